Source: an optimization exercise on an open RTL-to-GDS flow (aim: small area). Production flows keep margins and buffers that such runs may drop.
RTL that was checked went through simulation tests only; none was proved equivalent to the original.
Runs are listed by start time; runs that overlapped did not see each other's results, and the first one shown may already differ from the original design.
Some runs may be left out. An edit can pass the tests and still lose a function that they never use.
Function not checked in runs 2 and 3: the RTL went through the layout flow alone.
Power figures rest on the tool's default switching activity, not on a simulated workload.

### run.sh
#!/bin/bash
# synth_recipe.tcl (not shown) runs the flow's synth.tcl, then flattens the netlist and writes it again
# the make line also repeats each setting of config.mk as NAME=value (left out here)
make -C /OpenROAD-flow-scripts/flow DESIGN_CONFIG=/design/flow/config.mk WORK_HOME=/design/flow/orfs CLKGATE_MAP_FILE= SYNTH_SCRIPT=/design/flow/synth_recipe.tcl finish
### config.mk
export PLATFORM = sky130hd
export DESIGN_NAME = rtf_nimplus
export DESIGN_NICKNAME = rtf_nimplus
export VERILOG_FILES = /design/flow/design.v
export SDC_FILE = /design/flow/constraint.sdc
export NUM_CORES = 4
export LEC_CHECK = 0
export CAP_MARGIN = 20
export CORE_MARGIN = 2
export CORE_UTILIZATION = 45
export PLACE_DENSITY = 0.65
export SLEW_MARGIN = 20
### constraint.sdc
create_clock -name core_clock -period 5.0 [get_ports {clk_160}]
set_input_delay 1.0000 -clock core_clock [delete_from_list [all_inputs] [get_ports {clk_160}]]
set_output_delay 1.0000 -clock core_clock [all_outputs]
set_load 0.01 [all_outputs]
### design.v
`timescale 1ns/1ps
package nimplus_pkg;
   localparam int REG_ADDR_W = 8;      
   localparam int REG_DATA_W = 32;     
   localparam int SRC_SEL_W  = 8;      
   localparam int N_NIM_IN  = 8;
   localparam int N_LVDS_IN = 4;
   localparam int N_PULSE   = 2;       
   localparam int N_RJ45_IN = 8;       
   localparam int N_SMA     = 2;       
   localparam int N_NIM_OUT  = 4;
   localparam int N_RJ45_OUT = 12;     
   localparam int N_MUX      = N_NIM_OUT + 2*N_RJ45_OUT + N_SMA;       
   localparam int N_LOCAL_SRC = N_NIM_IN + N_LVDS_IN + N_PULSE;        
   localparam int N_ALL_SRC   = N_LOCAL_SRC + 2*N_RJ45_IN + N_SMA;     
   localparam int LEN_WIDTH = 6;       
   localparam int SRC_NIM_BASE    = 0;
   localparam int SRC_LVDS_BASE   = SRC_NIM_BASE + N_NIM_IN;           
   localparam int SRC_PULSE_BASE  = SRC_LVDS_BASE + N_LVDS_IN;         
   localparam int SRC_RJ45_1_BASE = SRC_PULSE_BASE + N_PULSE;          
   localparam int SRC_RJ45_2_BASE = SRC_RJ45_1_BASE + N_RJ45_IN;       
   localparam int SRC_SMA_BASE    = SRC_RJ45_2_BASE + N_RJ45_IN;       
   localparam int MUX_NIM_BASE    = 0;
   localparam int MUX_RJ45_1_BASE = MUX_NIM_BASE + N_NIM_OUT;          
   localparam int MUX_RJ45_2_BASE = MUX_RJ45_1_BASE + N_RJ45_OUT;      
   localparam int MUX_SMA_BASE    = MUX_RJ45_2_BASE + N_RJ45_OUT;      
   localparam logic [7:0] REG_CTRL     = 8'd0;     
   localparam logic [7:0] REG_PULSE0   = 8'd1;
   localparam logic [7:0] REG_PULSE1   = 8'd2;
   localparam logic [7:0] REG_MUX_BASE = 8'd16;    
   localparam int CTRL_SOFT_RST_BIT = 0;
   localparam int PULSE_LEN_LSB     = 16;    
   localparam int MUX_INV_BIT       = 8;     
   localparam int                   DEF_PULSE_PERIOD = 0;
   localparam logic [LEN_WIDTH-1:0] DEF_PULSE_LENGTH = '0;
   localparam logic [SRC_SEL_W-1:0] DEF_MUX_SEL      = '0;
   localparam logic                 DEF_MUX_INVERT   = 1'b0;
endpackage
`timescale 1ns/1ps
module param_regs
#(
   parameter int PERIOD_WIDTH = 16                   
)
(
   input  logic                                                     clk_160,
   input  logic                                                     rst,
   input  logic [nimplus_pkg::REG_ADDR_W-1:0]                       reg_addr,
   input  logic [nimplus_pkg::REG_DATA_W-1:0]                       reg_wdata,
   input  logic                                                     reg_we,      
   input  logic                                                     reg_re,      
   output logic [nimplus_pkg::REG_DATA_W-1:0]                       reg_rdata,
   output logic                                                     reg_rack,    
   output logic                                                     soft_rst,    
   output logic [nimplus_pkg::N_PULSE-1:0][PERIOD_WIDTH-1:0]        pulse_period,
   output logic [nimplus_pkg::N_PULSE-1:0][nimplus_pkg::LEN_WIDTH-1:0] pulse_length,
   output logic [nimplus_pkg::N_MUX-1:0][nimplus_pkg::SRC_SEL_W-1:0] mux_sel,
   output logic [nimplus_pkg::N_MUX-1:0]                            mux_invert
);
   localparam int REG_ADDR_W        = nimplus_pkg::REG_ADDR_W;
   localparam int REG_DATA_W        = nimplus_pkg::REG_DATA_W;
   localparam int SRC_SEL_W         = nimplus_pkg::SRC_SEL_W;
   localparam int N_PULSE           = nimplus_pkg::N_PULSE;
   localparam int N_MUX             = nimplus_pkg::N_MUX;
   localparam int LEN_WIDTH         = nimplus_pkg::LEN_WIDTH;
   localparam int PULSE_LEN_LSB     = nimplus_pkg::PULSE_LEN_LSB;
   localparam int MUX_INV_BIT       = nimplus_pkg::MUX_INV_BIT;
   localparam int CTRL_SOFT_RST_BIT = nimplus_pkg::CTRL_SOFT_RST_BIT;
   localparam int MUX_IDX_W         = $clog2(N_MUX);
   logic                  sel_ctrl;         
   logic [N_PULSE-1:0]    sel_pulse;        
   logic                  sel_mux;          
   logic [REG_ADDR_W-1:0] mux_off;
   logic [MUX_IDX_W-1:0]  mux_idx;
   logic [REG_DATA_W-1:0] rd_word;          
   assign mux_off = reg_addr - nimplus_pkg::REG_MUX_BASE;
   assign mux_idx = mux_off[MUX_IDX_W-1:0];
   assign sel_mux = (mux_off < REG_ADDR_W'(N_MUX));
   always_comb
   begin
      sel_ctrl  = 1'b0;
      sel_pulse = '0;
      case (reg_addr)
         nimplus_pkg::REG_CTRL:   sel_ctrl     = 1'b1;
         nimplus_pkg::REG_PULSE0: sel_pulse[0] = 1'b1;
         nimplus_pkg::REG_PULSE1: sel_pulse[1] = 1'b1;
         default:    ;                       
      endcase
   end
   always_ff @(posedge clk_160)
   begin
      if (rst || soft_rst)                   
      begin
         for (int p = 0; p < N_PULSE; p++)
         begin
            pulse_period[p] <= PERIOD_WIDTH'(nimplus_pkg::DEF_PULSE_PERIOD);
            pulse_length[p] <= nimplus_pkg::DEF_PULSE_LENGTH;
         end
         for (int ch = 0; ch < N_MUX; ch++)
         begin
            mux_sel[ch]    <= nimplus_pkg::DEF_MUX_SEL;
            mux_invert[ch] <= nimplus_pkg::DEF_MUX_INVERT;
         end
      end
      else if (reg_we)
      begin
         for (int p = 0; p < N_PULSE; p++)
         begin
            if (sel_pulse[p])
            begin
               pulse_period[p] <= reg_wdata[PERIOD_WIDTH-1:0];
               pulse_length[p] <= reg_wdata[PULSE_LEN_LSB +: LEN_WIDTH];
            end
         end
         if (sel_mux)
         begin
            mux_sel[mux_idx]    <= reg_wdata[SRC_SEL_W-1:0];
            mux_invert[mux_idx] <= reg_wdata[MUX_INV_BIT];
         end
      end
   end
   always_comb
   begin
      rd_word = '0;                          
      for (int p = 0; p < N_PULSE; p++)
      begin
         if (sel_pulse[p])
         begin
            rd_word[PERIOD_WIDTH-1:0]           = pulse_period[p];
            rd_word[PULSE_LEN_LSB +: LEN_WIDTH] = pulse_length[p];
         end
      end
      if (sel_mux)
      begin
         rd_word[SRC_SEL_W-1:0] = mux_sel[mux_idx];
         rd_word[MUX_INV_BIT]   = mux_invert[mux_idx];
      end
   end
   always_ff @(posedge clk_160)
   begin
      if (rst)
      begin
         soft_rst  <= 1'b0;
         reg_rack  <= 1'b0;
         reg_rdata <= '0;
      end
      else
      begin
         soft_rst <= reg_we && sel_ctrl && reg_wdata[CTRL_SOFT_RST_BIT] && !soft_rst;
         reg_rack <= reg_re;
         if (reg_re)
            reg_rdata <= rd_word;            
      end
   end
endmodule
`timescale 1ns/1ps
module pulse_gen
#(
   parameter int PERIOD_WIDTH = 16                   
)
(
   input  logic                                clk_160,
   input  logic                                rst,
   input  logic                                soft_rst,    
   input  logic [PERIOD_WIDTH-1:0]             period,      
   input  logic [nimplus_pkg::LEN_WIDTH-1:0]   length,      
   output logic                                pulse
);
   localparam int LEN_WIDTH = nimplus_pkg::LEN_WIDTH;
   logic [PERIOD_WIDTH-1:0] count;                   
   logic                    wrap;
   logic                    period_off;
   assign period_off = (period == '0);
   assign wrap = period_off || (count >= period - 1'b1);
   always_ff @(posedge clk_160)
   begin
      if (rst || soft_rst)
      begin
         count <= '0;
         pulse <= 1'b0;
      end
      else
      begin
         if (wrap)
            count <= '0;                             
         else
            count <= count + 1'b1;
         pulse <= !period_off && (count < PERIOD_WIDTH'(length));
      end
   end
endmodule
`timescale 1ns/1ps
module output_router
(
   input  logic                                                     clk_160,
   input  logic                                                     rst,
   input  logic [nimplus_pkg::N_ALL_SRC-1:0]                        sources,      
   input  logic [nimplus_pkg::N_MUX-1:0][nimplus_pkg::SRC_SEL_W-1:0] mux_sel,
   input  logic [nimplus_pkg::N_MUX-1:0]                            mux_invert,   
   output logic [nimplus_pkg::N_NIM_OUT-1:0]                        nim_out,
   output logic [nimplus_pkg::N_RJ45_OUT-1:0]                       rj45_out_1,
   output logic [nimplus_pkg::N_RJ45_OUT-1:0]                       rj45_out_2,
   output logic [nimplus_pkg::N_SMA-1:0]                            sma_out
);
   localparam int N_ALL_SRC       = nimplus_pkg::N_ALL_SRC;
   localparam int N_LOCAL_SRC     = nimplus_pkg::N_LOCAL_SRC;
   localparam int N_MUX           = nimplus_pkg::N_MUX;
   localparam int SRC_SEL_W       = nimplus_pkg::SRC_SEL_W;
   localparam int N_NIM_OUT       = nimplus_pkg::N_NIM_OUT;
   localparam int N_RJ45_OUT      = nimplus_pkg::N_RJ45_OUT;
   localparam int N_SMA           = nimplus_pkg::N_SMA;
   localparam int MUX_NIM_BASE    = nimplus_pkg::MUX_NIM_BASE;
   localparam int MUX_RJ45_1_BASE = nimplus_pkg::MUX_RJ45_1_BASE;
   localparam int MUX_RJ45_2_BASE = nimplus_pkg::MUX_RJ45_2_BASE;
   localparam int MUX_SMA_BASE    = nimplus_pkg::MUX_SMA_BASE;
   localparam int SRC_IDX_W       = $clog2(N_ALL_SRC);
   logic [N_MUX-1:0] mux_val;                        
   always_comb
   begin
      for (int ch = 0; ch < N_MUX; ch++)
      begin
         if (ch < MUX_RJ45_1_BASE)                   
            mux_val[ch] = mux_invert[ch] ^
                          ((int'(mux_sel[ch]) < N_LOCAL_SRC) && sources[mux_sel[ch][SRC_IDX_W-1:0]]);
         else                                        
            mux_val[ch] = (int'(mux_sel[ch]) < N_ALL_SRC) && sources[mux_sel[ch][SRC_IDX_W-1:0]];
      end
   end
   always_ff @(posedge clk_160)
   begin
      if (rst)
      begin
         nim_out    <= '0;
         rj45_out_1 <= '0;
         rj45_out_2 <= '0;
         sma_out    <= '0;
      end
      else
      begin
         nim_out    <= mux_val[MUX_NIM_BASE +: N_NIM_OUT];      
         rj45_out_1 <= mux_val[MUX_RJ45_1_BASE +: N_RJ45_OUT];
         rj45_out_2 <= mux_val[MUX_RJ45_2_BASE +: N_RJ45_OUT];
         sma_out    <= mux_val[MUX_SMA_BASE +: N_SMA];
      end
   end
endmodule
`timescale 1ns/1ps
module rtf_nimplus
#(
   parameter int PERIOD_WIDTH = 16                   
)
(
   input  logic                                 clk_160,
   input  logic                                 rst,
   input  logic [nimplus_pkg::N_NIM_IN-1:0]     nim_in,
   input  logic [nimplus_pkg::N_LVDS_IN-1:0]    lvds_in,
   input  logic [nimplus_pkg::N_RJ45_IN-1:0]    rj45_in_1,      
   input  logic [nimplus_pkg::N_RJ45_IN-1:0]    rj45_in_2,      
   input  logic [nimplus_pkg::N_SMA-1:0]        sma_in,
   input  logic [nimplus_pkg::REG_ADDR_W-1:0]   reg_addr,
   input  logic [nimplus_pkg::REG_DATA_W-1:0]   reg_wdata,
   input  logic                                 reg_we,
   input  logic                                 reg_re,
   output logic [nimplus_pkg::REG_DATA_W-1:0]   reg_rdata,
   output logic                                 reg_rack,
   output logic [nimplus_pkg::N_NIM_OUT-1:0]    nim_out,
   output logic [nimplus_pkg::N_RJ45_OUT-1:0]   rj45_out_1,     
   output logic [nimplus_pkg::N_RJ45_OUT-1:0]   rj45_out_2,     
   output logic [nimplus_pkg::N_SMA-1:0]        sma_out
);
   localparam int N_PULSE         = nimplus_pkg::N_PULSE;
   localparam int N_MUX           = nimplus_pkg::N_MUX;
   localparam int N_ALL_SRC       = nimplus_pkg::N_ALL_SRC;
   localparam int LEN_WIDTH       = nimplus_pkg::LEN_WIDTH;
   localparam int SRC_SEL_W       = nimplus_pkg::SRC_SEL_W;
   logic                                 soft_rst;
   logic [N_PULSE-1:0][PERIOD_WIDTH-1:0] pulse_period;
   logic [N_PULSE-1:0][LEN_WIDTH-1:0]    pulse_length;
   logic [N_MUX-1:0][SRC_SEL_W-1:0]      mux_sel;
   logic [N_MUX-1:0]                     mux_invert;
   logic [N_PULSE-1:0]                   pulse;
   logic [N_ALL_SRC-1:0]                 sources;                
   assign sources[nimplus_pkg::SRC_NIM_BASE    +: nimplus_pkg::N_NIM_IN]  = nim_in;
   assign sources[nimplus_pkg::SRC_LVDS_BASE   +: nimplus_pkg::N_LVDS_IN] = lvds_in;
   assign sources[nimplus_pkg::SRC_PULSE_BASE  +: N_PULSE]                = pulse;
   assign sources[nimplus_pkg::SRC_RJ45_1_BASE +: nimplus_pkg::N_RJ45_IN] = rj45_in_1;
   assign sources[nimplus_pkg::SRC_RJ45_2_BASE +: nimplus_pkg::N_RJ45_IN] = rj45_in_2;
   assign sources[nimplus_pkg::SRC_SMA_BASE    +: nimplus_pkg::N_SMA]     = sma_in;
   param_regs #(.PERIOD_WIDTH(PERIOD_WIDTH)) param_regs_i
   (
      .clk_160      (clk_160),
      .rst          (rst),
      .reg_addr     (reg_addr),
      .reg_wdata    (reg_wdata),
      .reg_we       (reg_we),
      .reg_re       (reg_re),
      .reg_rdata    (reg_rdata),
      .reg_rack     (reg_rack),
      .soft_rst     (soft_rst),
      .pulse_period (pulse_period),
      .pulse_length (pulse_length),
      .mux_sel      (mux_sel),
      .mux_invert   (mux_invert)
   );
   for (genvar g = 0; g < N_PULSE; g++)
   begin : g_pulse
      pulse_gen #(.PERIOD_WIDTH(PERIOD_WIDTH)) pulse_gen_i
      (
         .clk_160  (clk_160),
         .rst      (rst),
         .soft_rst (soft_rst),
         .period   (pulse_period[g]),
         .length   (pulse_length[g]),
         .pulse    (pulse[g])
      );
   end
   output_router output_router_i
   (
      .clk_160    (clk_160),
      .rst        (rst),
      .sources    (sources),
      .mux_sel    (mux_sel),
      .mux_invert (mux_invert),
      .nim_out    (nim_out),
      .rj45_out_1 (rj45_out_1),
      .rj45_out_2 (rj45_out_2),
      .sma_out    (sma_out)
   );
endmodule
==> results.toml, run 1 <==
[critical_path]
cp.depth = 8
critPathMaxFanout = 12
critPathSlowestCell = "xnor2_1"
start_kind = "input pin"
max_stage_delay_ns = 0.87
r2r_setup_slack_ns = 1.51
crit_start = "reg_addr[0]"
crit_type = "input pin to flip-flop"
r2r_cells = 12
arrival_ns = 4.30
endpoint = "param_regs_i.mux_sel[37]$_SDFFE_PP0P_"
r2r-start = "param_regs_i.pulse_period[18]$_SDFFE_PP0P_"
rr_endpoint = "g_pulse[1].pulse_gen_i.count[0]$_SDFF_PP0_"
cp_num_buf_inv = 2
critical_path.top_delay_family = "compound AO/OA/AOI/OAI gates"
path_cells = "buf_4 > inv_1 > ha_1 > xnor2_1 > o211ai_1 > nor4b_1 > a21oi_1 > a32o_1"
end_kind = "flip-flop"
crit_required_ns = 5.47

[sta]
hold_ws_ns = 0.4781
postLayoutSetupSlackWorst_ns = 1.164
max_freq_ghz = 0.2607
period_share_pct = 76.72
min_period_ns = 3.836
maxSlewHeadroom_pct = 12.17
rsz0062_at_grt = "no"
clock_skew_ns = 0.02017
setup_tns_ns = 0
setup_viol = 0
worst_pin_slew_ns = 1.313
drv_slew = 0
hold_violations = 0

[min_path]
hold_class = "flip-flop to flip-flop"
hp-start = "param_regs_i.pulse_length[11]$_SDFFE_PP0P_"
hold_path_depth = 2

[placed_design]
hpwl_um = 66690
pre_cts_ws_ns = 0.7194
place_congestion = 1.014
io_buffers = 116
placed_cell_area_sq_um = 27490

[logic_synthesis]
syn_inst = 2508
async_flop_share_pct = 0
postSynthAreaPerCell_sq_um = 10.39
ys_ff_latch = 402
syn_area_sq_um = 26050
synth_ff_type = "dfxtp_1"
yosysWarnings = 3
yosys.area.top_type = "dfxtp_1"
ys_types = 72
seq_area_frac_synth_pct = 30.89
synth_most_common_cell = "dfxtp_1"
synth.area.top_cells = "dfxtp_1 (31%), mux4_2 (28%), clkbuf_1 (3.6%)"
synth-edff-count = 0
synth_top_cells_by_count = "dfxtp_1 (402), mux4_2 (323), clkbuf_1 (253)"
synth_top_area_share_pct = 30.89

[pwr]
leakage_nw = 9.499
powerDensity_nw_per_um2 = 269.3
irDropWorstVdd_mv = 0.3173

[run]
maxCapViolations = 0

[cells_and_area]
utilization_pct = 50.62
final_area_sq_um = 29090
regArea_sq_um = 8050
drive_gt1_share_pct = 21.95
area_growth_pct = 11.68
nNetsFinal = 2571
fillCellCount = 5132
multiInputGateArea_sq_um = 16700

[die]
die_area_sq_um = 59830
initial_core_util_pct = 45.32
fp.dieH_um = 244.6
core-area_sq_um = 57480
rows = 88
fp.dieW_um = 244.6
ioPinCount = 137

[route]
avgRoutedWirePerCell_um = 30.84
drt_iter0_drc = 3307
final_antenna_net_count = 0
firstDrtPassIters = 6
wl_um = 100100
drt-vias-per-instance = 7.152
vias = 23209
drc = 0

[clock_tree]
insertion_delay_ns = 0.60
postCtsHoldBufs = 0
htree_num_levels = 2
post_cts_resize_count = 0
clkTransAtPathRegs_ns = 0.06
cts_setup_buffers = 0
clock-root-buffer = "clkbuf_16"
numClockSinks = 402
tritoncts = "done"
numCtsBuffers = 45
cts.path.max_buffers = 3

[global_routing]
grt-ovfl-total = 0
grt_pass1_wl_um = 147800
use_met1_pct = 41.99
top_usage_layer = "met2"
met2_usage_pct = 50.50
antenna_found_initial = 1
grt_usage_pct = 32.91
grt_max_degree = 82
grt_pass1_vias = 22585
grtUsageMet3_pct = 9.723

[outcome]
status = "timing/DRC/antenna clean"
==> metrics by stage <==
stage | instances | power [mW]
3_5_place_dp | 3160 | 4.233
3_3_place_gp | 3160 | 4.215
2_1_floorplan | 2517 | 3.836
6_report | 3245 | 7.834
5_1_grt | 3243 | 7.992
4_1_cts | 3242 | 7.805
==> worst min-delay path, cell delays in order (launching register included) <==
cell,delay (ns)
dfxtp_1,0.32
nand2_1,0.06
a21oi_1,0.05
==> sequential cells by signal, summed over array words and instances (netlist names), 12 cells and up <==
signal,count
param_regs_i.pulse_period,32
g_pulse.pulse_gen_i.count,32
param_regs_i.mux_sel,240
param_regs_i.mux_invert,30
param_regs_i.pulse_length,12
output_router_i.rj45_out_1,12
output_router_i.rj45_out_2,12
param_regs_i.reg_rdata,22
==> worst min-delay path by stage <==
| stage | to | slack [ns] |
|---|---|---|
| 2_1_floorplan | param_regs_i.mux_invert[6]$_SDFFE_PP0P_ | 0.44 |
| 3_3_place_gp | param_regs_i.mux_invert[6]$_SDFFE_PP0P_ | 0.46 |
| 3_5_place_dp | param_regs_i.mux_invert[6]$_SDFFE_PP0P_ | 0.47 |
| 4_1_cts | param_regs_i.pulse_length[11]$_SDFFE_PP0P_ | 0.48 |
| 5_1_grt | param_regs_i.mux_invert[6]$_SDFFE_PP0P_ | 0.50 |
| 6_report | param_regs_i.pulse_length[11]$_SDFFE_PP0P_ | 0.48 |
==> cell usage in the layout (no fill, tap or decap), types with 15 or more instances in the layout <==
cell type and instances:
a32o_1 43, or4_1 38, nor2b_1 20, clkbuf_16 47, a22o_1 105, a21oi_1 168, nor4_1 18, xor2_1 25
nand4_1 19, dfxtp_1 400, a22oi_1 18, nor2_1 116, nand2_1 207, and3_1 15, buf_4 78, ha_1 54
clkdlybuf4s50_1 96, nand3_1 88, xnor2_1 32, mux4_2 323, buf_2 18, o21ai_0 123, a211oi_1 56, nor3_1 30
inv_1 33, mux2i_1 71
==> final cells by class <==
cell class | count | share of cell area (%)
Tap cell | 765 | 3.290
Clock buffer | 67 | 4.645
Clock inverter | 15 | 0.8387
Multi-Input combinational cell | 1768 | 57.42
Antenna cell | 2 | 0.01720
Timing Repair Buffer | 193 | 5.694
Inverter | 33 | 0.4258
Sequential cell | 402 | 27.67
==> cells by family after synthesis <==
| group | share of synthesized area, % |
|---|---|
| and+or+nand+nor | 11.93 |
| adders and majority gates | 2.594 |
| xor gates and xnor gates | 1.916 |
| AOI/OAI and AO/OA | 16.15 |
| muxes | 31.13 |
| other | 0.01440 |
| DFF | 30.89 |
| buffers and inverters | 5.375 |
==> layer usage <==
layer  routed length, um  part of all wire, %
met1               36110                   36
met2               44610                   45
met3               13710                   14
met4                5635                  5.6
met5                  17                0.017
==> power breakdown <==
group	switching (mW)	leakage, nW	internal (mW)
registers	0.0183	3.25	3.23
logic	0.624	5.48	0.340
clock network	1.44	0.773	2.18
==> inputs of run 2 (changes only) <==
==> design.v (replaced) <==
`timescale 1ns/1ps
package nimplus_pkg;
   localparam int REG_ADDR_W = 8;      
   localparam int REG_DATA_W = 32;     
   localparam int SRC_SEL_W  = 8;      
   localparam int N_NIM_IN  = 8;
   localparam int N_LVDS_IN = 4;
   localparam int N_PULSE   = 2;       
   localparam int N_RJ45_IN = 8;       
   localparam int N_SMA     = 2;       
   localparam int N_NIM_OUT  = 4;
   localparam int N_RJ45_OUT = 12;     
   localparam int N_MUX      = N_NIM_OUT + 2*N_RJ45_OUT + N_SMA;       
   localparam int N_LOCAL_SRC = N_NIM_IN + N_LVDS_IN + N_PULSE;        
   localparam int N_ALL_SRC   = N_LOCAL_SRC + 2*N_RJ45_IN + N_SMA;     
   localparam int LEN_WIDTH = 6;       
   localparam int SRC_NIM_BASE    = 0;
   localparam int SRC_LVDS_BASE   = SRC_NIM_BASE + N_NIM_IN;           
   localparam int SRC_PULSE_BASE  = SRC_LVDS_BASE + N_LVDS_IN;         
   localparam int SRC_RJ45_1_BASE = SRC_PULSE_BASE + N_PULSE;          
   localparam int SRC_RJ45_2_BASE = SRC_RJ45_1_BASE + N_RJ45_IN;       
   localparam int SRC_SMA_BASE    = SRC_RJ45_2_BASE + N_RJ45_IN;       
   localparam int MUX_NIM_BASE    = 0;
   localparam int MUX_RJ45_1_BASE = MUX_NIM_BASE + N_NIM_OUT;          
   localparam int MUX_RJ45_2_BASE = MUX_RJ45_1_BASE + N_RJ45_OUT;      
   localparam int MUX_SMA_BASE    = MUX_RJ45_2_BASE + N_RJ45_OUT;      
   localparam logic [7:0] REG_CTRL     = 8'd0;     
   localparam logic [7:0] REG_PULSE0   = 8'd1;
   localparam logic [7:0] REG_PULSE1   = 8'd2;
   localparam logic [7:0] REG_MUX_BASE = 8'd16;    
   localparam int CTRL_SOFT_RST_BIT = 0;
   localparam int PULSE_LEN_LSB     = 16;    
   localparam int MUX_INV_BIT       = 8;     
   localparam int                   DEF_PULSE_PERIOD = 0;
   localparam logic [LEN_WIDTH-1:0] DEF_PULSE_LENGTH = '0;
   localparam logic [SRC_SEL_W-1:0] DEF_MUX_SEL      = '0;
   localparam logic                 DEF_MUX_INVERT   = 1'b0;
endpackage
`timescale 1ns/1ps
module param_regs
(
   input  logic              clk_160,
   input  logic              rst,
   input  logic [7:0]        reg_addr,
   input  logic [31:0]       reg_wdata,
   input  logic              reg_we,
   input  logic              reg_re,
   output logic [31:0]       reg_rdata,
   output logic              reg_rack,
   output logic              clr,
   output logic [1:0][15:0]  pulse_period,
   output logic [1:0][5:0]   pulse_length,
   output logic [29:0][7:0]  mux_sel,
   output logic [29:0]       mux_invert
);
   logic        soft_rst;
   logic [29:0] hit;             
   logic [1:0]  hit_pulse;       
   logic [21:0] wd;              
   logic [29:0] ld;              
   logic [1:0]  ld_pulse;
   logic [21:0] rd_word;         
   logic [21:0] pw0, pw1;        
   assign pw0 = {pulse_length[0], pulse_period[0]};
   assign pw1 = {pulse_length[1], pulse_period[1]};
   assign clr = rst | soft_rst;
   assign wd  = reg_wdata[21:0] & {22{~clr}};
   always_comb
   begin
      for (int n = 0; n < 30; n++)
      begin
         hit[n] = !rst && (reg_addr == 8'(16 + n));
         ld[n]  = clr | (reg_we & hit[n]);
      end
      for (int p = 0; p < 2; p++)
      begin
         hit_pulse[p] = !rst && (reg_addr == 8'(1 + p));
         ld_pulse[p]  = clr | (reg_we & hit_pulse[p]);
      end
   end
   always_ff @(posedge clk_160)
   begin
      for (int p = 0; p < 2; p++)
         if (ld_pulse[p])
         begin
            pulse_period[p] <= wd[15:0];
            pulse_length[p] <= wd[21:16];
         end
      for (int n = 0; n < 30; n++)
         if (ld[n])
         begin
            mux_sel[n]    <= wd[7:0];
            mux_invert[n] <= wd[8];
         end
   end
   logic [31:0]      rhit;
   logic [31:0][8:0] rfield;
   logic [8:0][10:0] rgrp;       
   assign rhit   = {hit_pulse, hit};
   for (genvar n = 0; n < 30; n++)
   begin : g_rfield
      assign rfield[n] = {mux_invert[n], mux_sel[n]};
   end
   assign rfield[30] = pulse_period[0][8:0];
   assign rfield[31] = pulse_period[1][8:0];
   for (genvar b = 0; b < 9; b++)
   begin : g_rbit
      for (genvar k = 0; k < 10; k++)
      begin : g_grp
         aoi222 aoi_i
         (
            .a0(rhit[3*k]),   .b0(rfield[3*k][b]),
            .a1(rhit[3*k+1]), .b1(rfield[3*k+1][b]),
            .a2(rhit[3*k+2]), .b2(rfield[3*k+2][b]),
            .y (rgrp[b][k])
         );
      end
      assign rgrp[b][10] = !((rhit[30] && rfield[30][b]) || (rhit[31] && rfield[31][b]));
      assign rd_word[b] = !(&rgrp[b]);
   end
   for (genvar b = 9; b < 22; b++)
   begin : g_rpulse
      assign rd_word[b] = (hit_pulse[0] && pw0[b]) || (hit_pulse[1] && pw1[b]);
   end
   logic [21:0] rdata_q;
   always_ff @(posedge clk_160)
      if (rst || reg_re)
         rdata_q <= rd_word;
   assign reg_rdata = {10'd0, rdata_q};
   always_ff @(posedge clk_160)
   begin
      if (rst)
      begin
         soft_rst <= 1'b0;
         reg_rack <= 1'b0;
      end
      else
      begin
         soft_rst <= reg_we && (reg_addr == 8'd0) && reg_wdata[0] && !soft_rst;
         reg_rack <= reg_re;
      end
   end
endmodule
module aoi222
(
   input  logic a0, b0, a1, b1, a2, b2,
   output logic y
);
   assign y = !((a0 && b0) || (a1 && b1) || (a2 && b2));
endmodule
`timescale 1ns/1ps
module pulse_gen
(
   input  logic        clk_160,
   input  logic        clr,         
   input  logic [15:0] period,      
   input  logic [5:0]  length,      
   output logic        pulse
);
   logic [15:0] count;
   logic [16:0] count_inc;
   logic        wrap;
   assign count_inc = {1'b0, count} + 17'd1;
   assign wrap      = (count_inc >= {1'b0, period});
   always_ff @(posedge clk_160)
   begin
      if (clr || wrap)
         count <= '0;
      else
         count <= count_inc[15:0];
      if (clr)
         pulse <= 1'b0;
      else
         pulse <= (period != '0) && (count < {10'd0, length});
   end
endmodule
`timescale 1ns/1ps
module output_router
(
   input  logic              clk_160,
   input  logic              rst,
   input  logic [31:0]       sources,
   input  logic [29:0][7:0]  mux_sel,
   input  logic [3:0]        nim_inv,
   output logic [29:0]       chan
);
   logic [29:0] val;
   for (genvar ch = 0; ch < 4; ch++)
   begin : g_nim
      logic [7:0] s;
      logic [3:0] l1;
      logic       m;
      assign s = mux_sel[ch];
      for (genvar k = 0; k < 3; k++)
      begin : g_l1
         mux4 mux4_i (.d(sources[4*k +: 4]), .s(s[1:0]), .y(l1[k]));
      end
      assign l1[3] = !s[1] && (s[0] ? sources[13] : sources[12]);
      mux4 mux4_m (.d(l1), .s(s[3:2]), .y(m));
      assign val[ch] = nim_inv[ch] ^ ((s[7:4] == 4'd0) && m);
   end
   for (genvar ch = 4; ch < 30; ch++)
   begin : g_wide
      logic [7:0] s;
      logic [7:0] l1;
      logic [1:0] l2;
      assign s = mux_sel[ch];
      for (genvar k = 0; k < 8; k++)
      begin : g_l1
         mux4 mux4_i (.d(sources[4*k +: 4]), .s(s[1:0]), .y(l1[k]));
      end
      mux4 mux4_a (.d(l1[3:0]), .s(s[3:2]), .y(l2[0]));
      mux4 mux4_b (.d(l1[7:4]), .s(s[3:2]), .y(l2[1]));
      assign val[ch] = (s[7:5] == 3'd0) && (s[4] ? l2[1] : l2[0]);
   end
   always_ff @(posedge clk_160)
   begin
      if (rst)
         chan <= '0;
      else
         chan <= val;
   end
endmodule
module mux4
(
   input  logic [3:0] d,
   input  logic [1:0] s,
   output logic       y
);
   assign y = d[s];
endmodule
`timescale 1ns/1ps
module rtf_nimplus
(
   input  logic        clk_160,
   input  logic        rst,
   input  logic [7:0]  nim_in,
   input  logic [3:0]  lvds_in,
   input  logic [7:0]  rj45_in_1,
   input  logic [7:0]  rj45_in_2,
   input  logic [1:0]  sma_in,
   input  logic [7:0]  reg_addr,
   input  logic [31:0] reg_wdata,
   input  logic        reg_we,
   input  logic        reg_re,
   output logic [31:0] reg_rdata,
   output logic        reg_rack,
   output logic [3:0]  nim_out,
   output logic [11:0] rj45_out_1,
   output logic [11:0] rj45_out_2,
   output logic [1:0]  sma_out
);
   logic             clr;
   logic [1:0][15:0] pulse_period;
   logic [1:0][5:0]  pulse_length;
   logic [29:0][7:0] mux_sel;
   logic [29:0]      mux_invert;
   logic [1:0]       pulse;
   logic [31:0]      sources;
   logic [29:0]      chan;
   assign sources = {sma_in, rj45_in_2, rj45_in_1, pulse, lvds_in, nim_in};
   param_regs param_regs_i
   (
      .clk_160      (clk_160),
      .rst          (rst),
      .reg_addr     (reg_addr),
      .reg_wdata    (reg_wdata),
      .reg_we       (reg_we),
      .reg_re       (reg_re),
      .reg_rdata    (reg_rdata),
      .reg_rack     (reg_rack),
      .clr          (clr),
      .pulse_period (pulse_period),
      .pulse_length (pulse_length),
      .mux_sel      (mux_sel),
      .mux_invert   (mux_invert)
   );
   for (genvar g = 0; g < 2; g++)
   begin : g_pulse
      pulse_gen pulse_gen_i
      (
         .clk_160 (clk_160),
         .clr     (clr),
         .period  (pulse_period[g]),
         .length  (pulse_length[g]),
         .pulse   (pulse[g])
      );
   end
   output_router output_router_i
   (
      .clk_160 (clk_160),
      .rst     (rst),
      .sources (sources),
      .mux_sel (mux_sel),
      .nim_inv (mux_invert[3:0]),
      .chan    (chan)
   );
   assign nim_out    = chan[3:0];
   assign rj45_out_1 = chan[15:4];
   assign rj45_out_2 = chan[27:16];
   assign sma_out    = chan[29:28];
endmodule
--- a/config.mk
+++ b/config.mk
@@ -11,2 +11,4 @@
 export PLACE_DENSITY = 0.65
 export SLEW_MARGIN = 20
+export SYNTH_HIERARCHICAL = 1
+export SYNTH_MINIMUM_KEEP_SIZE = 0
==> run 2 against run 1 <==
Compared with the run above:
- sequential share of layout area increased by 15 points
- hold slack better by 0.036 ns
- maximum frequency grew 0.69%
- critical path type unchanged
- critical endpoint is now param_regs_i.rdata_q[5]$_DFFE_PP_
- largest power group is now sequential cells
==> results.toml, run 2 <==
[pwr]
irDropWorstVdd_mv = 0.2694
total_power_mw = 8.816
leakage_nw = 9.097
powerDensity_nw_per_um2 = 333.4

[logic_synthesis]
synth-edff-count = 336
synth_top_area_share_pct = 44.58
yosys.area.top_type = "edfxtp_1"
syn_inst = 1375
async_flop_share_pct = 0
ys_types = 56
seq_area_frac_synth_pct = 50.42
ys_ff_latch = 402
synth_most_common_cell = "edfxtp_1"
synth_ff_type = "edfxtp_1"
synth.area.top_cells = "edfxtp_1 (45%), mux4_2 (27%), dfxtp_1 (5.8%)"
postSynthAreaPerCell_sq_um = 16.46
syn_area_sq_um = 22630
synth_top_cells_by_count = "edfxtp_1 (336), mux4_2 (276), a222oi_1 (90)"
yosysWarnings = 9

[critical_path]
rr_endpoint = "g_pulse[0].pulse_gen_i.count[4]$_SDFF_PP0_"
critical_path.top_delay_family = "simple AND/OR/NAND/NOR gates"
end_kind = "flip-flop"
arrival_ns = 4.15
start_kind = "input pin"
crit_top_cell = "buf_4"
crit_required_ns = 5.34
path_cells = "clkdlybuf4s50_1 > nor4b_2 > buf_4 > nand3_1 > nor4_1 > buf_4 > a222oi_1 > nand4_1 > or3_1 > a221o_1"
critPathMaxFanout = 9
r2r_cells = 11
cp_num_buf_inv = 3
crit_type = "input pin to flip-flop"
r2r_setup_slack_ns = 1.58
max_stage_delay_ns = 0.67
critPathSlowestCell = "a222oi_1"
r2r-start = "g_pulse[0].pulse_gen_i.count[0]$_SDFF_PP0_"

[global_routing]
grt-ovfl-total = 0
grt_usage_pct = 28.45
grt_max_degree = 33
grt_pass1_vias = 16561
grt_pass1_wl_um = 109300
antenna_found_initial = 2

[route]
wl_um = 74680
avgRoutedWirePerCell_um = 32.55
drt_iter0_drc = 2865
final_antenna_net_count = 0
firstDrtPassIters = 8
vias = 16637
drc = 0
drt-vias-per-instance = 7.252

[placed_design]
io_buffers = 116
hpwl_um = 47000
placed_cell_area_sq_um = 24980
place_congestion = 0.9398

[clock_tree]
insertion_delay_ns = 0.60
cts_setup_buffers = 0
numClockSinks = 402
numCtsBuffers = 44
htree_num_levels = 2
clkTransAtPathRegs_ns = 0.06
postCtsHoldBufs = 0
post_cts_resize_count = 0
clock-root-buffer = "clkbuf_16"
cts.path.max_buffers = 3
tritoncts = "done"

[sta]
period_share_pct = 76.19
maxSlewHeadroom_pct = 14.89
setup_tns_ns = 0
rsz0062_at_grt = "no"
worst_pin_slew_ns = 1.273
setup_viol = 0
hold_violations = 0
drv_slew = 0
min_period_ns = 3.810
clock_skew_ns = 0.03690
max_freq_ghz = 0.2625

[min_path]
hold_end = "output_router_i.chan[7]$_SDFF_PP0_"
hold_class = "flip-flop to flip-flop"
hp-start = "param_regs_i.mux_sel[61]$_DFFE_PP_"
hold_path_depth = 2

[die]
core-area_sq_um = 49860
fp.dieH_um = 228.3
initial_core_util_pct = 45.39
rows = 82
fp.dieW_um = 228.3
ioPinCount = 137
die_area_sq_um = 52100

[cells_and_area]
antenna_cells = 0
drive_gt1_share_pct = 28.79
area_growth_pct = 16.85
layout_commonest_cell = "edfxtp_1"
regMostFlops = "param_regs_i.mux_sel"
multiInputGateArea_sq_um = 10890
final_cell_mix = "edfxtp_1 (336), mux4_2 (276), clkdlybuf4s50_1 (99), a222oi_1 (90), nor2_1 (73)"
regArea_sq_um = 11410
reg_top3 = "param_regs_i.mux_sel: 240 flops, g_pulse.pulse_gen_i.count: 32 flops, param_regs_i.pulse_period: 32 flops"
largest_reg_flops = 240
fillCellCount = 4105
nNetsFinal = 1704
final_area_sq_um = 26450

[outcome]
status = "timing/DRC/antenna clean"

[run]
maxCapViolations = 0
## run 2: cell count changes after synthesis, moves of 92 or more
| cell | change |
|---|---|
| a21oi_1 | -154 |
| edfxtp_1 | +336 |
| dfxtp_1 | -336 |
| clkbuf_1 | -242 |
| nand2_1 | -163 |
| a22o_1 | -92 |
## run 2: layout make-up
class / count / share of cell area [%]
multi-input combinational: 902 / 41.18
timing repair buffer: 189 / 6.188
sequential: 402 / 43.16
clock inverter: 21 / 0.9983
tap: 672 / 3.179
inverter: 47 / 0.6671
clock buffer: 61 / 4.632
## run 2: stage by stage
| step | hold slack (ns) | utilization [%] | worst slack (ns) | instances |
|---|---|---|---|---|
| 2_1_floorplan | 0.4868 | - | 1.859 | 1384 |
| 4_1_cts | 0.5106 | 53.08 | 1.356 | 2294 |
| 5_1_grt | 0.5235 | 53.04 | 1.179 | 2294 |
| 3_5_place_dp | 0.5087 | 50.09 | 0.7954 | 2212 |
| 3_3_place_gp | 0.5141 | 50.09 | 0.8395 | 2212 |
| 6_report | 0.5141 | 53.04 | 1.190 | 2294 |
## run 2: cell families after synthesis
kind of cell | Yosys count | synth area share, %
AO/OA/AOI/OAI | 188 | 7.076
XOR/XNOR | 28 | 1.216
adder cells (fa/ha/maj) | 44 | 2.433
buffers and inverters | 80 | 1.681
flip-flops | 402 | 50.42
multiplexers | 306 | 28.79
other | 1 | 0.01657
AND/OR/NAND/NOR | 326 | 8.365
## run 2: worst max path at each step
stage | depth (start not counted) | from | slack [ns] | to
final | 10 | reg_addr[4] | 1.19 | param_regs_i.rdata_q[5]$_DFFE_PP_
after global routing | 10 | reg_addr[4] | 1.18 | param_regs_i.rdata_q[5]$_DFFE_PP_
after CTS | 10 | reg_addr[4] | 1.36 | param_regs_i.rdata_q[7]$_DFFE_PP_
after detailed placement | 10 | reg_addr[4] | 0.80 | param_regs_i.rdata_q[5]$_DFFE_PP_
after global placement | 10 | reg_addr[4] | 0.84 | param_regs_i.rdata_q[4]$_DFFE_PP_
after floorplan | 3 | reg_addr[5] | 1.86 | param_regs_i.mux_invert[12]$_DFFE_PP_
## run 2: worst min-delay path, stage by stage (launching register included)
cell,delay [ns]
edfxtp_1,0.33
or4_1,0.10
nor2_1,0.04
## run 2: Yosys stat by module (local to each module, per instance), excerpt
module	area, sq um	times used
mux4	22.52	276
aoi222	10.01	90
pulse_gen	1374	2
param_regs	11430	1
output_router	1341	1
## run 2: where the power goes
part           total (mW)  switching [mW]  internal [mW]
clock                3.38            1.39           1.99
combinational        1.24           0.558          0.687
sequential           4.19           0.295           3.90
total                8.82            2.25           6.57
## run 2: metal layers
layer,global-route usage (%),vias to the layer above,share of wire [%]
li1,-,6534,-
met1,38.56,8381,36
met2,42.80,1505,45
met3,8.725,215,15
met4,12.05,2,4.1
met5,0,-,0.031
==> inputs of run 3 (changes only) <==
--- a/config.mk
+++ b/config.mk
@@ -9,4 +9,5 @@
 export CORE_MARGIN = 2
 export CORE_UTILIZATION = 45
+export CTS_BUF_LIST = sky130_fd_sc_hd__clkbuf_4 sky130_fd_sc_hd__clkbuf_8
 export PLACE_DENSITY = 0.65
 export SLEW_MARGIN = 20
==> run 3 against run 2 <==
Compared with the run above:
- critical path type unchanged
- largest power group unchanged
- core utilization down 0.055 points
- die area unchanged
- first-iteration DRC count down 1.8%
- final area down 0.10%
- combinational power about the same
- via count down 0.17%
- sequential power about the same
- non-clock buffer count unchanged
- synthesized cell count unchanged
- hold slack worse by 0.0011 ns
- still clean on timing, DRC and antenna
==> results.toml, run 3 <==
[outcome]
status = "timing/DRC/antenna clean"

[critical_path]
crit_type = "input pin to flip-flop"
crit_start = "reg_addr[1]"
end_kind = "flip-flop"
start_kind = "input pin"
r2r_setup_slack_ns = 1.58
rr_endpoint = "g_pulse[0].pulse_gen_i.count[4]$_SDFF_PP0_"
r2r_cells = 11
crit_required_ns = 5.37
max_stage_delay_ns = 0.64
arrival_ns = 4.07
cp_num_buf_inv = 1
r2r-start = "g_pulse[0].pulse_gen_i.count[0]$_SDFF_PP0_"
critPathMaxFanout = 10
critical_path.top_delay_family = "simple AND/OR/NAND/NOR gates"
critPathSlowestCell = "clkdlybuf4s50_1"
cp.depth = 8
path_cells = "clkdlybuf4s50_1 > nor3b_1 > nand2_1 > nor2_1 > a222oi_1 > nand4_1 > or3_1 > a221o_1"

[clock_tree]
numClockSinks = 402
clkTransAtPathRegs_ns = 0.06
numCtsBuffers = 72
clock-root-buffer = "clkbuf_8"
cts_setup_buffers = 0
postCtsHoldBufs = 0
post_cts_resize_count = 0
tritoncts = "done"
htree_num_levels = 3
insertion_delay_ns = 0.66
cts.path.max_buffers = 3

[die]
fp.dieW_um = 228.3
rows = 82
core-area_sq_um = 49860
ioPinCount = 137
die_area_sq_um = 52100
fp.dieH_um = 228.3
initial_core_util_pct = 45.39

[logic_synthesis]
seq_area_frac_synth_pct = 50.42
synth_top_area_share_pct = 44.58
async_flop_share_pct = 0
synth.area.top_cells = "edfxtp_1 (45%), mux4_2 (27%), dfxtp_1 (5.8%)"
yosys.area.top_type = "edfxtp_1"
synth_ff_type = "edfxtp_1"
syn_inst = 1375
synth_most_common_cell = "edfxtp_1"
postSynthAreaPerCell_sq_um = 16.46
ys_types = 56
synth_top_cells_by_count = "edfxtp_1 (336), mux4_2 (276), a222oi_1 (90)"
ys_ff_latch = 402
synth-edff-count = 336
yosysWarnings = 9
syn_area_sq_um = 22630

[pwr]
swShare_pct = 26.22
irDropWorstVdd_mv = 0.3788
pwr-share-clk_pct = 36.6
p_comb_share_pct = 14.4
p_switching_mw = 2.248
powerDensity_nw_per_um2 = 324.5
total_power_mw = 8.573
leakage_nw = 9.144
p_int_mw = 6.326
sequentialPowerShare_pct = 48.9

[global_routing]
grt_pass1_wl_um = 109100
grt-ovfl-total = 0
grt_usage_pct = 28.42
grt_max_degree = 33
grt_pass1_vias = 16766
antenna_found_initial = 3

[sta]
maxSlewHeadroom_pct = 14.29
rsz0062_at_grt = "no"
postLayoutSetupSlackWorst_ns = 1.308
hold_ws_ns = 0.5129
worst_pin_slew_ns = 1.282
hold_violations = 0
period_share_pct = 73.84
clock_skew_ns = 0.02665
setup_tns_ns = 0
setup_viol = 0
min_period_ns = 3.692
max_freq_ghz = 0.2709
drv_slew = 0

[cells_and_area]
drive_gt1_share_pct = 31.12
final_area_sq_um = 26420
reg_top3 = "param_regs_i.mux_sel: 240 flops, g_pulse.pulse_gen_i.count: 32 flops, param_regs_i.pulse_period: 32 flops"
fillCellCount = 4143
fin_cells = 2343
area_growth_pct = 16.73
largest_reg_flops = 240
antenna_cells = 0
regMostFlops = "param_regs_i.mux_sel"
layout_commonest_cell = "edfxtp_1"
utilization_pct = 52.98
nNetsFinal = 1732
final_cell_mix = "edfxtp_1 (336), mux4_2 (276), clkdlybuf4s50_1 (99), a222oi_1 (90), clkbuf_8 (77)"

[min_path]
hp-start = "param_regs_i.mux_sel[231]$_DFFE_PP_"
hold_end = "output_router_i.chan[28]$_SDFF_PP0_"
hold_class = "flip-flop to flip-flop"
hold_path_depth = 2

[placed_design]
pre_cts_ws_ns = 0.7954
placed_cell_area_sq_um = 24980
io_buffers = 116
place_congestion = 0.9398
dp.cells = 2212
hpwl_um = 47000

[route]
final_antenna_net_count = 0
drt-vias-per-instance = 7.089
drc = 0
drt_iter0_drc = 2812
vias = 16609
avgRoutedWirePerCell_um = 31.71
wl_um = 74290
firstDrtPassIters = 6

[run]
maxCapViolations = 0
==> run 3: cell families (layout without fill, tap and decap cells) <==
logic type	count (synthesis)	in the layout	synth area share (%)
adder cells (fa/ha/maj)	44	44	2.433
buffers and inverters	80	367	1.681
flip-flops	402	402	50.42
AND/OR/NAND/NOR	326	326	8.365
AO/OA/AOI/OAI	188	188	7.076
other	1	10	0.01657
XOR/XNOR	28	28	1.216
multiplexers	306	306	28.79
==> run 3: area by class of cell <==
cell class / instances / area [sq um] / share of cell area [%]
clock buffer: 104 / 1262 / 4.779
clock inverter: 27 / 198.9 / 0.7531
inverter: 47 / 176.4 / 0.6678
multi-input combinational: 902 / 10890 / 41.22
sequential: 402 / 11410 / 43.20
tap: 672 / 840.8 / 3.183
timing repair buffer: 189 / 1637 / 6.195
==> run 3: per-module statistics from Yosys (local to each module, per instance), excerpt <==
module	flip-flops and latches	times used	area, sq um
aoi222	0	90	10.01
pulse_gen	17	2	1374
mux4	0	276	22.52
output_router	30	1	1341
param_regs	338	1	11430
==> run 3: worst max path at each step <==
| stage | end |
|---|---|
| 2_1_floorplan | param_regs_i.mux_invert[12]$_DFFE_PP_ |
| 3_5_place_dp | param_regs_i.rdata_q[5]$_DFFE_PP_ |
| 4_1_cts | param_regs_i.rdata_q[5]$_DFFE_PP_ |
| 5_1_grt | g_pulse[1].pulse_gen_i.count[13]$_SDFF_PP0_ |
| 6_report | param_regs_i.rdata_q[2]$_DFFE_PP_ |
| 3_3_place_gp | param_regs_i.rdata_q[4]$_DFFE_PP_ |
==> run 3: tightest hold or removal path, cell delays in order, from the launching register on <==
cell and delay (ns):
edfxtp_1 0.33, or4_1 0.10, nor2_1 0.04
==> run 3: metal layers <==
metal,track usage [%],up-vias,wire length [um]
li1,-,6594,-
met1,38.23,8318,26750
met2,42.58,1484,33220
met3,9.325,209,11170
met4,12.03,4,3126
met5,0,-,26
==> run 3: power by group through the flow <==
| stage | sequential (mW) | combinational [mW] | clock (mW) |
|---|---|---|---|
| after floorplan | 4.18 | 0.769 | 0 |
| after global placement | 4.25 | 1.19 | 0 |
| after detailed placement | 4.26 | 1.21 | 0 |
| after CTS | 4.19 | 1.21 | 3.21 |
| after global routing | 4.23 | 1.28 | 3.36 |
| final | 4.19 | 1.24 | 3.14 |
==> inputs of run 4 (changes only) <==
--- a/design.v
+++ b/design.v
@@ -49,59 +49,89 @@
    output logic              reg_rack,
    output logic              clr,
-   output logic [1:0][15:0]  pulse_period,
-   output logic [1:0][5:0]   pulse_length,
+   output logic [1:0][15:0]  pulse_period_n,    
+   output logic [1:0][5:0]   pulse_length_n,    
    output logic [29:0][7:0]  mux_sel,
    output logic [29:0]       mux_invert
 );
    logic        soft_rst;
-   logic [29:0] hit;             
-   logic [1:0]  hit_pulse;       
-   logic [21:0] wd;              
-   logic [29:0] ld;              
-   logic [1:0]  ld_pulse;
-   logic [21:0] rd_word;         
-   logic [21:0] pw0, pw1;        
-   assign pw0 = {pulse_length[0], pulse_period[0]};
-   assign pw1 = {pulse_length[1], pulse_period[1]};
-   assign clr = rst | soft_rst;
-   assign wd  = reg_wdata[21:0] & {22{~clr}};
+   logic [29:0] match;           
+   logic [1:0]  match_p;         
+   logic [29:0] ld, ld_n;        
+   logic [1:0]  ldp, ldp_n;      
+   logic [29:0] rhit;            
+   logic [1:0]  rhit_p;          
+   logic        hold;            
+   logic [8:0]  wd;              
+   logic [15:0] wdp_n;           
+   logic [5:0]  wdl_n;           
+   assign clr   = rst | soft_rst;
+   assign wd    = reg_wdata[8:0] & {9{~clr}};
+   assign wdp_n = ~(reg_wdata[15:0] & {16{~clr}});
+   assign wdl_n = ~(reg_wdata[21:16] & {6{~clr}});
+   assign hold  = !reg_re && !rst;
    always_comb
    begin
       for (int n = 0; n < 30; n++)
       begin
-         hit[n] = !rst && (reg_addr == 8'(16 + n));
-         ld[n]  = clr | (reg_we & hit[n]);
+         match[n] = (reg_addr == 8'(16 + n));
+         ld[n]    = clr || (reg_we && match[n]);
+         ld_n[n]  = !ld[n];
+         rhit[n]  = reg_re && !rst && match[n];
       end
       for (int p = 0; p < 2; p++)
       begin
-         hit_pulse[p] = !rst && (reg_addr == 8'(1 + p));
-         ld_pulse[p]  = clr | (reg_we & hit_pulse[p]);
+         match_p[p] = (reg_addr == 8'(1 + p));
+         ldp[p]     = clr || (reg_we && match_p[p]);
+         ldp_n[p]   = !ldp[p];
+         rhit_p[p]  = reg_re && !rst && match_p[p];
+      end
+   end
+   logic [29:0][8:0]  mux_d;
+   logic [1:0][15:0]  per_d;
+   logic [1:0][5:0]   len_d;
+   logic [29:0][8:0]  mux_q;     
+   for (genvar n = 0; n < 30; n++)
+   begin : g_mux
+      for (genvar j = 0; j < 9; j++)
+      begin : g_bit
+         ao22 st_i (.a1(ld[n]), .a2(wd[j]), .b1(ld_n[n]), .b2(mux_q[n][j]), .y(mux_d[n][j]));
+      end
+      assign mux_sel[n]    = mux_q[n][7:0];
+      assign mux_invert[n] = mux_q[n][8];
+   end
+   for (genvar p = 0; p < 2; p++)
+   begin : g_pulse
+      for (genvar b = 0; b < 16; b++)
+      begin : g_per
+         ao22 st_i
+         (
+            .a1(ldp[p]), .a2(wdp_n[b]), .b1(ldp_n[p]), .b2(pulse_period_n[p][b]),
+            .y (per_d[p][b])
+         );
+      end
+      for (genvar b = 0; b < 6; b++)
+      begin : g_len
+         ao22 st_i
+         (
+            .a1(ldp[p]), .a2(wdl_n[b]), .b1(ldp_n[p]), .b2(pulse_length_n[p][b]),
+            .y (len_d[p][b])
+         );
       end
    end
    always_ff @(posedge clk_160)
    begin
-      for (int p = 0; p < 2; p++)
-         if (ld_pulse[p])
-         begin
-            pulse_period[p] <= wd[15:0];
-            pulse_length[p] <= wd[21:16];
-         end
-      for (int n = 0; n < 30; n++)
-         if (ld[n])
-         begin
-            mux_sel[n]    <= wd[7:0];
-            mux_invert[n] <= wd[8];
-         end
+      mux_q          <= mux_d;
+      pulse_period_n <= per_d;
+      pulse_length_n <= len_d;
    end
-   logic [31:0]      rhit;
-   logic [31:0][8:0] rfield;
+   logic [29:0][8:0] rfield;
+   logic [21:0]      pw0, pw1;   
    logic [8:0][10:0] rgrp;       
-   assign rhit   = {hit_pulse, hit};
-   for (genvar n = 0; n < 30; n++)
-   begin : g_rfield
-      assign rfield[n] = {mux_invert[n], mux_sel[n]};
-   end
-   assign rfield[30] = pulse_period[0][8:0];
-   assign rfield[31] = pulse_period[1][8:0];
+   logic [8:0]       rd_lo;
+   logic [21:9]      rd_hi;      
+   logic [21:0]      rdata_q;
+   assign pw0 = ~{pulse_length_n[0], pulse_period_n[0]};
+   assign pw1 = ~{pulse_length_n[1], pulse_period_n[1]};
+   assign rfield = mux_q;
    for (genvar b = 0; b < 9; b++)
    begin : g_rbit
@@ -116,15 +146,17 @@
          );
       end
-      assign rgrp[b][10] = !((rhit[30] && rfield[30][b]) || (rhit[31] && rfield[31][b]));
-      assign rd_word[b] = !(&rgrp[b]);
+      assign rgrp[b][10] = !((rhit_p[0] && pw0[b]) || (rhit_p[1] && pw1[b]) || (hold && rdata_q[b]));
+      assign rd_lo[b] = !(&rgrp[b]);
    end
    for (genvar b = 9; b < 22; b++)
    begin : g_rpulse
-      assign rd_word[b] = (hit_pulse[0] && pw0[b]) || (hit_pulse[1] && pw1[b]);
+      assign rd_hi[b] = (rhit_p[0] && pw0[b]) || (rhit_p[1] && pw1[b]);
    end
-   logic [21:0] rdata_q;
    always_ff @(posedge clk_160)
+   begin
+      rdata_q[8:0] <= rd_lo;
       if (rst || reg_re)
-         rdata_q <= rd_word;
+         rdata_q[21:9] <= rd_hi;
+   end
    assign reg_rdata = {10'd0, rdata_q};
    always_ff @(posedge clk_160)
@@ -142,4 +174,11 @@
    end
 endmodule
+module ao22
+(
+   input  logic a1, a2, b1, b2,
+   output logic y
+);
+   assign y = (a1 && a2) || (b1 && b2);
+endmodule
 module aoi222
 (
@@ -153,26 +192,64 @@
 (
    input  logic        clk_160,
-   input  logic        clr,         
-   input  logic [15:0] period,      
-   input  logic [5:0]  length,      
+   input  logic        clr,          
+   input  logic [15:0] period_n,     
+   input  logic [5:0]  length_n,     
    output logic        pulse
 );
-   logic [15:0] count;
-   logic [16:0] count_inc;
+   logic [15:0] cnt1;
+   logic [15:0] inc;             
+   logic [16:0] c;               
+   logic [8:0]  g_lo;            
+   logic [8:0]  g_hi0;           
+   logic [8:0]  g_hi1;           
    logic        wrap;
-   assign count_inc = {1'b0, count} + 17'd1;
-   assign wrap      = (count_inc >= {1'b0, period});
+   logic [6:0]  g_len;           
+   assign c[0] = 1'b1;
+   for (genvar i = 0; i < 16; i++)
+   begin : g_inc
+      half_add ha_i (.a(cnt1[i]), .b(c[i]), .s(inc[i]), .co(c[i+1]));
+   end
+   assign g_lo[0]  = 1'b1;
+   assign g_hi0[0] = 1'b0;
+   assign g_hi1[0] = 1'b1;
+   for (genvar i = 0; i < 8; i++)
+   begin : g_cmp
+      maj3 lo_i  (.a(cnt1[i]),   .b(period_n[i]),   .c(g_lo[i]),  .y(g_lo[i+1]));
+      maj3 hi0_i (.a(cnt1[8+i]), .b(period_n[8+i]), .c(g_hi0[i]), .y(g_hi0[i+1]));
+      maj3 hi1_i (.a(cnt1[8+i]), .b(period_n[8+i]), .c(g_hi1[i]), .y(g_hi1[i+1]));
+   end
+   assign g_len[0] = 1'b0;
+   for (genvar i = 0; i < 6; i++)
+   begin : g_lcmp
+      maj3 len_i (.a(cnt1[i]), .b(length_n[i]), .c(g_len[i]), .y(g_len[i+1]));
+   end
+   assign wrap = g_lo[8] ? g_hi1[8] : g_hi0[8];
    always_ff @(posedge clk_160)
    begin
       if (clr || wrap)
-         count <= '0;
+         cnt1 <= 16'd1;
       else
-         count <= count_inc[15:0];
+         cnt1 <= inc;
       if (clr)
          pulse <= 1'b0;
       else
-         pulse <= (period != '0) && (count < {10'd0, length});
+         pulse <= (period_n != '1) && (cnt1[15:6] == '0) && !g_len[6];
    end
 endmodule
+module half_add
+(
+   input  logic a, b,
+   output logic s, co
+);
+   assign s  = a ^ b;
+   assign co = a & b;
+endmodule
+module maj3
+(
+   input  logic a, b, c,
+   output logic y
+);
+   assign y = (a & b) | (a & c) | (b & c);
+endmodule
 `timescale 1ns/1ps
 module output_router
@@ -252,6 +329,6 @@
 );
    logic             clr;
-   logic [1:0][15:0] pulse_period;
-   logic [1:0][5:0]  pulse_length;
+   logic [1:0][15:0] pulse_period_n;
+   logic [1:0][5:0]  pulse_length_n;
    logic [29:0][7:0] mux_sel;
    logic [29:0]      mux_invert;
@@ -271,6 +348,6 @@
       .reg_rack     (reg_rack),
       .clr          (clr),
-      .pulse_period (pulse_period),
-      .pulse_length (pulse_length),
+      .pulse_period_n (pulse_period_n),
+      .pulse_length_n (pulse_length_n),
       .mux_sel      (mux_sel),
       .mux_invert   (mux_invert)
@@ -282,6 +359,6 @@
          .clk_160 (clk_160),
          .clr     (clr),
-         .period  (pulse_period[g]),
-         .length  (pulse_length[g]),
+         .period_n (pulse_period_n[g]),
+         .length_n (pulse_length_n[g]),
          .pulse   (pulse[g])
       );
==> flow/run.sh (new file) <==
#!/bin/bash
# Layout: the standard ORFS flow (standard.sh), with two changes to how
# the layout is made:
#  - port buffers use the smallest buffer cell (buf_1)
#  - clock tree: clkbuf_8 only, clusters of up to 15 sinks, no dummy loads
# Every tool's output goes to flow.log here; ORFS keeps its per-step logs
# under orfs/logs.
set -euo pipefail
export BUFFER_PORTS_ARGS="-buffer_cell sky130_fd_sc_hd__buf_1"
export CTS_ARGS="-sink_clustering_enable -repair_clock_nets -sink_clustering_size 15 -sink_clustering_max_diameter 60 -buf_list sky130_fd_sc_hd__clkbuf_8 -dont_use_dummy_load"
bash standard.sh > flow.log 2>&1
==> standard.sh (new file) <==
#!/bin/bash
# synth_recipe.tcl (not shown) runs the flow's synth.tcl, then flattens the netlist and writes it again
# the make line also repeats each setting of config.mk as NAME=value (left out here)
make -C /OpenROAD-flow-scripts/flow DESIGN_CONFIG=/design/flow/config.mk WORK_HOME=/design/flow/orfs CLKGATE_MAP_FILE= SYNTH_SCRIPT=/design/flow/synth_recipe.tcl "${@:-finish}"
--- a/config.mk
+++ b/config.mk
@@ -8,7 +8,7 @@
 export CAP_MARGIN = 20
 export CORE_MARGIN = 2
-export CORE_UTILIZATION = 45
-export CTS_BUF_LIST = sky130_fd_sc_hd__clkbuf_4 sky130_fd_sc_hd__clkbuf_8
-export PLACE_DENSITY = 0.65
+export CORE_UTILIZATION = 60
+export GPL_TIMING_DRIVEN = 0
+export PLACE_DENSITY = 0.75
 export SLEW_MARGIN = 20
 export SYNTH_HIERARCHICAL = 1
removed: run.sh
==> run 4 against run 3 <==
Compared with the run above:
- count of clock-buffer cells in the layout decreased by 67
- sequential power down 8.1%
- via count rose by 16%
- largest cell class is now multi-input combinational cells
- highest routed layer is now met4
- combinational power grew 17%
- still clean
- register-to-register slack worse by 0.40 ns
- routed wire length is 4.3% higher
- clock power decreased by 44%
- global-route usage is 11 points higher
- final area fell by 10%
- non-clock buffer count is 31 lower
- first-iteration DRC count up 20%
- synthesized cell count is 20% higher
==> results.toml, run 4 <==
[die]
fp.dieW_um = 195.2
ioPinCount = 137
rows = 70
fp.dieH_um = 195.2
initial_core_util_pct = 60.38
core-area_sq_um = 36350
die_area_sq_um = 38120

[sta]
period_share_pct = 76.39
setup_viol = 0
maxSlewHeadroom_pct = 21.54
worst_pin_slew_ns = 1.165
rsz0062_at_grt = "no"
drv_slew = 0
max_freq_ghz = 0.2618
hold_violations = 0
min_period_ns = 3.819
clock_skew_ns = 0.05785

[clock_tree]
cts.path.max_buffers = 3
insertion_delay_ns = 0.62
post_cts_resize_count = 0
postCtsHoldBufs = 0
cts_setup_buffers = 0
clock-root-buffer = "clkbuf_8"
numClockSinks = 402
tritoncts = "done"
numCtsBuffers = 37
clkTransAtPathRegs_ns = 0.09
htree_num_levels = 2

[logic_synthesis]
synth_top_area_share_pct = 35.49
synth_most_common_cell = "dfxtp_1"
yosys.area.top_type = "dfxtp_1"
syn_area_sq_um = 21940
synth_ff_type = "dfxtp_1"
async_flop_share_pct = 0
synth_top_cells_by_count = "dfxtp_1 (389), a22o_1 (314), mux4_2 (276)"
syn_inst = 1656
synth-edff-count = 13
seq_area_frac_synth_pct = 37.27
synth.area.top_cells = "dfxtp_1 (35%), mux4_2 (28%), a22o_1 (13%)"
ys_types = 43
yosysWarnings = 9
ys_ff_latch = 402
postSynthAreaPerCell_sq_um = 13.25

[route]
final_antenna_net_count = 0
drc = 0
drt-vias-per-instance = 8.342
wl_um = 77500
firstDrtPassIters = 10
drt_iter0_drc = 3369
avgRoutedWirePerCell_um = 33.68
vias = 19196

[min_path]
hold_class = "flip-flop to flip-flop"
hp-start = "param_regs_i.mux_q[170]$_DFF_P_"

[cells_and_area]
drive_gt1_share_pct = 25.56
fin_cells = 2301
fillCellCount = 2797
regMostFlops = "param_regs_i.mux_q"
nNetsFinal = 1935
reg_top3 = "param_regs_i.mux_q: 270 flops, g_pulse.pulse_gen_i.cnt1: 32 flops, param_regs_i.pulse_period_n: 32 flops"
final_cell_mix = "dfxtp_1 (387), a22o_1 (314), mux4_2 (276), a222oi_1 (90)"
layout_commonest_cell = "dfxtp_1"
area_growth_pct = 8.005
largest_reg_flops = 270

[global_routing]
grt_pass1_vias = 18563
antenna_found_initial = 5
grt-ovfl-total = 0
grt_max_degree = 31
grt_pass1_wl_um = 114300
grt_usage_pct = 39.89

[critical_path]
r2r-start = "param_regs_i.pulse_period_n[24]$_DFF_P_"
critPathMaxFanout = 10
arrival_ns = 4.36
crit_start = "param_regs_i.pulse_period_n[24]$_DFF_P_"
start_kind = "flip-flop"
crit_type = "flip-flop to flip-flop"
end_kind = "flip-flop"
r2r_setup_slack_ns = 1.18
crit_top_cell = "maj3_2"
crit_required_ns = 5.54
max_stage_delay_ns = 0.40
path_cells = "maj3_2 > maj3_2 > maj3_2 > maj3_2 > maj3_2 > maj3_2 > maj3_2 > maj3_2 > nor2b_1 > a211oi_2 > buf_4 > and2_1"
critPathSlowestCell = "dfxtp_1"

[placed_design]
place_congestion = 0.9928
io_buffers = 114
dp.cells = 2256
hpwl_um = 49420

[pwr]
irDropWorstVdd_mv = 0.1906
powerDensity_nw_per_um2 = 297.4
leakage_nw = 8.421
total_power_mw = 7.048

[run]
maxCapViolations = 0

[outcome]
status = "timing/DRC/antenna clean"
## run 4: worst paths after layout
kind                                                                   end  cells past startpoint
worst max-delay path            g_pulse[1].pulse_gen_i.cnt1[15]$_SDFF_PP0_                     12
worst min-delay path                       param_regs_i.mux_q[170]$_DFF_P_                      1
worst max register to register  g_pulse[1].pulse_gen_i.cnt1[15]$_SDFF_PP0_                     12
worst min register to register             param_regs_i.mux_q[170]$_DFF_P_                      1
## run 4: cell families (layout without fill, tap and decap cells)
family	Yosys count	in the layout	share of synthesized area, %
flip-flops	402	402	37.27
adder cells (fa/ha/maj)	92	92	4.903
other	5	26	0.08553
AO/OA/AOI/OAI	514	514	19.79
buffers and inverters	55	211	1.311
multiplexers	306	306	29.69
AND/OR/NAND/NOR	282	282	6.950
## run 4: critical path: cells and delay by family, from the launching register on
family | cells | cell delay (ns)
AO/OA/AOI/OAI | 1 | 0.36
adder cells (fa/ha/maj) | 8 | 2.50
buffers and inverters | 1 | 0.24
flip-flops | 1 | 0.40
AND/OR/NAND/NOR | 2 | 0.27
## run 4: area by class of cell
class / instances / area [sq um] / area share [%]
well taps: 468 / 585.6 / 2.471
diodes: 6 / 15.01 / 0.06335
flip-flops and latches: 402 / 8180 / 34.51
inverters: 16 / 60.06 / 0.2534
multi-input cells: 1214 / 13590 / 57.32
plain buffers: 39 / 227.7 / 0.9608
clock buffers: 37 / 509.2 / 2.149
repair buffers: 119 / 538.0 / 2.270
## run 4: layer usage
metal	global-route usage, %	part of all wire, %	wire length, um	vias to the layer above
li1	-	-	-	7577
met1	49.87	34	26200	9281
met2	59.62	43	33580	1871
met3	15.15	16	12290	467
met4	22.90	7.0	5424	0
met5	0	0	0	-
## run 4: through the flow
| stage | setup slack [ns] | cell area [sq um] | util [%] | hold WS [ns] | setup TNS (ns) |
|---|---|---|---|---|---|
| final | 1.181 | 23700 | 65.21 | 0.4799 | 0 |
| after global routing | 0.9941 | 23700 | 65.19 | 0.4893 | 0 |
| after CTS | 1.142 | 23650 | 65.07 | 0.4750 | 0 |
| after detailed placement | 0.9795 | 23140 | 63.67 | 0.4574 | 0 |
| after global placement | -0.2079 | 23010 | 63.32 | 0.4514 | -6.952 |
| after floorplan | 1.513 | 22000 | - | 0.4383 | 0 |
## run 4: Yosys stat by module (local to each module, per instance), excerpt
module / flops+latches / copies in the design / area [sq um] / cells inside
ao22: 0 / 314 / 8.758 / 1
output_router: 30 / 1 / 1341 / 139
maj3: 0 / 60 / 11.26 / 1
mux4: 0 / 276 / 22.52 / 1
param_regs: 338 / 1 / 8594 / 649
pulse_gen: 17 / 2 / 533.0 / 48
half_add: 0 / 32 / 12.51 / 1
aoi222: 0 / 90 / 10.01 / 1
## run 4: power by group
| part | switching [mW] | internal, mW |
|---|---|---|
| clock network | 1.08 | 0.663 |
| registers | 0.383 | 3.47 |
| logic | 0.659 | 0.787 |
| total | 2.13 | 4.92 |
==> inputs of run 5 (changes only) <==
==> run.sh (new file) <==
#!/bin/bash
# synth_recipe.tcl (not shown) runs the flow's synth.tcl, then flattens the netlist and writes it again
# the make line also repeats each setting of config.mk as NAME=value (left out here)
make -C /OpenROAD-flow-scripts/flow DESIGN_CONFIG=/design/flow/config.mk WORK_HOME=/design/flow/orfs CLKGATE_MAP_FILE= SYNTH_SCRIPT=/design/flow/synth_recipe.tcl finish
--- a/config.mk
+++ b/config.mk
@@ -9,4 +9,7 @@
 export CORE_MARGIN = 2
 export CORE_UTILIZATION = 60
+export CTS_BUF_LIST = sky130_fd_sc_hd__clkbuf_8
+export CTS_CLUSTER_DIAMETER = 60
+export CTS_CLUSTER_SIZE = 15
 export GPL_TIMING_DRIVEN = 0
 export PLACE_DENSITY = 0.75
removed: flow/run.sh
removed: standard.sh
==> run 5 against run 4 <==
Compared with the run above:
- still clean
- clock power up 21%
- global-route usage up 0.69 points
- via count is 0.85% higher
- total power is 5.9% higher
- sequential share of layout area shrank 1.1 points
- largest cell class unchanged
==> results.toml, run 5 <==
[sta]
period_share_pct = 84.69
max_freq_ghz = 0.2362
maxSlewHeadroom_pct = 19.38
hold_violations = 0
drv_slew = 0
rsz0062_at_grt = "no"
min_period_ns = 4.234
worst_pin_slew_ns = 1.197
clock_skew_ns = 0.02637
postLayoutSetupSlackWorst_ns = 0.7657
hold_ws_ns = 0.4830
setup_viol = 0

[cells_and_area]
area_growth_pct = 11.58
nNetsFinal = 1934
fillCellCount = 2719
multiInputGateArea_sq_um = 13600
final_cell_mix = "dfxtp_1 (387), a22o_1 (314), mux4_2 (276), a222oi_1 (90)"
layout_commonest_cell = "dfxtp_1"
largest_reg_flops = 270
regArea_sq_um = 8180
drive_gt1_share_pct = 26.30
regMostFlops = "param_regs_i.mux_q"
reg_top3 = "param_regs_i.mux_q: 270 flops, g_pulse.pulse_gen_i.cnt1: 32 flops, param_regs_i.pulse_period_n: 32 flops"

[route]
drc = 0
drt_iter0_drc = 3267
final_antenna_net_count = 0
firstDrtPassIters = 13
vias = 19359
wl_um = 78220
avgRoutedWirePerCell_um = 33.70
drt-vias-per-instance = 8.341

[logic_synthesis]
postSynthAreaPerCell_sq_um = 13.25
yosysWarnings = 9
ys_ff_latch = 402
synth_ff_type = "dfxtp_1"
async_flop_share_pct = 0
seq_area_frac_synth_pct = 37.27
synth-edff-count = 13
ys_types = 43
yosys.area.top_type = "dfxtp_1"
synth_most_common_cell = "dfxtp_1"
syn_inst = 1656
synth_top_cells_by_count = "dfxtp_1 (389), a22o_1 (314), mux4_2 (276)"
syn_area_sq_um = 21940
synth.area.top_cells = "dfxtp_1 (35%), mux4_2 (28%), a22o_1 (13%)"
synth_top_area_share_pct = 35.49

[placed_design]
place_congestion = 0.9984
hpwl_um = 50350
io_buffers = 114
pre_cts_ws_ns = 0.4680

[die]
fp.dieH_um = 195.2
fp.dieW_um = 195.2
die_area_sq_um = 38120
core-area_sq_um = 36350
initial_core_util_pct = 60.38
ioPinCount = 137
rows = 70

[clock_tree]
numCtsBuffers = 37
post_cts_resize_count = 0
clkTransAtPathRegs_ns = 0.09
tritoncts = "done"
postCtsHoldBufs = 0
clock-root-buffer = "clkbuf_8"
htree_num_levels = 2
numClockSinks = 402
insertion_delay_ns = 0.61
cts_setup_buffers = 0
cts.path.max_buffers = 3

[critical_path]
critical_path.top_delay_family = "buffers and inverters"
crit_type = "input pin to flip-flop"
critPathSlowestCell = "a222oi_1"
r2r-start = "param_regs_i.pulse_period_n[24]$_DFF_P_"
start_kind = "input pin"
critPathMaxFanout = 10
arrival_ns = 4.70
max_stage_delay_ns = 0.78
crit_required_ns = 5.47
cp_num_buf_inv = 3
rr_endpoint = "g_pulse[1].pulse_gen_i.cnt1[2]$_SDFF_PP0_"
path_cells = "clkdlybuf4s50_1 > nand2b_1 > clkbuf_1 > buf_2 > nor3_2 > a222oi_1 > nand4_1 > a2111oi_0 > o21ai_0"
r2r_setup_slack_ns = 1.10
r2r_cells = 12
end_kind = "flip-flop"

[pwr]
total_power_mw = 7.467
leakage_nw = 8.768
irDropWorstVdd_mv = 0.1744
powerDensity_nw_per_um2 = 304.9

[global_routing]
grt_usage_pct = 40.58
antenna_found_initial = 3
grt-ovfl-total = 0
grt_pass1_vias = 18873
grt_max_degree = 31
grt_pass1_wl_um = 116200

[min_path]
hp-start = "param_regs_i.mux_q[206]$_DFF_P_"
hold_class = "flip-flop to flip-flop"
hold_end = "param_regs_i.mux_q[206]$_DFF_P_"
hold_path_depth = 1

[run]
maxCapViolations = 0

[outcome]
status = "timing/DRC/antenna clean"
[run 5: cell counts after synthesis]
No cell type changed its count.
[run 5: logic make-up after synthesis]
logic type / after synthesis / synth area share [%]
buffers and inverters: 55 / 1.311
AO/OA/AOI/OAI: 514 / 19.79
other: 5 / 0.08553
flip-flops: 402 / 37.27
multiplexers: 306 / 29.69
AND/OR/NAND/NOR: 282 / 6.950
adder cells (fa/ha/maj): 92 / 4.903
[run 5: worst max path at each step]
| stage | slack [ns] | from | cells after the start | end |
|---|---|---|---|---|
| final | 0.77 | reg_addr[0] | 9 | param_regs_i.rdata_q[3]$_DFF_P_ |
| after global routing | 0.88 | param_regs_i.pulse_period_n[24]$_DFF_P_ | 12 | g_pulse[1].pulse_gen_i.cnt1[13]$_SDFF_PP0_ |
| after floorplan | 1.51 | param_regs_i.pulse_period_n[8]$_DFF_P_ | 12 | g_pulse[0].pulse_gen_i.cnt1[13]$_SDFF_PP0_ |
| after detailed placement | 0.47 | rst | 8 | param_regs_i.rdata_q[5]$_DFF_P_ |
| after global placement | -0.52 | rst | 6 | param_regs_i.pulse_period_n[27]$_DFF_P_ |
| after CTS | 1.08 | param_regs_i.pulse_period_n[24]$_DFF_P_ | 12 | g_pulse[1].pulse_gen_i.cnt1[2]$_SDFF_PP0_ |
[run 5: report_power, final]
group          leakage, nW  switching (mW)  internal [mW]
clock network        0.397            1.19          0.917
registers             3.37           0.385           3.47
logic                 5.00           0.661          0.845
total                 8.77            2.23           5.23
[run 5: per-layer routing]
metal  wire length [um]  up-vias  global-route usage, %
li1                   -     7595                      -
met1              26220     9381                  51.44
met2              34220     1960                  60.97
met3              12580      419                  13.44
met4               5084        4                  24.09
met5                115        -                      0
[run 5: layout make-up]
class / count / area share [%]
sequential: 402 / 33.41
timing repair buffer: 118 / 4.405
inverter: 16 / 0.2453
buffer: 39 / 0.9300
clock buffer: 40 / 2.248
clock inverter: 19 / 0.7920
tap: 468 / 2.391
multi-input combinational: 1214 / 55.53
antenna: 5 / 0.05110
[run 5: per-module statistics from Yosys, one instance, submodules excluded, a selection]
| module | flops+latches | cell area, sq um |
|---|---|---|
| aoi222 | 0 | 10.01 |
| param_regs | 338 | 8594 |
| half_add | 0 | 12.51 |
| pulse_gen | 17 | 533.0 |
| maj3 | 0 | 11.26 |
| ao22 | 0 | 8.758 |
[run 5: per-stage QoR]
stage          TNS [ns]  utilization [%]  instance area [sq um]  instances
6_report              0            67.37                  24490       2321
5_1_grt               0            67.33                  24470       2316
4_1_cts               0            67.26                  24450       2316
3_5_place_dp          0            65.21                  23700       2257
3_3_place_gp     -22.09            65.28                  23730       2253
2_1_floorplan         0                -                  22000       1671
==> inputs of run 6 (changes only) <==
--- a/design.v
+++ b/design.v
@@ -205,6 +205,7 @@
    logic        wrap;
    logic [6:0]  g_len;           
-   assign c[0] = 1'b1;
-   for (genvar i = 0; i < 16; i++)
+   assign inc[0] = !cnt1[0];
+   assign c[1]   = cnt1[0];
+   for (genvar i = 1; i < 16; i++)
    begin : g_inc
       half_add ha_i (.a(cnt1[i]), .b(c[i]), .s(inc[i]), .co(c[i+1]));
@@ -213,5 +214,8 @@
    assign g_hi0[0] = 1'b0;
    assign g_hi1[0] = 1'b1;
-   for (genvar i = 0; i < 8; i++)
+   assign g_lo[1]  = cnt1[0] | period_n[0];
+   assign g_hi0[1] = cnt1[8] & period_n[8];
+   assign g_hi1[1] = cnt1[8] | period_n[8];
+   for (genvar i = 1; i < 8; i++)
    begin : g_cmp
       maj3 lo_i  (.a(cnt1[i]),   .b(period_n[i]),   .c(g_lo[i]),  .y(g_lo[i+1]));
@@ -220,5 +224,6 @@
    end
    assign g_len[0] = 1'b0;
-   for (genvar i = 0; i < 6; i++)
+   assign g_len[1] = cnt1[0] & length_n[0];
+   for (genvar i = 1; i < 6; i++)
    begin : g_lcmp
       maj3 len_i (.a(cnt1[i]), .b(length_n[i]), .c(g_len[i]), .y(g_len[i+1]));
==> flow/run.sh (new file) <==
#!/bin/bash
# Layout: the standard ORFS flow (standard.sh), with two changes to how
# the layout is made:
#  - port buffers use the smallest buffer cell (buf_1)
#  - clock tree: clkbuf_8 only, clusters of up to 15 sinks, no dummy loads
# Every tool's output goes to flow.log here; ORFS keeps its per-step logs
# under orfs/logs.
set -euo pipefail
export BUFFER_PORTS_ARGS="-buffer_cell sky130_fd_sc_hd__buf_1"
export CTS_ARGS="-sink_clustering_enable -repair_clock_nets -sink_clustering_size 15 -sink_clustering_max_diameter 60 -buf_list sky130_fd_sc_hd__clkbuf_8 -dont_use_dummy_load"
bash standard.sh > flow.log 2>&1
==> standard.sh (new file) <==
#!/bin/bash
# synth_recipe.tcl (not shown) runs the flow's synth.tcl, then flattens the netlist and writes it again
# the make line also repeats each setting of config.mk as NAME=value (left out here)
make -C /OpenROAD-flow-scripts/flow DESIGN_CONFIG=/design/flow/config.mk WORK_HOME=/design/flow/orfs CLKGATE_MAP_FILE= SYNTH_SCRIPT=/design/flow/synth_recipe.tcl "${@:-finish}"
--- a/config.mk
+++ b/config.mk
@@ -9,7 +9,4 @@
 export CORE_MARGIN = 2
 export CORE_UTILIZATION = 60
-export CTS_BUF_LIST = sky130_fd_sc_hd__clkbuf_8
-export CTS_CLUSTER_DIAMETER = 60
-export CTS_CLUSTER_SIZE = 15
 export GPL_TIMING_DRIVEN = 0
 export PLACE_DENSITY = 0.75
removed: run.sh
==> run 6 against run 5 <==
Compared with the run above:
- sequential share of layout area rose by 1.2 points
- synthesized cell count decreased by 0.36%
- final area shrank 3.5%
- register-to-register slack better by 0.05 ns
- critical endpoint is now g_pulse[0].pulse_gen_i.cnt1[15]$_SDFF_PP0_
- largest cell class unchanged
==> results.toml, run 6 <==
[placed_design]
place_congestion = 1.046
io_buffers = 114
hpwl_um = 49790
placed_cell_area_sq_um = 23080

[logic_synthesis]
ys_ff_latch = 402
synth_fa_ha_area_share_pct = 4.389
synth_xor_area_share_pct = 0
yosys.area.top_type = "dfxtp_1"
synth_top_cells_by_count = "dfxtp_1 (389), a22o_1 (314), mux4_2 (276)"
yosys.area_share.simple_pct = 7.298
synth-compound-area-share_pct = 19.84
yosysWarnings = 9
synth_ff_type = "dfxtp_1"
ys_types = 44
syn_inst = 1650
async_flop_share_pct = 0
synth.area.top_cells = "dfxtp_1 (36%), mux4_2 (28%), a22o_1 (13%)"
synth_most_common_cell = "dfxtp_1"
synth_comb_area_leader = "multiplexers"
synth_top_area_share_pct = 35.57
syn_area_sq_um = 21890
synthMuxAreaShare_pct = 29.76
seq_area_frac_synth_pct = 37.35
synth-edff-count = 13
postSynthAreaPerCell_sq_um = 13.27

[clock_tree]
post_cts_resize_count = 0
cts.path.max_buffers = 3
clkTransAtPathRegs_ns = 0.10
postCtsHoldBufs = 0
cts_setup_buffers = 0
numCtsBuffers = 36
tritoncts = "done"
clock-root-buffer = "clkbuf_8"
htree_num_levels = 2
insertion_delay_ns = 0.61
numClockSinks = 402

[sta]
min_period_ns = 3.849
period_share_pct = 76.98
rsz0062_at_grt = "no"
maxSlewHeadroom_pct = 16.55
max_freq_ghz = 0.2598
setup_viol = 0
setup_tns_ns = 0
clock_skew_ns = 0.05883
hold_violations = 0
worst_pin_slew_ns = 1.252
drv_slew = 0
hold_ws_ns = 0.4300

[global_routing]
grt_usage_pct = 39.88
grt_pass1_vias = 18822
grt_max_degree = 31
grt-ovfl-total = 0
antenna_found_initial = 5
grt_pass1_wl_um = 114300

[route]
drc = 0
avgRoutedWirePerCell_um = 33.99
firstDrtPassIters = 9
wl_um = 77430
vias = 19317
drt_iter0_drc = 3491
drt-vias-per-instance = 8.480
final_antenna_net_count = 0

[critical_path]
start_kind = "flip-flop"
r2r_cells = 11
critPathMaxFanout = 10
path_cells = "or2_2 > maj3_2 > maj3_2 > maj3_2 > maj3_2 > maj3_2 > maj3_2 > maj3_2 > a211oi_2 > buf_6 > and2_2"
r2r-start = "param_regs_i.pulse_period_n[0]$_DFF_P_"
rr_endpoint = "g_pulse[0].pulse_gen_i.cnt1[15]$_SDFF_PP0_"
r2r_setup_slack_ns = 1.15
arrival_ns = 4.38
crit_top_cell = "maj3_2"
max_stage_delay_ns = 0.51
crit_type = "flip-flop to flip-flop"
crit_required_ns = 5.53
critPathSlowestCell = "a211oi_2"
end_kind = "flip-flop"

[die]
fp.dieH_um = 195.0
core-area_sq_um = 35740
fp.dieW_um = 195.0
ioPinCount = 137
rows = 69
die_area_sq_um = 38030
initial_core_util_pct = 61.26

[min_path]
hold_end = "g_pulse[1].pulse_gen_i.cnt1[0]$_SDFF_PP1_"
hold_class = "flip-flop to flip-flop"
hp-start = "g_pulse[1].pulse_gen_i.cnt1[0]$_SDFF_PP1_"
hold_path_depth = 1

[outcome]
status = "timing/DRC/antenna clean"

[cells_and_area]
utilization_pct = 66.09
drive_gt1_share_pct = 26.98
reg_top3 = "param_regs_i.mux_q: 270 flops, g_pulse.pulse_gen_i.cnt1: 32 flops, param_regs_i.pulse_period_n: 32 flops"
fillCellCount = 2679
layout_commonest_cell = "dfxtp_1"
largest_reg_flops = 270
final_cell_mix = "dfxtp_1 (387), a22o_1 (314), mux4_2 (276), a222oi_1 (90)"
final_area_sq_um = 23620
nNetsFinal = 1922
area_growth_pct = 7.881
regMostFlops = "param_regs_i.mux_q"

[pwr]
powerDensity_nw_per_um2 = 297.5
leakage_nw = 8.392
irDropWorstVdd_mv = 0.2702

[run]
maxCapViolations = 0
## run 6: critical path: cells and delay by family (launching register included)
kind | cells | cell delay, ns
compound gates | 1 | 0.51
fa+ha+maj | 7 | 2.20
buf+inv | 1 | 0.22
flops | 1 | 0.38
simple gates | 2 | 0.46
## run 6: worst max path at each step
stage / slack (ns) / end / startpoint
global placement: -0.11 / param_regs_i.pulse_period_n[26]$_DFF_P_ / rst
detailed placement: 1.04 / param_regs_i.rdata_q[3]$_DFF_P_ / reg_addr[1]
global route: 1.07 / g_pulse[0].pulse_gen_i.cnt1[15]$_SDFF_PP0_ / param_regs_i.pulse_period_n[0]$_DFF_P_
finish: 1.15 / g_pulse[0].pulse_gen_i.cnt1[15]$_SDFF_PP0_ / param_regs_i.pulse_period_n[0]$_DFF_P_
CTS: 1.16 / g_pulse[0].pulse_gen_i.cnt1[15]$_SDFF_PP0_ / param_regs_i.pulse_period_n[0]$_DFF_P_
floorplan: 1.58 / g_pulse[0].pulse_gen_i.cnt1[10]$_SDFF_PP0_ / param_regs_i.pulse_period_n[0]$_DFF_P_
## run 6: layout make-up
type | count | area, sq um | area share (%)
Multi-Input combinational cell | 1202 | 13520 | 57.24
Inverter | 16 | 60.06 | 0.2543
Timing Repair Buffer | 121 | 550.5 | 2.331
Antenna cell | 1 | 2.502 | 0.01059
Tap cell | 461 | 576.8 | 2.442
Clock buffer | 36 | 495.5 | 2.098
Sequential cell | 402 | 8180 | 34.63
Buffer | 39 | 235.2 | 0.9959
## run 6: Yosys stat by module, one instance, submodules excluded, a selection
| module | cell area [sq um] | copies in the design | cells | flip-flops and latches |
|---|---|---|---|---|
| ao22 | 8.758 | 314 | 1 | 0 |
| aoi222 | 10.01 | 90 | 1 | 0 |
| half_add | 12.51 | 30 | 1 | 0 |
| maj3 | 11.26 | 52 | 1 | 0 |
| mux4 | 22.52 | 276 | 1 | 0 |
| output_router | 1341 | 1 | 139 | 30 |
| param_regs | 8594 | 1 | 649 | 338 |
| pulse_gen | 565.5 | 2 | 50 | 17 |
## run 6: cells by family (layout without fill, tap and decap cells)
logic type | after synthesis | after routing
AOI/OAI and AO/OA | 514 | 514
DFF | 402 | 402
muxes | 306 | 306
and+or+nand+nor | 290 | 290
adders and majority gates | 82 | 82
buffers and inverters | 55 | 212
other | 1 | 11
## run 6: routing by layer
layer	wire length [um]	global-route usage [%]
met2	33540	59.71
met1	26440	51.12
met3	11860	12.11
met4	5567	24.40
met5	29	0.3831
## run 6: per-stage QoR
| stage | power [mW] | cells | setup slack, ns |
|---|---|---|---|
| 2_1_floorplan | 4.793 | 1659 | 1.578 |
| 3_3_place_gp | 5.238 | 2234 | -0.1097 |
| 3_5_place_dp | 5.303 | 2239 | 1.043 |
| 4_1_cts | 6.958 | 2275 | 1.163 |
| 5_1_grt | 7.229 | 2278 | 1.067 |
| 6_report | 7.026 | 2278 | 1.151 |
## run 6: report_power, final
part | switching, mW | internal [mW]
Combinational | 0.669 | 0.786
Clock | 1.08 | 0.647
Sequential | 0.374 | 3.47
Total | 2.12 | 4.90
==> inputs of run 7 (changes only) <==
--- a/design.v
+++ b/design.v
@@ -151,11 +151,10 @@
    for (genvar b = 9; b < 22; b++)
    begin : g_rpulse
-      assign rd_hi[b] = (rhit_p[0] && pw0[b]) || (rhit_p[1] && pw1[b]);
+      assign rd_hi[b] = (rhit_p[0] && pw0[b]) || (rhit_p[1] && pw1[b]) || (hold && rdata_q[b]);
    end
    always_ff @(posedge clk_160)
    begin
-      rdata_q[8:0] <= rd_lo;
-      if (rst || reg_re)
-         rdata_q[21:9] <= rd_hi;
+      rdata_q[8:0]  <= rd_lo;
+      rdata_q[21:9] <= rd_hi;
    end
    assign reg_rdata = {10'd0, rdata_q};
--- a/config.mk
+++ b/config.mk
@@ -8,7 +8,7 @@
 export CAP_MARGIN = 20
 export CORE_MARGIN = 2
-export CORE_UTILIZATION = 60
+export CORE_UTILIZATION = 70
 export GPL_TIMING_DRIVEN = 0
-export PLACE_DENSITY = 0.75
+export PLACE_DENSITY = 0.8
 export SLEW_MARGIN = 20
 export SYNTH_HIERARCHICAL = 1
==> run 7 against run 6 <==
Compared with the run above:
- maximum frequency shrank 14%
- non-clock buffer count is 12 higher
- die area fell by 15%
- hold slack worse by 0.0080 ns
- critical path type is now input pin to flip-flop
- largest cell class unchanged
==> results.toml, run 7 <==
[logic_synthesis]
synth_top_cells_by_count = "dfxtp_1 (402), a22o_1 (325), mux4_2 (276)"
ys_ff_latch = 402
syn_area_sq_um = 21750
async_flop_share_pct = 0
syn_inst = 1643
yosys.area.top_type = "dfxtp_1"
synth_ff_type = "dfxtp_1"
synth_top_area_share_pct = 37.00
synth_most_common_cell = "dfxtp_1"
ys_types = 43
synth.area.top_cells = "dfxtp_1 (37%), mux4_2 (29%), a22o_1 (13%)"
postSynthAreaPerCell_sq_um = 13.24
synth-edff-count = 0
yosysWarnings = 9
seq_area_frac_synth_pct = 37.00

[route]
final_antenna_net_count = 0
highest_layer = "met5"
met3_length_um = 15160
met2WireLength_um = 33830
wl_um = 82370
firstDrtPassIters = 14
drc = 0
drt_iter0_drc = 4762
wl_met1_um = 26220
avgRoutedWirePerCell_um = 37.08
drt-vias-per-instance = 9.033
vias = 20062

[critical_path]
crit_required_ns = 5.42
crit_top_cell = "clkbuf_1"
max_stage_delay_ns = 0.82
start_kind = "input pin"
arrival_ns = 4.90
path_cells = "buf_1 > nand2b_1 > clkbuf_1 > clkbuf_1 > nor3_1 > a222oi_1 > nand4_1 > a2111oi_0 > o21ai_0"
crit_type = "input pin to flip-flop"
end_kind = "flip-flop"
critPathMaxFanout = 10
critPathSlowestCell = "a222oi_1"

[sta]
maxSlewHeadroom_pct = 17.63
clock_skew_ns = 0.04051
drv_slew = 0
period_share_pct = 89.54
max_freq_ghz = 0.2234
postLayoutSetupSlackWorst_ns = 0.5228
min_period_ns = 4.477
setup_viol = 0
hold_violations = 0
rsz0062_at_grt = "no"
worst_pin_slew_ns = 1.223
hold_ws_ns = 0.4220

[clock_tree]
htree_num_levels = 2
post_cts_resize_count = 0
numCtsBuffers = 36
cts_setup_buffers = 0
clock-root-buffer = "clkbuf_8"
clkTransAtPathRegs_ns = 0.10
tritoncts = "done"
insertion_delay_ns = 0.56
postCtsHoldBufs = 0
cts.path.max_buffers = 3
numClockSinks = 402

[outcome]
status = "timing/DRC/antenna clean"

[global_routing]
grt_usage_pct = 49.26
grt_pass1_wl_um = 120300
antenna_found_initial = 7
grt_pass1_vias = 19508
grt_max_degree = 31
grt-ovfl-total = 0

[die]
fp.dieW_um = 180.3
initial_core_util_pct = 71.11
ioPinCount = 137
rows = 64
core-area_sq_um = 30590
die_area_sq_um = 32500
fp.dieH_um = 180.3

[placed_design]
place_congestion = 1.034
pre_cts_ws_ns = 0.5989
hpwl_um = 52270
dp.cells = 2179
placed_cell_area_sq_um = 23100
io_buffers = 114

[pwr]
leakage_nw = 8.491
irDropWorstVdd_mv = 0.3157
total_power_mw = 7.058
powerDensity_nw_per_um2 = 298.8

[min_path]
hold_class = "flip-flop to flip-flop"

[cells_and_area]
regMostFlops = "param_regs_i.mux_q"
final_area_sq_um = 23620
fin_cells = 2221
reg_top3 = "param_regs_i.mux_q: 270 flops, g_pulse.pulse_gen_i.cnt1: 32 flops, param_regs_i.pulse_period_n: 32 flops"
area_growth_pct = 8.605
nNetsFinal = 1925
layout_commonest_cell = "dfxtp_1"
drive_gt1_share_pct = 26.77
largest_reg_flops = 270
final_cell_mix = "dfxtp_1 (400), a22o_1 (325), mux4_2 (276), a222oi_1 (90), buf_1 (85)"

[run]
maxCapViolations = 0
-- run 7: layout make-up --
| cell class | instances | area [sq um] |
|---|---|---|
| diodes | 6 | 15.01 |
| inverters | 15 | 56.30 |
| repair buffers | 131 | 778.2 |
| plain buffers | 41 | 235.2 |
| clock buffers | 36 | 495.5 |
| flip-flops and latches | 402 | 8050 |
| fillers | 1999 | 6965 |
| well taps | 396 | 495.5 |
| multi-input cells | 1194 | 13500 |
-- run 7: power breakdown --
part	total, mW	internal, mW	switching, mW
Sequential	3.83	3.45	0.377
Combinational	1.51	0.805	0.708
Clock	1.72	0.648	1.07
Total	7.06	4.90	2.15
-- run 7: path summary, 6_finish.rpt --
check        slack, ns                                    endpoint  cells after the start                                       from
max               0.52             param_regs_i.rdata_q[1]$_DFF_P_                      9                                reg_addr[0]
min               0.42   g_pulse[1].pulse_gen_i.cnt1[0]$_SDFF_PP1_                      1  g_pulse[1].pulse_gen_i.cnt1[0]$_SDFF_PP1_
max reg2reg       1.24  g_pulse[1].pulse_gen_i.cnt1[12]$_SDFF_PP0_                     11    param_regs_i.pulse_period_n[16]$_DFF_P_
min reg2reg       0.42   g_pulse[1].pulse_gen_i.cnt1[0]$_SDFF_PP1_                      1  g_pulse[1].pulse_gen_i.cnt1[0]$_SDFF_PP1_
-- run 7: critical path: cells and delay by family --
kind	cells	cell delay, ns
AOI/OAI and AO/OA	3	1.44
and+or+nand+nor	3	1.06
buffers and inverters	3	1.39
-- run 7: kinds of logic (layout without fill, tap and decap cells) --
family / Yosys count / after routing / share of synthesized area [%]
AOI/OAI and AO/OA: 527 / 527 / 20.40
DFF: 402 / 402 / 37.00
muxes: 306 / 306 / 29.96
and+or+nand+nor: 269 / 269 / 6.874
adders and majority gates: 82 / 82 / 4.418
buffers and inverters: 56 / 223 / 1.340
other: 1 / 16 / 0.01724
-- run 7: per-layer routing --
layer  GRT usage [%]  vias to the layer above
li1                -                     7569
met2           69.24                     2291
met5               0                        -
met3           20.01                      629
met1           63.24                     9565
met4           31.97                        8
-- run 7: stage by stage --
stage | util (%) | setup TNS [ns]
global placement | 74.24 | -0.004194
finish | 77.23 | 0
detailed placement | 75.51 | 0
floorplan | - | 0
CTS | 77.13 | 0
global route | 77.20 | 0
-- run 7: per-module statistics from Yosys, one instance, submodules excluded, excerpt --
| module | cells | copies in the design | flops+latches |
|---|---|---|---|
| output_router | 139 | 1 | 30 |
| pulse_gen | 50 | 2 | 17 |
| aoi222 | 1 | 90 | 0 |
| half_add | 1 | 30 | 0 |
| param_regs | 642 | 1 | 338 |
| ao22 | 1 | 314 | 0 |
==> inputs of run 8 (changes only) <==
--- a/design.v
+++ b/design.v
@@ -49,6 +49,6 @@
    output logic              reg_rack,
    output logic              clr,
-   output logic [1:0][15:0]  pulse_period_n,    
-   output logic [1:0][5:0]   pulse_length_n,    
+   output logic [1:0][15:0]  pulse_period_s,    
+   output logic [1:0][5:0]   pulse_length_s,    
    output logic [29:0][7:0]  mux_sel,
    output logic [29:0]       mux_invert
@@ -63,10 +63,10 @@
    logic        hold;            
    logic [8:0]  wd;              
-   logic [15:0] wdp_n;           
-   logic [5:0]  wdl_n;           
+   logic [15:0] wdp_s;           
+   logic [5:0]  wdl_s;           
    assign clr   = rst | soft_rst;
    assign wd    = reg_wdata[8:0] & {9{~clr}};
-   assign wdp_n = ~(reg_wdata[15:0] & {16{~clr}});
-   assign wdl_n = ~(reg_wdata[21:16] & {6{~clr}});
+   assign wdp_s = (reg_wdata[15:0] & {16{~clr}}) ^ 16'h5555;
+   assign wdl_s = (reg_wdata[21:16] & {6{~clr}}) ^ 6'h15;
    assign hold  = !reg_re && !rst;
    always_comb
@@ -106,5 +106,5 @@
          ao22 st_i
          (
-            .a1(ldp[p]), .a2(wdp_n[b]), .b1(ldp_n[p]), .b2(pulse_period_n[p][b]),
+            .a1(ldp[p]), .a2(wdp_s[b]), .b1(ldp_n[p]), .b2(pulse_period_s[p][b]),
             .y (per_d[p][b])
          );
@@ -114,5 +114,5 @@
          ao22 st_i
          (
-            .a1(ldp[p]), .a2(wdl_n[b]), .b1(ldp_n[p]), .b2(pulse_length_n[p][b]),
+            .a1(ldp[p]), .a2(wdl_s[b]), .b1(ldp_n[p]), .b2(pulse_length_s[p][b]),
             .y (len_d[p][b])
          );
@@ -122,6 +122,6 @@
    begin
       mux_q          <= mux_d;
-      pulse_period_n <= per_d;
-      pulse_length_n <= len_d;
+      pulse_period_s <= per_d;
+      pulse_length_s <= len_d;
    end
    logic [29:0][8:0] rfield;
@@ -131,6 +131,6 @@
    logic [21:9]      rd_hi;      
    logic [21:0]      rdata_q;
-   assign pw0 = ~{pulse_length_n[0], pulse_period_n[0]};
-   assign pw1 = ~{pulse_length_n[1], pulse_period_n[1]};
+   assign pw0 = {pulse_length_s[0], pulse_period_s[0]} ^ 22'h155555;
+   assign pw1 = {pulse_length_s[1], pulse_period_s[1]} ^ 22'h155555;
    assign rfield = mux_q;
    for (genvar b = 0; b < 9; b++)
@@ -192,51 +192,52 @@
    input  logic        clk_160,
    input  logic        clr,          
-   input  logic [15:0] period_n,     
-   input  logic [5:0]  length_n,     
+   input  logic [15:0] period_s,     
+   input  logic [5:0]  length_s,     
    output logic        pulse
 );
-   logic [15:0] cnt1;
-   logic [15:0] inc;             
+   localparam logic [15:0] ODD = 16'haaaa;
+   logic [15:0] cnt_s;
+   logic [15:0] inc_s;           
    logic [16:0] c;               
-   logic [8:0]  g_lo;            
-   logic [8:0]  g_hi0;           
-   logic [8:0]  g_hi1;           
+   logic [16:0] g;               
+   logic [6:0]  gl;              
    logic        wrap;
-   logic [6:0]  g_len;           
-   assign inc[0] = !cnt1[0];
-   assign c[1]   = cnt1[0];
+   assign inc_s[0] = !cnt_s[0];
+   assign c[1]     = cnt_s[0];
    for (genvar i = 1; i < 16; i++)
    begin : g_inc
-      half_add ha_i (.a(cnt1[i]), .b(c[i]), .s(inc[i]), .co(c[i+1]));
+      if (i % 2 == 0)
+      begin : g_even
+         half_add ha_i (.a(cnt_s[i]), .b(c[i]), .s(inc_s[i]), .co(c[i+1]));
+      end
+      else
+      begin : g_odd
+         assign inc_s[i] = cnt_s[i] ^ c[i];
+         assign c[i+1]   = !cnt_s[i] && c[i];
+      end
    end
-   assign g_lo[0]  = 1'b1;
-   assign g_hi0[0] = 1'b0;
-   assign g_hi1[0] = 1'b1;
-   assign g_lo[1]  = cnt1[0] | period_n[0];
-   assign g_hi0[1] = cnt1[8] & period_n[8];
-   assign g_hi1[1] = cnt1[8] | period_n[8];
-   for (genvar i = 1; i < 8; i++)
+   assign g[0] = 1'b1;
+   assign g[1] = !(cnt_s[0] || period_s[0]);
+   for (genvar i = 1; i < 16; i++)
    begin : g_cmp
-      maj3 lo_i  (.a(cnt1[i]),   .b(period_n[i]),   .c(g_lo[i]),  .y(g_lo[i+1]));
-      maj3 hi0_i (.a(cnt1[8+i]), .b(period_n[8+i]), .c(g_hi0[i]), .y(g_hi0[i+1]));
-      maj3 hi1_i (.a(cnt1[8+i]), .b(period_n[8+i]), .c(g_hi1[i]), .y(g_hi1[i+1]));
+      maj3n maj_i (.a(cnt_s[i]), .b(period_s[i]), .c(g[i]), .y(g[i+1]));
    end
-   assign g_len[0] = 1'b0;
-   assign g_len[1] = cnt1[0] & length_n[0];
+   assign wrap = g[16];
+   assign gl[0] = 1'b0;
+   assign gl[1] = !(cnt_s[0] && length_s[0]);
    for (genvar i = 1; i < 6; i++)
    begin : g_lcmp
-      maj3 len_i (.a(cnt1[i]), .b(length_n[i]), .c(g_len[i]), .y(g_len[i+1]));
+      maj3n maj_i (.a(cnt_s[i]), .b(length_s[i]), .c(gl[i]), .y(gl[i+1]));
    end
-   assign wrap = g_lo[8] ? g_hi1[8] : g_hi0[8];
    always_ff @(posedge clk_160)
    begin
       if (clr || wrap)
-         cnt1 <= 16'd1;
+         cnt_s <= 16'd1 ^ ODD;
       else
-         cnt1 <= inc;
+         cnt_s <= inc_s;
       if (clr)
          pulse <= 1'b0;
       else
-         pulse <= (period_n != '1) && (cnt1[15:6] == '0) && !g_len[6];
+         pulse <= (period_s != ~ODD) && ((cnt_s[15:6] ^ ODD[15:6]) == '0) && !gl[6];
    end
 endmodule
@@ -249,10 +250,10 @@
    assign co = a & b;
 endmodule
-module maj3
+module maj3n
 (
    input  logic a, b, c,
    output logic y
 );
-   assign y = (a & b) | (a & c) | (b & c);
+   assign y = !((a & b) | (a & c) | (b & c));
 endmodule
 `timescale 1ns/1ps
@@ -333,6 +334,6 @@
 );
    logic             clr;
-   logic [1:0][15:0] pulse_period_n;
-   logic [1:0][5:0]  pulse_length_n;
+   logic [1:0][15:0] pulse_period_s;
+   logic [1:0][5:0]  pulse_length_s;
    logic [29:0][7:0] mux_sel;
    logic [29:0]      mux_invert;
@@ -352,6 +353,6 @@
       .reg_rack     (reg_rack),
       .clr          (clr),
-      .pulse_period_n (pulse_period_n),
-      .pulse_length_n (pulse_length_n),
+      .pulse_period_s (pulse_period_s),
+      .pulse_length_s (pulse_length_s),
       .mux_sel      (mux_sel),
       .mux_invert   (mux_invert)
@@ -363,6 +364,6 @@
          .clk_160 (clk_160),
          .clr     (clr),
-         .period_n (pulse_period_n[g]),
-         .length_n (pulse_length_n[g]),
+         .period_s (pulse_period_s[g]),
+         .length_s (pulse_length_s[g]),
          .pulse   (pulse[g])
       );
--- a/config.mk
+++ b/config.mk
@@ -8,7 +8,7 @@
 export CAP_MARGIN = 20
 export CORE_MARGIN = 2
-export CORE_UTILIZATION = 70
+export CORE_UTILIZATION = 60
 export GPL_TIMING_DRIVEN = 0
-export PLACE_DENSITY = 0.8
+export PLACE_DENSITY = 0.75
 export SLEW_MARGIN = 20
 export SYNTH_HIERARCHICAL = 1
==> run 8 against run 7 <==
Compared with the run above:
- first-iteration DRC count is 26% lower
- via count is 3.3% lower
- global-route usage is 8.9 points lower
- sequential cell count stayed put
- synthesized area is 0.25% lower
- critical path depth is 26 higher
- hold slack better by 0.0057 ns
- clock power is 3% higher
- core utilization is 11 points lower
- maximum frequency is 4.3% lower
- largest cell class unchanged
- highest routed layer unchanged
==> results.toml, run 8 <==
[outcome]
status = "timing/DRC/antenna clean"

[clock_tree]
tritoncts = "done"
insertion_delay_ns = 0.62
numCtsBuffers = 37
htree_num_levels = 2
numClockSinks = 402
cts.path.max_buffers = 3
clock-root-buffer = "clkbuf_8"
clkTransAtPathRegs_ns = 0.10
postCtsHoldBufs = 0

[die]
fp.dieW_um = 194.2
initial_core_util_pct = 61.00
ioPinCount = 137
die_area_sq_um = 37700
core-area_sq_um = 35570
rows = 69
fp.dieH_um = 194.2

[global_routing]
antenna_found_initial = 5
grt_pass1_wl_um = 115100
grt_pass1_vias = 18627
grtUsageMet3_pct = 14.84
grt-ovfl-total = 0
use_met1_pct = 52.73
met2_usage_pct = 58.71
top_usage_layer = "met2"
grt_usage_pct = 40.34
grt_max_degree = 31

[logic_synthesis]
syn_area_sq_um = 21700
postSynthAreaPerCell_sq_um = 12.89
synth_most_common_cell = "dfxtp_1"
synth_ff_type = "dfxtp_1"
syn_inst = 1683
synth_top_area_share_pct = 37.09
synth_top_cells_by_count = "dfxtp_1 (402), a22o_1 (314), mux4_2 (276)"
yosysWarnings = 9
synth-edff-count = 0
ys_ff_latch = 402
yosys.area.top_type = "dfxtp_1"
async_flop_share_pct = 0
seq_area_frac_synth_pct = 37.09
synth.area.top_cells = "dfxtp_1 (37%), mux4_2 (29%), a22o_1 (13%)"
ys_types = 47

[sta]
min_period_ns = 4.679
setup_viol = 0
max_freq_ghz = 0.2137
period_share_pct = 93.57
worst_pin_slew_ns = 1.193
setup_tns_ns = 0
clock_skew_ns = 0.05687
hold_violations = 0
maxSlewHeadroom_pct = 19.63
drv_slew = 0

[placed_design]
hpwl_um = 50940
place_congestion = 1.034
io_buffers = 116

[route]
drt-vias-per-instance = 8.335
vias = 19405
avgRoutedWirePerCell_um = 33.77
wl_um = 78620
drt_iter0_drc = 3533
drc = 0
final_antenna_net_count = 0
firstDrtPassIters = 12

[critical_path]
end_kind = "flip-flop"
max_stage_delay_ns = 0.37
start_kind = "flip-flop"
critPathMaxFanout = 7
arrival_ns = 5.16
crit_required_ns = 5.48
critPathSlowestCell = "dfxtp_2"
crit_type = "flip-flop to flip-flop"
crit_top_cell = "a21o_1"

[cells_and_area]
layout_commonest_cell = "dfxtp_1"
multiInputGateArea_sq_um = 13480
area_growth_pct = 9.192
regMostFlops = "param_regs_i.mux_q"
regArea_sq_um = 8060
nNetsFinal = 1968
fillCellCount = 2691
reg_top3 = "param_regs_i.mux_q: 270 flops, g_pulse.pulse_gen_i.cnt_s: 32 flops, param_regs_i.pulse_period_s: 32 flops"
final_cell_mix = "dfxtp_1 (396), a22o_1 (314), mux4_2 (276), a222oi_1 (90), buf_1 (86)"
largest_reg_flops = 270
drive_gt1_share_pct = 23.82

[pwr]
total_power_mw = 7.084
powerDensity_nw_per_um2 = 299.0
irDropWorstVdd_mv = 0.3131
leakage_nw = 8.590

[min_path]
hold_class = "flip-flop to flip-flop"

[run]
maxCapViolations = 0
## run 8: cell count changes in the layout (fill, tap and decap cells not counted), sizes merged, moves of 6 or more
cell | before | now
o22ai | 13 | 6
o21ai | 37 | 84
nand4 | 28 | 20
and2 | 35 | 26
a22o | 327 | 320
nor4 | 14 | 8
inv | 15 | 25
maj3 | 52 | 0
a21o | 0 | 40
nand2 | 43 | 62
a22oi | 0 | 11
## run 8: cell families (layout without fill, tap and decap cells)
logic type	after synthesis	after routing	synth area share (%)
xor+xnor	2	2	0.08075
mux	306	306	30.03
other cells	1	13	0.01728
buf+inv	64	236	1.401
flops	402	402	37.09
fa+ha+maj	28	28	1.615
simple gates	273	273	7.145
compound gates	607	607	22.62
## run 8: final cells by class
cell class / instances / share of cell area, %
multi-input combinational: 1226 / 56.91
sequential: 402 / 34.02
buffer: 39 / 0.9189
inverter: 25 / 0.3961
antenna: 3 / 0.03169
timing repair buffer: 135 / 3.142
clock buffer: 37 / 2.149
tap: 461 / 2.435
## run 8: power breakdown
group	switching [mW]	leakage, nW	internal (mW)
sequential	0.376	3.33	3.45
clock	1.10	0.266	0.664
combinational	0.682	4.99	0.811
total	2.16	8.59	4.92
## run 8: Yosys stat by module (local to each module, per instance), excerpt
module | flops+latches | area [sq um] | cells inside | times used
output_router | 30 | 1341 | 139 | 1
ao22 | 0 | 8.758 | 1 | 314
pulse_gen | 17 | 654.4 | 62 | 2
aoi222 | 0 | 10.01 | 1 | 90
half_add | 0 | 12.51 | 1 | 14
param_regs | 338 | 8504 | 646 | 1
## run 8: per-layer routing
| metal | vias up | routed length (um) | part of all wire (%) |
|---|---|---|---|
| met5 | - | 112 | 0.14 |
| met3 | 434 | 12080 | 15 |
| met2 | 1781 | 33920 | 43 |
| li1 | 7715 | - | - |
| met1 | 9467 | 27810 | 35 |
| met4 | 8 | 4696 | 6.0 |
## run 8: worst max-delay path: cells and delay by family (launching register included)
kind	cells	cell delay (ns)
AO/OA/AOI/OAI	30	3.64
flip-flops	1	0.37
AND/OR/NAND/NOR	3	0.26
buffers and inverters	2	0.31
## run 8: stage by stage
stage	instances	instance area, sq um	util (%)	setup WS (ns)	hold WS (ns)
after floorplan	1692	21730	-	0.6423	0.3881
after global placement	2269	22740	63.94	-0.1294	0.4123
after detailed placement	2281	23020	64.71	0.1281	0.4192
after CTS	2318	23530	66.14	0.07944	0.4424
after global routing	2325	23680	66.59	-0.08591	0.4521
final	2328	23690	66.61	0.3214	0.4277
## run 8: repair_timing
| action | 4_1_cts | 5_1_grt |
|---|---|---|
| resized for setup | 0 | 49 |
| endpoints found under the setup margin | 0 | 32 |
| setup buffers | 0 | 5 |
| hold endpoints to repair | 0 | 0 |
## run 8: final timing paths
kind | start | endpoint | slack (ns) | depth (start not counted)
setup reg to reg | param_regs_i.pulse_period_s[16]$_DFF_P_ | g_pulse[1].pulse_gen_i.cnt_s[6]$_SDFF_PP0_ | 0.32 | 35
setup / recovery | param_regs_i.pulse_period_s[16]$_DFF_P_ | g_pulse[1].pulse_gen_i.cnt_s[6]$_SDFF_PP0_ | 0.32 | 35
hold reg to reg | g_pulse[1].pulse_gen_i.cnt_s[0]$_SDFF_PP1_ | g_pulse[1].pulse_gen_i.cnt_s[0]$_SDFF_PP1_ | 0.43 | 1
hold / removal | g_pulse[1].pulse_gen_i.cnt_s[0]$_SDFF_PP1_ | g_pulse[1].pulse_gen_i.cnt_s[0]$_SDFF_PP1_ | 0.43 | 1

## what the ideal ports hide
How much do the figures lean on ideal ports? The routed layouts below were timed once more, with nothing changed but the port constraints. Step 1 sets driving cells, clkbuf_16 on the clock port and buf_2 on the other inputs (assumed; they add their load-dependent delay and slew). Step 2 adds t to the input delays and takes it off the output delays; t is the mean of the earliest and latest rising clock arrival at the registers after step 1. Input paths then give back, and output paths get back, about the clock's delay inside the block. Slacks: no drivers / after step 1 / after step 2; pairs: no drivers / after step 1.
run	t (ns)	slack for setup (ns)	slew at the worst register clock pin (ns)
run 1	0.651	1.164 / 1.201 / 0.551	0.07 / 0.07
run 2	0.643	1.190 / 1.221 / 0.577	0.07 / 0.07
run 3	0.697	1.308 / 1.341 / 0.644	0.07 / 0.07
run 4	0.647	1.181 / 1.181 / 0.629	0.10 / 0.10
run 5	0.655	0.766 / 0.791 / 0.136	0.10 / 0.10
run 6	0.629	1.151 / 1.151 / 0.754	0.10 / 0.10
run 7	0.600	0.523 / 0.553 / -0.047	0.10 / 0.10
run 8	0.642	0.321 / 0.321 / 0.321	0.10 / 0.10
With both steps, setup timing fails in run 7, where it was met with ideal ports. For run 3, which loses most, drivers alone change the setup slack by +0.033 ns; drivers and shift together by -0.664 ns.
